This is an optimization exercise on Yosys and OpenROAD, whose aim is small area, not a production implementation. Where RTL was checked, it was by simulation tests only, not by an equivalence proof against the original. Runs are listed by start time; runs that overlapped did not see each other's results, and the first one shown may already differ from the original design. Some runs may be left out. An edit can pass the tests and still lose a function that they never use. No functional check of the RTL was part of runs 4 and 5.

## design/flow/config.mk

```make
export PLATFORM = sky130hd
export DESIGN_NAME = tpu_mac_core
export DESIGN_NICKNAME = tpu_mac_core
export VERILOG_FILES = /design/flow/design.v
export SDC_FILE = /design/flow/constraint.sdc
export NUM_CORES = 4
export LEC_CHECK = 0
export CAP_MARGIN = 20
export CORE_MARGIN = 2
export CORE_UTILIZATION = 40
export SLEW_MARGIN = 20
```

## design/flow/design.v

```verilog
package tpu_mac_pkg;
  localparam int BYTE_W     = 8;
  localparam int WORD_BYTES = 8;
  localparam int ELEM_W     = 16;
  localparam int WORD_W     = 64;
  localparam int CNT_W      = $clog2(WORD_BYTES);
  function automatic logic [ELEM_W-1:0] get_elem(input logic [WORD_W-1:0] word,
                                                 input int unsigned r,
                                                 input int unsigned c);
    get_elem = word[ELEM_W*(2*r+c) +: ELEM_W];
  endfunction
endpackage
module byte_word_assembler
(
  input  logic              clk,
  input  logic              rst,
  input  logic [tpu_mac_pkg::BYTE_W-1:0] datos_in,
  input  logic              wr_strobe,
  output logic [tpu_mac_pkg::WORD_W-1:0] matrix_b,
  output logic              word_done
);
  logic [tpu_mac_pkg::CNT_W-1:0]  byte_cnt;
  logic [tpu_mac_pkg::WORD_W-1:0] asm_word;
  logic [tpu_mac_pkg::WORD_W-1:0] asm_next;
  always_comb begin
    asm_next = asm_word;
    asm_next[tpu_mac_pkg::BYTE_W*byte_cnt +: tpu_mac_pkg::BYTE_W] = datos_in;
  end
  always_ff @(posedge clk) begin
    if (!rst) begin
      byte_cnt  <= '0;
      asm_word  <= '0;
      matrix_b  <= '0;
      word_done <= 1'b0;
    end else begin
      word_done <= 1'b0;
      if (wr_strobe) begin
        asm_word <= asm_next;
        byte_cnt <= byte_cnt + 1'b1;
        if (byte_cnt == tpu_mac_pkg::CNT_W'(tpu_mac_pkg::WORD_BYTES - 1)) begin
          matrix_b  <= asm_next;
          word_done <= 1'b1;
        end
      end
    end
  end
endmodule
module tpu_mac_core
(
  input  logic              clk,
  input  logic              rst,
  input  logic [tpu_mac_pkg::BYTE_W-1:0] datos_in,
  input  logic              ena_write,
  input  logic              enable_accu,
  input  logic              clear,
  output logic [tpu_mac_pkg::WORD_W-1:0] matrix_a,
  output logic [tpu_mac_pkg::WORD_W-1:0] matrix_b,
  output logic [tpu_mac_pkg::WORD_W-1:0] product,
  output logic [tpu_mac_pkg::WORD_W-1:0] acc_out,
  output logic              word_done,
  output logic              a_loaded
);
  function automatic logic [tpu_mac_pkg::ELEM_W-1:0] mac_elem(input logic [tpu_mac_pkg::ELEM_W-1:0] a0,
                                                 input logic [tpu_mac_pkg::ELEM_W-1:0] b0,
                                                 input logic [tpu_mac_pkg::ELEM_W-1:0] a1,
                                                 input logic [tpu_mac_pkg::ELEM_W-1:0] b1);
    mac_elem = a0 * b0 + a1 * b1;
  endfunction
  function automatic logic [tpu_mac_pkg::ELEM_W-1:0] wrap_add(input logic [tpu_mac_pkg::ELEM_W-1:0] x,
                                                 input logic [tpu_mac_pkg::ELEM_W-1:0] y);
    wrap_add = x + y;
  endfunction
  logic wr_d;
  logic acc_d;
  logic wr_strobe;
  logic acc_strobe;
  assign wr_strobe  = ena_write & ~wr_d;
  assign acc_strobe = enable_accu & ~acc_d;
  always_ff @(posedge clk) begin
    if (!rst) begin
      wr_d  <= 1'b0;
      acc_d <= 1'b0;
    end else begin
      wr_d  <= ena_write;
      acc_d <= enable_accu;
    end
  end
  byte_word_assembler u_asm (
    .clk       (clk),
    .rst       (rst),
    .datos_in  (datos_in),
    .wr_strobe (wr_strobe),
    .matrix_b  (matrix_b),
    .word_done (word_done)
  );
  always_ff @(posedge clk) begin
    if (!rst) begin
      matrix_a <= '0;
      a_loaded <= 1'b0;
    end else if (word_done) begin
      if (!a_loaded) begin
        matrix_a <= matrix_b;
        a_loaded <= 1'b1;
      end else begin
        a_loaded <= 1'b0;
      end
    end
  end
  always_comb begin
    product = '0;
    for (int unsigned r = 0; r < 2; r++) begin
      for (int unsigned c = 0; c < 2; c++) begin
        product[tpu_mac_pkg::ELEM_W*(2*r+c) +: tpu_mac_pkg::ELEM_W] = mac_elem(tpu_mac_pkg::get_elem(matrix_a, r, 0),
                                                     tpu_mac_pkg::get_elem(matrix_b, 0, c),
                                                     tpu_mac_pkg::get_elem(matrix_a, r, 1),
                                                     tpu_mac_pkg::get_elem(matrix_b, 1, c));
      end
    end
  end
  always_ff @(posedge clk) begin
    if (!rst) begin
      acc_out <= '0;
    end else if (clear) begin
      acc_out <= '0;
    end else if (acc_strobe) begin
      for (int unsigned e = 0; e < 4; e++) begin
        acc_out[tpu_mac_pkg::ELEM_W*e +: tpu_mac_pkg::ELEM_W] <= wrap_add(acc_out[tpu_mac_pkg::ELEM_W*e +: tpu_mac_pkg::ELEM_W],
                                                product[tpu_mac_pkg::ELEM_W*e +: tpu_mac_pkg::ELEM_W]);
      end
    end
  end
endmodule
```

## design/flow/constraint.sdc

```tcl
create_clock -name core_clock -period 9.2 [get_ports {clk}]
set_input_delay 1.8400 -clock core_clock [delete_from_list [all_inputs] [get_ports {clk}]]
set_output_delay 1.8400 -clock core_clock [all_outputs]
set_load 0.01 [all_outputs]
```

## design/flow/run.sh

```bash
#!/bin/bash
# synth_recipe.tcl (not shown) runs the flow's synth.tcl, then flattens the netlist and writes it again
# the make line also repeats each setting of config.mk as NAME=value (left out here)
make -C /OpenROAD-flow-scripts/flow DESIGN_CONFIG=/design/flow/config.mk WORK_HOME=/design/flow/orfs CLKGATE_MAP_FILE= SYNTH_SCRIPT=/design/flow/synth_recipe.tcl finish
```

==> summary.txt, run 1 <==
Outcome
  – Status: complete, no violations

Yosys
  – Cell with the most instances after synthesis: inv_1
  – Cell taking the most area after synthesis: fa_1
  – Post-Syn Area per Cell: 8.759 µm²
  – Synth cell types: 54
  – Synth area leaders: fa_1, ha_1, dfxtp_1
  – Post-synth ARST share: 0%
  – Cells after Synth: 5095
  – EDFF count, synth: 0
  – Most common library cells after synthesis: inv_1, nand2_1, fa_1
  – Synth top area share: 33.20%
  – Net Count, Synth: 6282
  – Flops & latches, synth: 263
  – Cell Area, Synth: 44630 µm²
  – Seq/Total Area, Yosys: 11.80%
  – Synthesis Warnings: 2
  – Main synth FF type: dfxtp_1

Place
  – Port Buffer Count: 270
  – Placed cells: 6798
  – GP Congestion: 0.8956
  – HPWL Detailed: 114.2 mm

Clock network
  – CTS Sinks: 263
  – Clock buffer depth: 3
  – Clk root buf: clkbuf_16
  – CTS tree: built
  – CTS clk-pin slew, worst paths: 0.06 ns
  – Clock Latency Late Sink: 0.64 ns
  – CTS Hold Buffers Added: 0
  – Cts bufs inserted: 36
  – H-tree levels: 2

STA
  – Final period utilization: 98.19%
  – Min Tclk post-route: 9.033 ns
  – Worst Clk Skew: 0.05123 ns
  – Final max-slew violation count: 0
  – Measured slew at the worst slew-check pin: 1.148 ns
  – Max Fclk: 110.7 MHz
  – Worst hold slack: 0.4711 ns
  – Worst slew margin: 23.49%
  – Setup Viol. Count Final: 0
  – Hold Vio Cnt, Final: 0

Global routing
  – Overall routing resource usage: 26.15%
  – Number of global-route vias before repair: 36.55k
  – Total grt overflow: 0
  – Pin count of the biggest net entering global routing: 122
  – Initial antenna violation count: 6
  – First-pass GRT wire length: 225.3 mm

Floorplanning
  – Die Ht: 338.0 µm
  – Die W: 338.0 µm
  – Core area: 110700 µm²
  – Top Ports: 271
  – Die outline area: 114300 µm²
  – Row count: 122
  – Initial Util: 40.33%

Drt
  – Routed WL: 148.0 mm
  – DR pass1 iterations: 6
  – Initial DRC Count: 2264
  – Post-DRT Antenna Nets: 0
  – Vias/cell: 5.147
  – Wire per inst: 21.48 µm
  – DR vias: 35.45k
  – DRC viols: 0

Cells and area
  – Post-layout util: 47.33%
  – Fin cells: 6888
  – Nets: 6560
  – Layout cell share with drive strength beyond 1: 8.835%
  – Area grow syn2layout: 17.36%

Worst setup path
  – Worst R2R Start: u_asm.matrix_b[18]
  – WP data required: 7.36 ns
  – Setup crit end: product[63]
  – Worst r2r path cells: 30
  – Worst endpoint data arrival time: 7.19 ns
  – CP endpoint kind: output pin
  – R2r endpoint: acc_out[31]
  – Crit-path max FO: 7
  – Worst Setup Start Kind: flip-flop
  – Critical path type: reg2out
  – Setup crit start: u_asm.matrix_b[19]
  – Reg-to-reg slack, setup: 1.35 ns

Job
  – Max cap viols: 0

Hold path
  – Hold WC Path Type: reg2reg
[layout by cell type (no fill, tap or decap), drive strengths merged, types with 20 or more instances in the layout]
master	instances
fa	740
and2	619
xor2	63
a21oi	106
xnor2	262
buf	277
o211a	128
clkdlybuf4s50	250
o21bai	20
nor2	75
ha	434
nand2	836
a22oi	64
a21o	24
dfxtp	263
o21ai	31
inv	896
nor3	32
a21boi	67
clkbuf	56
[what timing repair did]
| action | CTS | global route |
|---|---|---|
| setup buffers | 9 | 13 |
| gates cloned | 2 | 1 |
| gates resized for setup | 105 | 83 |
| pin swaps | 25 | 46 |
| endpoints found under the setup margin | 21 | 23 |
[layer usage]
layer / up-vias / global-route usage [%] / share of wire, %
met2: 1239 / 43.94 / 48
met1: 17930 / 34.45 / 42
met3: 236 / 4.439 / 7.2
met4: 6 / 7.773 / 3.3
li1: 16040 / - / -
met5: - / 0 / 0.026
[sequential cells by signal, summed over array words and instances (netlist names)]
signal	count
u_asm.asm_word	64
u_asm.byte_cnt	3
matrix_a	64
acc_d	1
acc_out	64
a_loaded	1
u_asm.word_done	1
u_asm.matrix_b	64
wr_d	1
[per-stage QoR]
stage / worst slack (ns) / area (µm²) / TNS (ns)
2_1_floorplan: 0.7791 / 44630 / 0
3_3_place_gp: 0.06067 / 50340 / 0
3_5_place_dp: -0.06749 / 50340 / -0.07941
4_1_cts: -0.2250 / 51930 / -0.3043
5_1_grt: -0.01083 / 52370 / -0.01531
6_report: 0.1665 / 52380 / 0
[kinds of logic (layout without fill, tap and decap cells)]
kind of cell / count (synthesis) / in the layout / synth area share [%]
and+or+nand+nor: 1630 / 1630 / 17.66
buffers and inverters: 1198 / 1502 / 10.12
adders and majority gates: 1174 / 1174 / 45.36
AOI/OAI and AO/OA: 501 / 501 / 8.447
xor gates and xnor gates: 329 / 329 / 6.614
DFF: 263 / 263 / 11.80
other: 0 / 1 / 0
[worst max-delay path, stage by stage, from the launching register on]
cell	delay [ns]
dfxtp_4	0.36
buf_12	0.16
buf_12	0.16
buf_4	0.12
nand2_1	0.06
fa_1	0.53
fa_1	0.43
fa_1	0.54
fa_1	0.45
fa_1	0.47
fa_1	0.57
fa_1	0.45
fa_1	0.49
inv_1	0.04
ha_1	0.24
nor3_2	0.18
o211ai_1	0.16
a31oi_4	0.22
o21bai_2	0.11
a2111oi_4	0.31
nor3_2	0.10
xnor2_2	0.19
clkdlybuf4s15_2	0.25
[layout make-up]
cell class | count | area, µm²
inverter | 893 | 3352
clock inverter | 12 | 171.4
sequential | 263 | 5364
tap | 1488 | 1862
timing repair buffer | 545 | 5235
fill | 10600 | 58290
multi-input combinational | 3634 | 35330
clock buffer | 52 | 1061
antenna | 1 | 2.502
[how the worst min path moves through the flow]
stage	from	to	slack, ns	depth (start not counted)
after global placement	acc_out[5]	acc_out[5]	0.46	2
after detailed placement	acc_out[5]	acc_out[5]	0.47	2
final	acc_out[55]	acc_out[55]	0.47	2
after global routing	acc_out[5]	acc_out[5]	0.49	2
after floorplan	u_asm.asm_word[0]	u_asm.asm_word[0]	0.47	1
after CTS	acc_out[5]	acc_out[5]	0.47	2
Power of run 1 is not shown: the default activity estimate is doubtful for this run.
==> run 2: changes to the inputs <==
==> design/flow/design.v (replaced) <==
package tpu_mac_pkg;
  localparam int BYTE_W     = 8;
  localparam int WORD_BYTES = 8;
  localparam int ELEM_W     = 16;
  localparam int WORD_W     = 64;
  localparam int CNT_W      = $clog2(WORD_BYTES);
  function automatic logic [ELEM_W-1:0] get_elem(input logic [WORD_W-1:0] word,
                                                 input int unsigned r,
                                                 input int unsigned c);
    get_elem = word[ELEM_W*(2*r+c) +: ELEM_W];
  endfunction
endpackage
module byte_word_assembler
(
  input  logic        clk,
  input  logic [7:0]  datos_in,
  input  logic        wr_strobe,
  input  logic [2:0]  byte_cnt,
  output logic [55:0] stg
);
  always_ff @(posedge clk) begin
    for (int i = 0; i < 7; i++) begin
      if (wr_strobe && byte_cnt == 3'(i))
        stg[8*i +: 8] <= datos_in;
    end
  end
endmodule
module tpu_mac_core
(
  input  logic              clk,
  input  logic              rst,
  input  logic [tpu_mac_pkg::BYTE_W-1:0] datos_in,
  input  logic              ena_write,
  input  logic              enable_accu,
  input  logic              clear,
  output logic [tpu_mac_pkg::WORD_W-1:0] matrix_a,
  output logic [tpu_mac_pkg::WORD_W-1:0] matrix_b,
  output logic [tpu_mac_pkg::WORD_W-1:0] product,
  output logic [tpu_mac_pkg::WORD_W-1:0] acc_out,
  output logic              word_done,
  output logic              a_loaded
);
  logic wr_d, acc_d, beta;
  logic wr_strobe, acc_strobe;
  logic [2:0] byte_cnt, j;
  logic [55:0] stg;
  assign wr_strobe  = ena_write & ~wr_d;
  assign acc_strobe = enable_accu & ~acc_d;
  always_ff @(posedge clk) begin
    if (!rst) begin
      wr_d     <= 1'b0;
      acc_d    <= 1'b0;
      beta     <= 1'b0;
      byte_cnt <= '0;
    end else begin
      wr_d     <= ena_write;
      acc_d    <= enable_accu;
      beta     <= wr_strobe;
      if (wr_strobe) byte_cnt <= byte_cnt + 1'b1;
    end
  end
  byte_word_assembler u_asm (
    .clk       (clk),
    .datos_in  (datos_in),
    .wr_strobe (wr_strobe),
    .byte_cnt  (byte_cnt),
    .stg       (stg)
  );
  assign j = byte_cnt - {2'b0, beta};
  wire last_a = wr_strobe & (byte_cnt == 3'd7);    
  wire last_b = beta & (byte_cnt == 3'd0);          
  always_ff @(posedge clk) begin
    if (!rst) begin
      matrix_b  <= '0;
      word_done <= 1'b0;
    end else begin
      word_done <= last_a;
      if (last_a) matrix_b <= {datos_in, stg};
    end
  end
  always_ff @(posedge clk) begin
    if (!rst) begin
      matrix_a <= '0;
      a_loaded <= 1'b0;
    end else if (word_done) begin
      if (!a_loaded) begin
        matrix_a <= matrix_b;
        a_loaded <= 1'b1;
      end else begin
        a_loaded <= 1'b0;
      end
    end
  end
  wire [15:0] a00 = matrix_a[15:0],  a01 = matrix_a[31:16];
  wire [15:0] a10 = matrix_a[47:32], a11 = matrix_a[63:48];
  wire [15:0] w00 = stg[15:0], w01 = stg[31:16], w10 = stg[47:32];
  wire [7:0]  s0 = stg[7:0], s1 = stg[15:8], s6 = stg[55:48];
  logic [7:0] xs;    
  always_comb begin
    case (j)
      3'd0: xs = stg[7:0];
      3'd1: xs = stg[15:8];
      3'd2: xs = stg[23:16];
      3'd3: xs = stg[31:24];
      3'd4: xs = stg[39:32];
      3'd5: xs = stg[47:40];
      3'd6: xs = stg[55:48];
      default: xs = matrix_b[63:56];
    endcase
  end
  wire [7:0] x = beta ? xs : datos_in;
  logic [15:0] lin00, lin01, lin10, lin11;
  logic [15:0] q00, q01, q10, q11;
  logic [15:0] p00, p01, p10, p11;
  logic [15:0] a0, a1, acc0, acc1;
  always_comb begin
    if (beta) begin
      a0   = j[2] ? w01 : w00;
      a1   = j[1] ? w10 : w00;
      acc0 = (j == 3'd2 || j == 3'd4) ? 16'd0 : (j == 3'd5) ? q00 : q01;
      acc1 = (j == 3'd4) ? 16'd0 : q10;
    end else begin
      a0   = j[2] ? a01 : a00;
      a1   = j[2] ? a11 : a10;
      acc0 = (!j[0] && !j[2]) ? 16'd0 : j[1] ? lin01 : lin00;
      acc1 = (!j[0] && !j[2]) ? 16'd0 : j[1] ? lin11 : lin10;
    end
  end
  wire [15:0] a0s = j[0] ? {a0[7:0], 8'h00} : a0;
  wire [15:0] a1s = j[0] ? {a1[7:0], 8'h00} : a1;
  wire [15:0] r0 = acc0 + a0s * x;
  wire [15:0] r1 = acc1 + a1s * x;
  wire [7:0]  m2a = beta ? (j[0] ? s1 : s0) : datos_in;
  wire [7:0]  m2b = beta ? (j[0] ? {s0[6:0], 1'b0} : s0) : (j[0] ? {s6[6:0], 1'b0} : datos_in);
  wire [15:0] pr2 = m2a * m2b;
  wire [15:0] acc2 = (!beta && j[0]) ? q11 : q00;
  wire [15:0] r2 = acc2 + (j[0] ? {pr2[7:0], 8'h00} : pr2);
  always_ff @(posedge clk) begin
    if (wr_strobe) begin
      if (!byte_cnt[1]) begin
        lin00 <= r0;
        lin10 <= r1;
      end else begin
        lin01 <= r0;
        lin11 <= r1;
      end
      if (byte_cnt[2] && byte_cnt[1]) q11 <= r2;
    end
    if (beta) begin
      if (j[2] && !j[1]) q00 <= r0;
      else if (j[1]) q01 <= r0;
      if (j[2]) q10 <= r1;
      if (j == 3'd6) q00 <= r2;
    end
  end
  always_ff @(posedge clk) begin
    if (!rst) begin
      p00 <= '0;
      p01 <= '0;
      p10 <= '0;
      p11 <= '0;
    end else if (last_a) begin
      p00 <= lin00;
      p01 <= r0;
      p10 <= lin10;
      p11 <= r1;
    end else if (last_b && !a_loaded) begin
      p00 <= r2;
      p01 <= r0;
      p10 <= r1;
      p11 <= q11;
    end
  end
  assign product = {p11, p10, p01, p00};
  always_ff @(posedge clk) begin
    if (!rst) begin
      acc_out <= '0;
    end else if (clear) begin
      acc_out <= '0;
    end else if (acc_strobe) begin
      for (int e = 0; e < 4; e++)
        acc_out[16*e +: 16] <= acc_out[16*e +: 16] + product[16*e +: 16];
    end
  end
endmodule
==> run 2 against run 1 <==
Against the previous run: die area decreased by 32%; largest cell class unchanged; wire length fell by 34%; critical path type is now reg2reg; cell area fell by 32%; first-iteration DRC count is 14% lower.
==> summary.txt, run 2 <==
STA
  – Setup TNS Final: 0 ns
  – Setup Viol. Count Final: 0
  – Min Tclk post-route: 8.253 ns
  – Worst slew margin: 29.59%
  – Hold Vio Cnt, Final: 0
  – Measured slew at the worst slew-check pin: 1.052 ns
  – Max Fclk: 121.2 MHz
  – Worst hold slack: 0.4383 ns
  – Final max-slew violation count: 0
  – RSZ-0062 raised after global routing: false
  – Final period utilization: 89.71%
  – Worst Clk Skew: 0.03720 ns

Floorplanning
  – Die W: 279.1 µm
  – Initial Util: 40.53%
  – Top Ports: 271
  – Die outline area: 77900 µm²
  – Die Ht: 279.1 µm
  – Core area: 74700 µm²
  – Row count: 100

Cells and area
  – Fill cells: 7075
  – Commonest non-fill, non-tap cells in the layout: nand2_1, inv_1, a21oi_1
  – Area grow syn2layout: 18.03%
  – Layout cell share with drive strength beyond 1: 7.344%
  – Commonest non-fill, non-tap cell in the layout: nand2_1
  – Largest registers: acc_out x64, matrix_a x64, matrix_b x64
  – Nets: 3926
  – Inserted Diodes: 0

Clock network
  – Clk root buf: clkbuf_16
  – H-tree levels: 2
  – Cts bufs inserted: 49
  – CTS clk-pin slew, worst paths: 0.06 ns
  – Clock buffer depth: 3
  – CTS tree: built
  – CTS Hold Buffers Added: 0
  – Clock Latency Late Sink: 0.62 ns
  – Post-cts sizing count: 0
  – Setup bufs post-CTS: 0
  – CTS Sinks: 448

Yosys
  – Cell taking the most area after synthesis: edfxtp_1
  – Cells after Synth: 3322
  – Cell Area, Synth: 30270 µm²
  – Post-Syn Area per Cell: 9.113 µm²
  – EDFF count, synth: 184
  – Net Count, Synth: 3694
  – Cell with the most instances after synthesis: nand2_1
  – Synth area leaders: edfxtp_1, dfxtp_1, fa_1
  – Synth cell types: 81
  – Most common library cells after synthesis: nand2_1, inv_1, a21oi_1
  – Synthesis Warnings: 2
  – Main synth FF type: dfxtp_1
  – Seq/Total Area, Yosys: 35.71%
  – Post-synth ARST share: 0%
  – Flops & latches, synth: 448
  – Synth top area share: 18.25%

Worst setup path
  – Crit-path max FO: 20
  – Critical path type: reg2reg
  – Worst Setup Start Kind: flip-flop
  – CP endpoint kind: flip-flop
  – Worst endpoint data arrival time: 8.62 ns
  – Worst r2r path cells: 26
  – Reg-to-reg slack, setup: 0.95 ns
  – WP data required: 9.57 ns

Global routing
  – First-pass GRT wire length: 149.6 mm
  – Number of global-route vias before repair: 24.09k
  – Total grt overflow: 0
  – Pin count of the biggest net entering global routing: 94
  – Initial antenna violation count: 1
  – Overall routing resource usage: 24.96%

Drt
  – Routed WL: 97.66 mm
  – Wire per inst: 21.40 µm
  – Post-DRT Antenna Nets: 0
  – DR vias: 24.56k
  – DRC viols: 0
  – Vias/cell: 5.381
  – Initial DRC Count: 1953
  – DR pass1 iterations: 6

Hold path
  – Hold WC Path Type: reg2reg
  – Min-Delay Path Depth: 1

Job
  – Max cap viols: 0

Place
  – Port Buffer Count: 270
  – HPWL Detailed: 74.34 mm
  – GP Congestion: 0.9429

Outcome
  – Status: complete, no violations
[run 2: final timing paths]
path / start / to
worst min-delay path: wr_d / beta
worst min register to register: wr_d / beta
worst max-delay path: byte_cnt[0] / q00[15]
worst max register to register: byte_cnt[0] / q00[15]
[run 2: cell families after synthesis]
logic type                 count (synthesis)  share of synthesized area [%]
DFF                                      448                          35.71
and+or+nand+nor                         1136                          16.00
AOI/OAI and AO/OA                        612                          12.44
adders and majority gates                359                          19.52
muxes                                    157                          6.534
buffers and inverters                    505                          6.530
xor gates and xnor gates                 105                          3.261
[run 2: metal layers]
layer  part of all wire [%]  wire length, µm  vias to the layer above  global-route usage (%)
met5                      0                0                        -                       0
met4                    2.1             2063                        0                   5.652
met3                    6.2             6067                      115                   3.933
met2                     48            46730                      689                   41.56
met1                     44            42810                    12130                   34.14
li1                       -                -                    11620                       -
[run 2: area by class of cell]
class                           count  area, µm²  share of cell area (%)
Sequential cell                   448      10810                   30.26
Multi-Input combinational cell   2369      17600                   49.24
Clock buffer                       69       1364                   3.817
Tap cell                          969       1212                   3.393
Clock inverter                     23      197.7                  0.5532
Inverter                          344       1296                   3.628
Timing Repair Buffer              342       3256                   9.111
[run 2: stage by stage]
step	std cells	instance area [µm²]	util (%)	worst slack, ns
floorplan	3322	30270	-	0.1325
global placement	4472	34170	45.75	0.4906
detailed placement	4472	34170	45.75	0.4265
CTS	4564	35730	47.84	1.079
global route	4564	35730	47.84	0.5313
finish	4564	35730	47.84	0.9469
[run 2: critical path: stages (launching register included)]
cell	delay, ns
dfxtp_1	0.47
inv_1	0.13
ha_1	0.23
ha_4	0.19
xor2_4	0.76
buf_4	0.29
mux2i_1	0.08
o21ai_0	0.33
o21a_1	0.57
nand3_1	0.17
fa_1	0.51
inv_1	0.05
fa_1	0.45
ha_1	0.29
inv_1	0.04
fa_1	0.48
inv_1	0.08
ha_1	0.32
nor2b_1	0.14
o21ai_0	0.44
a21boi_0	0.22
o21ai_0	0.27
a21oi_1	0.15
a41o_1	0.28
o41ai_1	0.44
xor2_1	0.25
mux2_1	0.33
Power of run 2 is not shown: the default activity estimate is doubtful for this run.
==> run 3: changes to the inputs <==
--- a/design/flow/design.v
+++ b/design/flow/design.v
@@ -26,4 +26,694 @@
   end
 endmodule
+module tpu_mac16x8 (
+  input  logic [15:0] a,
+  input  logic [7:0] x,
+  input  logic [15:0] c,
+  output logic [15:0] r
+);
+  wire t1 = a[0] & x[0];
+  wire t2 = a[1] & x[0];
+  wire t3 = a[2] & x[0];
+  wire t4 = a[3] & x[0];
+  wire t5 = a[4] & x[0];
+  wire t6 = a[5] & x[0];
+  wire t7 = a[6] & x[0];
+  wire t8 = a[7] & x[0];
+  wire t9 = a[8] & x[0];
+  wire t10 = a[9] & x[0];
+  wire t11 = a[10] & x[0];
+  wire t12 = a[11] & x[0];
+  wire t13 = a[12] & x[0];
+  wire t14 = a[13] & x[0];
+  wire t15 = a[14] & x[0];
+  wire t16 = a[15] & x[0];
+  wire t17 = a[0] & x[1];
+  wire t18 = a[1] & x[1];
+  wire t19 = a[2] & x[1];
+  wire t20 = a[3] & x[1];
+  wire t21 = a[4] & x[1];
+  wire t22 = a[5] & x[1];
+  wire t23 = a[6] & x[1];
+  wire t24 = a[7] & x[1];
+  wire t25 = a[8] & x[1];
+  wire t26 = a[9] & x[1];
+  wire t27 = a[10] & x[1];
+  wire t28 = a[11] & x[1];
+  wire t29 = a[12] & x[1];
+  wire t30 = a[13] & x[1];
+  wire t31 = a[14] & x[1];
+  wire t32 = a[0] & x[2];
+  wire t33 = a[1] & x[2];
+  wire t34 = a[2] & x[2];
+  wire t35 = a[3] & x[2];
+  wire t36 = a[4] & x[2];
+  wire t37 = a[5] & x[2];
+  wire t38 = a[6] & x[2];
+  wire t39 = a[7] & x[2];
+  wire t40 = a[8] & x[2];
+  wire t41 = a[9] & x[2];
+  wire t42 = a[10] & x[2];
+  wire t43 = a[11] & x[2];
+  wire t44 = a[12] & x[2];
+  wire t45 = a[13] & x[2];
+  wire t46 = a[0] & x[3];
+  wire t47 = a[1] & x[3];
+  wire t48 = a[2] & x[3];
+  wire t49 = a[3] & x[3];
+  wire t50 = a[4] & x[3];
+  wire t51 = a[5] & x[3];
+  wire t52 = a[6] & x[3];
+  wire t53 = a[7] & x[3];
+  wire t54 = a[8] & x[3];
+  wire t55 = a[9] & x[3];
+  wire t56 = a[10] & x[3];
+  wire t57 = a[11] & x[3];
+  wire t58 = a[12] & x[3];
+  wire t59 = a[0] & x[4];
+  wire t60 = a[1] & x[4];
+  wire t61 = a[2] & x[4];
+  wire t62 = a[3] & x[4];
+  wire t63 = a[4] & x[4];
+  wire t64 = a[5] & x[4];
+  wire t65 = a[6] & x[4];
+  wire t66 = a[7] & x[4];
+  wire t67 = a[8] & x[4];
+  wire t68 = a[9] & x[4];
+  wire t69 = a[10] & x[4];
+  wire t70 = a[11] & x[4];
+  wire t71 = a[0] & x[5];
+  wire t72 = a[1] & x[5];
+  wire t73 = a[2] & x[5];
+  wire t74 = a[3] & x[5];
+  wire t75 = a[4] & x[5];
+  wire t76 = a[5] & x[5];
+  wire t77 = a[6] & x[5];
+  wire t78 = a[7] & x[5];
+  wire t79 = a[8] & x[5];
+  wire t80 = a[9] & x[5];
+  wire t81 = a[10] & x[5];
+  wire t82 = a[0] & x[6];
+  wire t83 = a[1] & x[6];
+  wire t84 = a[2] & x[6];
+  wire t85 = a[3] & x[6];
+  wire t86 = a[4] & x[6];
+  wire t87 = a[5] & x[6];
+  wire t88 = a[6] & x[6];
+  wire t89 = a[7] & x[6];
+  wire t90 = a[8] & x[6];
+  wire t91 = a[9] & x[6];
+  wire t92 = a[0] & x[7];
+  wire t93 = a[1] & x[7];
+  wire t94 = a[2] & x[7];
+  wire t95 = a[3] & x[7];
+  wire t96 = a[4] & x[7];
+  wire t97 = a[5] & x[7];
+  wire t98 = a[6] & x[7];
+  wire t99 = a[7] & x[7];
+  wire t100 = a[8] & x[7];
+  wire t101 = c[1] ^ t2;
+  wire t102 = c[1] & t2;
+  wire t103 = c[2] ^ t3 ^ t18;
+  wire t104 = (c[2] & t3) | (t18 & (c[2] ^ t3));
+  wire t105 = t32 ^ t102;
+  wire t106 = t32 & t102;
+  wire t107 = c[3] ^ t4 ^ t19;
+  wire t108 = (c[3] & t4) | (t19 & (c[3] ^ t4));
+  wire t109 = t33 ^ t46 ^ t104;
+  wire t110 = (t33 & t46) | (t104 & (t33 ^ t46));
+  wire t111 = t106 ^ t107;
+  wire t112 = t106 & t107;
+  wire t113 = c[4] ^ t5 ^ t20;
+  wire t114 = (c[4] & t5) | (t20 & (c[4] ^ t5));
+  wire t115 = t34 ^ t47 ^ t59;
+  wire t116 = (t34 & t47) | (t59 & (t34 ^ t47));
+  wire t117 = t108 ^ t113 ^ t115;
+  wire t118 = (t108 & t113) | (t115 & (t108 ^ t113));
+  wire t119 = t110 ^ t112;
+  wire t120 = t110 & t112;
+  wire t121 = c[5] ^ t6 ^ t21;
+  wire t122 = (c[5] & t6) | (t21 & (c[5] ^ t6));
+  wire t123 = t35 ^ t48 ^ t60;
+  wire t124 = (t35 & t48) | (t60 & (t35 ^ t48));
+  wire t125 = t71 ^ t114 ^ t116;
+  wire t126 = (t71 & t114) | (t116 & (t71 ^ t114));
+  wire t127 = t121 ^ t123 ^ t118;
+  wire t128 = (t121 & t123) | (t118 & (t121 ^ t123));
+  wire t129 = t125 ^ t120;
+  wire t130 = t125 & t120;
+  wire t131 = c[6] ^ t7 ^ t22;
+  wire t132 = (c[6] & t7) | (t22 & (c[6] ^ t7));
+  wire t133 = t36 ^ t49 ^ t61;
+  wire t134 = (t36 & t49) | (t61 & (t36 ^ t49));
+  wire t135 = t72 ^ t82 ^ t122;
+  wire t136 = (t72 & t82) | (t122 & (t72 ^ t82));
+  wire t137 = t124 ^ t131 ^ t133;
+  wire t138 = (t124 & t131) | (t133 & (t124 ^ t131));
+  wire t139 = t126 ^ t135 ^ t137;
+  wire t140 = (t126 & t135) | (t137 & (t126 ^ t135));
+  wire t141 = t130 ^ t128;
+  wire t142 = t130 & t128;
+  wire t143 = c[7] ^ t8 ^ t23;
+  wire t144 = (c[7] & t8) | (t23 & (c[7] ^ t8));
+  wire t145 = t37 ^ t50 ^ t62;
+  wire t146 = (t37 & t50) | (t62 & (t37 ^ t50));
+  wire t147 = t73 ^ t83 ^ t92;
+  wire t148 = (t73 & t83) | (t92 & (t73 ^ t83));
+  wire t149 = t132 ^ t134 ^ t143;
+  wire t150 = (t132 & t134) | (t143 & (t132 ^ t134));
+  wire t151 = t145 ^ t147 ^ t136;
+  wire t152 = (t145 & t147) | (t136 & (t145 ^ t147));
+  wire t153 = t138 ^ t149 ^ t151;
+  wire t154 = (t138 & t149) | (t151 & (t138 ^ t149));
+  wire t155 = t140 ^ t142;
+  wire t156 = t140 & t142;
+  wire t157 = c[8] ^ t9 ^ t24;
+  wire t158 = (c[8] & t9) | (t24 & (c[8] ^ t9));
+  wire t159 = t38 ^ t51 ^ t63;
+  wire t160 = (t38 & t51) | (t63 & (t38 ^ t51));
+  wire t161 = t74 ^ t84 ^ t93;
+  wire t162 = (t74 & t84) | (t93 & (t74 ^ t84));
+  wire t163 = t144 ^ t146 ^ t148;
+  wire t164 = (t144 & t146) | (t148 & (t144 ^ t146));
+  wire t165 = t157 ^ t159 ^ t161;
+  wire t166 = (t157 & t159) | (t161 & (t157 ^ t159));
+  wire t167 = t150 ^ t163 ^ t165;
+  wire t168 = (t150 & t163) | (t165 & (t150 ^ t163));
+  wire t169 = t152 ^ t167 ^ t154;
+  wire t170 = (t152 & t167) | (t154 & (t152 ^ t167));
+  wire t171 = c[9] ^ t10 ^ t25;
+  wire t172 = (c[9] & t10) | (t25 & (c[9] ^ t10));
+  wire t173 = t39 ^ t52 ^ t64;
+  wire t174 = (t39 & t52) | (t64 & (t39 ^ t52));
+  wire t175 = t75 ^ t85 ^ t94;
+  wire t176 = (t75 & t85) | (t94 & (t75 ^ t85));
+  wire t177 = t158 ^ t160 ^ t162;
+  wire t178 = (t158 & t160) | (t162 & (t158 ^ t160));
+  wire t179 = t171 ^ t173 ^ t175;
+  wire t180 = (t171 & t173) | (t175 & (t171 ^ t173));
+  wire t181 = t164 ^ t166 ^ t177;
+  wire t182 = (t164 & t166) | (t177 & (t164 ^ t166));
+  wire t183 = t179 ^ t168 ^ t181;
+  wire t184 = (t179 & t168) | (t181 & (t179 ^ t168));
+  wire t185 = c[10] ^ t11 ^ t26;
+  wire t186 = (c[10] & t11) | (t26 & (c[10] ^ t11));
+  wire t187 = t40 ^ t53 ^ t65;
+  wire t188 = (t40 & t53) | (t65 & (t40 ^ t53));
+  wire t189 = t76 ^ t86 ^ t95;
+  wire t190 = (t76 & t86) | (t95 & (t76 ^ t86));
+  wire t191 = t172 ^ t174 ^ t176;
+  wire t192 = (t172 & t174) | (t176 & (t172 ^ t174));
+  wire t193 = t185 ^ t187 ^ t189;
+  wire t194 = (t185 & t187) | (t189 & (t185 ^ t187));
+  wire t195 = t178 ^ t180 ^ t191;
+  wire t196 = (t178 & t180) | (t191 & (t178 ^ t180));
+  wire t197 = t193 ^ t182 ^ t195;
+  wire t198 = (t193 & t182) | (t195 & (t193 ^ t182));
+  wire t199 = c[11] ^ t12 ^ t27;
+  wire t200 = (c[11] & t12) | (t27 & (c[11] ^ t12));
+  wire t201 = t41 ^ t54 ^ t66;
+  wire t202 = (t41 & t54) | (t66 & (t41 ^ t54));
+  wire t203 = t77 ^ t87 ^ t96;
+  wire t204 = (t77 & t87) | (t96 & (t77 ^ t87));
+  wire t205 = t186 ^ t188 ^ t190;
+  wire t206 = (t186 & t188) | (t190 & (t186 ^ t188));
+  wire t207 = t199 ^ t201 ^ t203;
+  wire t208 = (t199 & t201) | (t203 & (t199 ^ t201));
+  wire t209 = t192 ^ t194 ^ t205;
+  wire t210 = (t192 & t194) | (t205 & (t192 ^ t194));
+  wire t211 = t207 ^ t196 ^ t209;
+  wire t212 = (t207 & t196) | (t209 & (t207 ^ t196));
+  wire t213 = c[12] ^ t13 ^ t28;
+  wire t214 = (c[12] & t13) | (t28 & (c[12] ^ t13));
+  wire t215 = t42 ^ t55 ^ t67;
+  wire t216 = (t42 & t55) | (t67 & (t42 ^ t55));
+  wire t217 = t78 ^ t88 ^ t97;
+  wire t218 = (t78 & t88) | (t97 & (t78 ^ t88));
+  wire t219 = t200 ^ t202 ^ t204;
+  wire t220 = (t200 & t202) | (t204 & (t200 ^ t202));
+  wire t221 = t213 ^ t215 ^ t217;
+  wire t222 = (t213 & t215) | (t217 & (t213 ^ t215));
+  wire t223 = t206 ^ t208 ^ t219;
+  wire t224 = (t206 & t208) | (t219 & (t206 ^ t208));
+  wire t225 = t221 ^ t210 ^ t223;
+  wire t226 = (t221 & t210) | (t223 & (t221 ^ t210));
+  wire t227 = c[13] ^ t14 ^ t29;
+  wire t228 = (c[13] & t14) | (t29 & (c[13] ^ t14));
+  wire t229 = t43 ^ t56 ^ t68;
+  wire t230 = (t43 & t56) | (t68 & (t43 ^ t56));
+  wire t231 = t79 ^ t89 ^ t98;
+  wire t232 = (t79 & t89) | (t98 & (t79 ^ t89));
+  wire t233 = t214 ^ t216 ^ t218;
+  wire t234 = (t214 & t216) | (t218 & (t214 ^ t216));
+  wire t235 = t227 ^ t229 ^ t231;
+  wire t236 = (t227 & t229) | (t231 & (t227 ^ t229));
+  wire t237 = t220 ^ t222 ^ t233;
+  wire t238 = (t220 & t222) | (t233 & (t220 ^ t222));
+  wire t239 = t235 ^ t224 ^ t237;
+  wire t240 = (t235 & t224) | (t237 & (t235 ^ t224));
+  wire t241 = c[14] ^ t15 ^ t30;
+  wire t242 = (c[14] & t15) | (t30 & (c[14] ^ t15));
+  wire t243 = t44 ^ t57 ^ t69;
+  wire t244 = (t44 & t57) | (t69 & (t44 ^ t57));
+  wire t245 = t80 ^ t90 ^ t99;
+  wire t246 = (t80 & t90) | (t99 & (t80 ^ t90));
+  wire t247 = t228 ^ t230 ^ t232;
+  wire t248 = (t228 & t230) | (t232 & (t228 ^ t230));
+  wire t249 = t241 ^ t243 ^ t245;
+  wire t250 = (t241 & t243) | (t245 & (t241 ^ t243));
+  wire t251 = t234 ^ t236 ^ t247;
+  wire t252 = (t234 & t236) | (t247 & (t234 ^ t236));
+  wire t253 = t249 ^ t238 ^ t251;
+  wire t254 = (t249 & t238) | (t251 & (t249 ^ t238));
+  wire t255 = c[15] ^ t16 ^ t31;
+  wire t256 = t45 ^ t58 ^ t70;
+  wire t257 = t81 ^ t91 ^ t100;
+  wire t258 = t242 ^ t244 ^ t246;
+  wire t259 = t255 ^ t256 ^ t257;
+  wire t260 = t248 ^ t250 ^ t258;
+  wire t261 = t259 ^ t252 ^ t260;
+  wire t262 = t1 & c[0];
+  wire t263 = t1 ^ c[0];
+  wire t264 = t17 & t101;
+  wire t265 = t17 ^ t101;
+  wire t266 = t103 & t105;
+  wire t267 = t103 ^ t105;
+  wire t268 = t109 & t111;
+  wire t269 = t109 ^ t111;
+  wire t270 = t117 & t119;
+  wire t271 = t117 ^ t119;
+  wire t272 = t127 & t129;
+  wire t273 = t127 ^ t129;
+  wire t274 = t139 & t141;
+  wire t275 = t139 ^ t141;
+  wire t276 = t153 & t155;
+  wire t277 = t153 ^ t155;
+  wire t278 = t156 & t169;
+  wire t279 = t156 ^ t169;
+  wire t280 = t170 & t183;
+  wire t281 = t170 ^ t183;
+  wire t282 = t184 & t197;
+  wire t283 = t184 ^ t197;
+  wire t284 = t198 & t211;
+  wire t285 = t198 ^ t211;
+  wire t286 = t212 & t225;
+  wire t287 = t212 ^ t225;
+  wire t288 = t226 & t239;
+  wire t289 = t226 ^ t239;
+  wire t290 = t240 & t253;
+  wire t291 = t240 ^ t253;
+  wire t292 = t254 & t261;
+  wire t293 = t254 ^ t261;
+  wire t294 = t264 | (t265 & t262);
+  wire t295 = t265 & t263;
+  wire t296 = t268 | (t269 & t266);
+  wire t297 = t269 & t267;
+  wire t298 = t272 | (t273 & t270);
+  wire t299 = t273 & t271;
+  wire t300 = t276 | (t277 & t274);
+  wire t301 = t277 & t275;
+  wire t302 = t280 | (t281 & t278);
+  wire t303 = t281 & t279;
+  wire t304 = t284 | (t285 & t282);
+  wire t305 = t285 & t283;
+  wire t306 = t288 | (t289 & t286);
+  wire t307 = t289 & t287;
+  wire t308 = t292 | (t293 & t290);
+  wire t309 = t293 & t291;
+  wire t310 = t296 | (t297 & t294);
+  wire t311 = t297 & t295;
+  wire t312 = t300 | (t301 & t298);
+  wire t313 = t301 & t299;
+  wire t314 = t304 | (t305 & t302);
+  wire t315 = t305 & t303;
+  wire t316 = t308 | (t309 & t306);
+  wire t317 = t309 & t307;
+  wire t318 = t312 | (t313 & t310);
+  wire t319 = t313 & t311;
+  wire t320 = t316 | (t317 & t314);
+  wire t321 = t317 & t315;
+  wire t322 = t320 | (t321 & t318);
+  wire t323 = t321 & t319;
+  wire t324 = t314 | (t315 & t318);
+  wire t325 = t315 & t319;
+  wire t326 = t298 | (t299 & t310);
+  wire t327 = t299 & t311;
+  wire t328 = t302 | (t303 & t318);
+  wire t329 = t303 & t319;
+  wire t330 = t306 | (t307 & t324);
+  wire t331 = t307 & t325;
+  wire t332 = t266 | (t267 & t294);
+  wire t333 = t267 & t295;
+  wire t334 = t270 | (t271 & t310);
+  wire t335 = t271 & t311;
+  wire t336 = t274 | (t275 & t326);
+  wire t337 = t275 & t327;
+  wire t338 = t278 | (t279 & t318);
+  wire t339 = t279 & t319;
+  wire t340 = t282 | (t283 & t328);
+  wire t341 = t283 & t329;
+  wire t342 = t286 | (t287 & t324);
+  wire t343 = t287 & t325;
+  wire t344 = t290 | (t291 & t330);
+  wire t345 = t291 & t331;
+  wire t346 = t265 ^ t262;
+  wire t347 = t267 ^ t294;
+  wire t348 = t269 ^ t332;
+  wire t349 = t271 ^ t310;
+  wire t350 = t273 ^ t334;
+  wire t351 = t275 ^ t326;
+  wire t352 = t277 ^ t336;
+  wire t353 = t279 ^ t318;
+  wire t354 = t281 ^ t338;
+  wire t355 = t283 ^ t328;
+  wire t356 = t285 ^ t340;
+  wire t357 = t287 ^ t324;
+  wire t358 = t289 ^ t342;
+  wire t359 = t291 ^ t330;
+  wire t360 = t293 ^ t344;
+  assign r[0] = t263;
+  assign r[1] = t346;
+  assign r[2] = t347;
+  assign r[3] = t348;
+  assign r[4] = t349;
+  assign r[5] = t350;
+  assign r[6] = t351;
+  assign r[7] = t352;
+  assign r[8] = t353;
+  assign r[9] = t354;
+  assign r[10] = t355;
+  assign r[11] = t356;
+  assign r[12] = t357;
+  assign r[13] = t358;
+  assign r[14] = t359;
+  assign r[15] = t360;
+endmodule
+module tpu_sqx (
+  input  logic [7:0] y,
+  input  logic [7:0] z,
+  input  logic sh,
+  input  logic [15:0] c,
+  output logic [15:0] r
+);
+  wire t1 = !sh & y[0];
+  wire t2 = !sh & (y[0] & y[1]);
+  wire t3 = !sh & y[1];
+  wire t4 = !sh & (y[0] & y[2]);
+  wire t5 = !sh & (y[0] & y[3]);
+  wire t6 = !sh & (y[1] & y[2]);
+  wire t7 = !sh & y[2];
+  wire t8 = !sh & (y[0] & y[4]);
+  wire t9 = !sh & (y[1] & y[3]);
+  wire t10 = !sh & (y[0] & y[5]);
+  wire t11 = !sh & (y[1] & y[4]);
+  wire t12 = !sh & (y[2] & y[3]);
+  wire t13 = !sh & y[3];
+  wire t14 = !sh & (y[0] & y[6]);
+  wire t15 = !sh & (y[1] & y[5]);
+  wire t16 = !sh & (y[2] & y[4]);
+  wire t17 = !sh & (y[0] & y[7]);
+  wire t18 = !sh & (y[1] & y[6]);
+  wire t19 = !sh & (y[2] & y[5]);
+  wire t20 = !sh & (y[3] & y[4]);
+  wire t21 = !sh & y[4];
+  wire t22 = sh ? (y[0] & z[0]) : (y[1] & y[7]);
+  wire t23 = !sh & (y[2] & y[6]);
+  wire t24 = !sh & (y[3] & y[5]);
+  wire t25 = sh ? (y[0] & z[1]) : (y[2] & y[7]);
+  wire t26 = sh ? (y[1] & z[0]) : (y[3] & y[6]);
+  wire t27 = !sh & (y[4] & y[5]);
+  wire t28 = !sh & y[5];
+  wire t29 = sh ? (y[0] & z[2]) : (y[3] & y[7]);
+  wire t30 = sh ? (y[1] & z[1]) : (y[4] & y[6]);
+  wire t31 = sh & (y[2] & z[0]);
+  wire t32 = sh ? (y[0] & z[3]) : (y[4] & y[7]);
+  wire t33 = sh ? (y[1] & z[2]) : (y[5] & y[6]);
+  wire t34 = sh ? (y[2] & z[1]) : y[6];
+  wire t35 = sh & (y[3] & z[0]);
+  wire t36 = sh ? (y[0] & z[4]) : (y[5] & y[7]);
+  wire t37 = sh & (y[1] & z[3]);
+  wire t38 = sh & (y[2] & z[2]);
+  wire t39 = sh & (y[3] & z[1]);
+  wire t40 = sh & (y[4] & z[0]);
+  wire t41 = sh ? (y[0] & z[5]) : (y[6] & y[7]);
+  wire t42 = sh ? (y[1] & z[4]) : y[7];
+  wire t43 = sh & (y[2] & z[3]);
+  wire t44 = sh & (y[3] & z[2]);
+  wire t45 = sh & (y[4] & z[1]);
+  wire t46 = sh & (y[5] & z[0]);
+  wire t47 = sh & (y[0] & z[6]);
+  wire t48 = sh & (y[1] & z[5]);
+  wire t49 = sh & (y[2] & z[4]);
+  wire t50 = sh & (y[3] & z[3]);
+  wire t51 = sh & (y[4] & z[2]);
+  wire t52 = sh & (y[5] & z[1]);
+  wire t53 = sh & (y[6] & z[0]);
+  wire t54 = c[2] ^ t2;
+  wire t55 = c[2] & t2;
+  wire t56 = c[3] ^ t4;
+  wire t57 = c[3] & t4;
+  wire t58 = c[4] ^ t5 ^ t6;
+  wire t59 = (c[4] & t5) | (t6 & (c[4] ^ t5));
+  wire t60 = t7 ^ t57;
+  wire t61 = t7 & t57;
+  wire t62 = c[5] ^ t8 ^ t9;
+  wire t63 = (c[5] & t8) | (t9 & (c[5] ^ t8));
+  wire t64 = t59 ^ t61;
+  wire t65 = t59 & t61;
+  wire t66 = c[6] ^ t10 ^ t11;
+  wire t67 = (c[6] & t10) | (t11 & (c[6] ^ t10));
+  wire t68 = t12 ^ t13 ^ t63;
+  wire t69 = (t12 & t13) | (t63 & (t12 ^ t13));
+  wire t70 = t66 ^ t65;
+  wire t71 = t66 & t65;
+  wire t72 = c[7] ^ t14 ^ t15;
+  wire t73 = (c[7] & t14) | (t15 & (c[7] ^ t14));
+  wire t74 = t16 ^ t67 ^ t72;
+  wire t75 = (t16 & t67) | (t72 & (t16 ^ t67));
+  wire t76 = t69 ^ t71;
+  wire t77 = t69 & t71;
+  wire t78 = c[8] ^ t17 ^ t18;
+  wire t79 = (c[8] & t17) | (t18 & (c[8] ^ t17));
+  wire t80 = t19 ^ t20 ^ t21;
+  wire t81 = (t19 & t20) | (t21 & (t19 ^ t20));
+  wire t82 = t73 ^ t78 ^ t80;
+  wire t83 = (t73 & t78) | (t80 & (t73 ^ t78));
+  wire t84 = t75 ^ t82;
+  wire t85 = t75 & t82;
+  wire t86 = c[9] ^ t22 ^ t23;
+  wire t87 = (c[9] & t22) | (t23 & (c[9] ^ t22));
+  wire t88 = t24 ^ t79 ^ t81;
+  wire t89 = (t24 & t79) | (t81 & (t24 ^ t79));
+  wire t90 = t86 ^ t83 ^ t88;
+  wire t91 = (t86 & t83) | (t88 & (t86 ^ t83));
+  wire t92 = c[10] ^ t25 ^ t26;
+  wire t93 = (c[10] & t25) | (t26 & (c[10] ^ t25));
+  wire t94 = t27 ^ t28 ^ t87;
+  wire t95 = (t27 & t28) | (t87 & (t27 ^ t28));
+  wire t96 = t92 ^ t89 ^ t94;
+  wire t97 = (t92 & t89) | (t94 & (t92 ^ t89));
+  wire t98 = c[11] ^ t29 ^ t30;
+  wire t99 = (c[11] & t29) | (t30 & (c[11] ^ t29));
+  wire t100 = t31 ^ t93 ^ t98;
+  wire t101 = (t31 & t93) | (t98 & (t31 ^ t93));
+  wire t102 = t95 ^ t100;
+  wire t103 = t95 & t100;
+  wire t104 = c[12] ^ t32 ^ t33;
+  wire t105 = (c[12] & t32) | (t33 & (c[12] ^ t32));
+  wire t106 = t34 ^ t35 ^ t99;
+  wire t107 = (t34 & t35) | (t99 & (t34 ^ t35));
+  wire t108 = t104 ^ t101 ^ t106;
+  wire t109 = (t104 & t101) | (t106 & (t104 ^ t101));
+  wire t110 = c[13] ^ t36 ^ t37;
+  wire t111 = (c[13] & t36) | (t37 & (c[13] ^ t36));
+  wire t112 = t38 ^ t39 ^ t40;
+  wire t113 = (t38 & t39) | (t40 & (t38 ^ t39));
+  wire t114 = t105 ^ t110 ^ t112;
+  wire t115 = (t105 & t110) | (t112 & (t105 ^ t110));
+  wire t116 = t107 ^ t114;
+  wire t117 = t107 & t114;
+  wire t118 = c[14] ^ t41 ^ t42;
+  wire t119 = (c[14] & t41) | (t42 & (c[14] ^ t41));
+  wire t120 = t43 ^ t44 ^ t45;
+  wire t121 = (t43 & t44) | (t45 & (t43 ^ t44));
+  wire t122 = t46 ^ t111 ^ t113;
+  wire t123 = (t46 & t111) | (t113 & (t46 ^ t111));
+  wire t124 = t118 ^ t120 ^ t115;
+  wire t125 = (t118 & t120) | (t115 & (t118 ^ t120));
+  wire t126 = t122 ^ t117;
+  wire t127 = t122 & t117;
+  wire t128 = c[15] ^ t47 ^ t48;
+  wire t129 = t49 ^ t50 ^ t51;
+  wire t130 = t52 ^ t53 ^ t119;
+  wire t131 = t121 ^ t128 ^ t129;
+  wire t132 = t123 ^ t130 ^ t131;
+  wire t133 = t125 ^ t127;
+  wire t134 = t1 & c[0];
+  wire t135 = t1 ^ c[0];
+  wire t136 = t3 & t54;
+  wire t137 = t3 ^ t54;
+  wire t138 = t55 & t56;
+  wire t139 = t55 ^ t56;
+  wire t140 = t58 & t60;
+  wire t141 = t58 ^ t60;
+  wire t142 = t62 & t64;
+  wire t143 = t62 ^ t64;
+  wire t144 = t68 & t70;
+  wire t145 = t68 ^ t70;
+  wire t146 = t74 & t76;
+  wire t147 = t74 ^ t76;
+  wire t148 = t77 & t84;
+  wire t149 = t77 ^ t84;
+  wire t150 = t85 & t90;
+  wire t151 = t85 ^ t90;
+  wire t152 = t91 & t96;
+  wire t153 = t91 ^ t96;
+  wire t154 = t97 & t102;
+  wire t155 = t97 ^ t102;
+  wire t156 = t103 & t108;
+  wire t157 = t103 ^ t108;
+  wire t158 = t109 & t116;
+  wire t159 = t109 ^ t116;
+  wire t160 = t124 & t126;
+  wire t161 = t124 ^ t126;
+  wire t162 = t132 & t133;
+  wire t163 = t132 ^ t133;
+  wire t164 = 1'b0 | (c[1] & t134);
+  wire t165 = c[1] & t135;
+  wire t166 = t138 | (t139 & t136);
+  wire t167 = t139 & t137;
+  wire t168 = t142 | (t143 & t140);
+  wire t169 = t143 & t141;
+  wire t170 = t146 | (t147 & t144);
+  wire t171 = t147 & t145;
+  wire t172 = t150 | (t151 & t148);
+  wire t173 = t151 & t149;
+  wire t174 = t154 | (t155 & t152);
+  wire t175 = t155 & t153;
+  wire t176 = t158 | (t159 & t156);
+  wire t177 = t159 & t157;
+  wire t178 = t162 | (t163 & t160);
+  wire t179 = t163 & t161;
+  wire t180 = t166 | (t167 & t164);
+  wire t181 = t167 & t165;
+  wire t182 = t170 | (t171 & t168);
+  wire t183 = t171 & t169;
+  wire t184 = t174 | (t175 & t172);
+  wire t185 = t175 & t173;
+  wire t186 = t178 | (t179 & t176);
+  wire t187 = t179 & t177;
+  wire t188 = t182 | (t183 & t180);
+  wire t189 = t183 & t181;
+  wire t190 = t186 | (t187 & t184);
+  wire t191 = t187 & t185;
+  wire t192 = t190 | (t191 & t188);
+  wire t193 = t191 & t189;
+  wire t194 = t184 | (t185 & t188);
+  wire t195 = t185 & t189;
+  wire t196 = t168 | (t169 & t180);
+  wire t197 = t169 & t181;
+  wire t198 = t172 | (t173 & t188);
+  wire t199 = t173 & t189;
+  wire t200 = t176 | (t177 & t194);
+  wire t201 = t177 & t195;
+  wire t202 = t136 | (t137 & t164);
+  wire t203 = t137 & t165;
+  wire t204 = t140 | (t141 & t180);
+  wire t205 = t141 & t181;
+  wire t206 = t144 | (t145 & t196);
+  wire t207 = t145 & t197;
+  wire t208 = t148 | (t149 & t188);
+  wire t209 = t149 & t189;
+  wire t210 = t152 | (t153 & t198);
+  wire t211 = t153 & t199;
+  wire t212 = t156 | (t157 & t194);
+  wire t213 = t157 & t195;
+  wire t214 = t160 | (t161 & t200);
+  wire t215 = t161 & t201;
+  wire t216 = c[1] ^ t134;
+  wire t217 = t137 ^ t164;
+  wire t218 = t139 ^ t202;
+  wire t219 = t141 ^ t180;
+  wire t220 = t143 ^ t204;
+  wire t221 = t145 ^ t196;
+  wire t222 = t147 ^ t206;
+  wire t223 = t149 ^ t188;
+  wire t224 = t151 ^ t208;
+  wire t225 = t153 ^ t198;
+  wire t226 = t155 ^ t210;
+  wire t227 = t157 ^ t194;
+  wire t228 = t159 ^ t212;
+  wire t229 = t161 ^ t200;
+  wire t230 = t163 ^ t214;
+  assign r[0] = t135;
+  assign r[1] = t216;
+  assign r[2] = t217;
+  assign r[3] = t218;
+  assign r[4] = t219;
+  assign r[5] = t220;
+  assign r[6] = t221;
+  assign r[7] = t222;
+  assign r[8] = t223;
+  assign r[9] = t224;
+  assign r[10] = t225;
+  assign r[11] = t226;
+  assign r[12] = t227;
+  assign r[13] = t228;
+  assign r[14] = t229;
+  assign r[15] = t230;
+endmodule
+module tpu_add16 (
+  input  logic [15:0] a,
+  input  logic [15:0] b,
+  output logic [15:0] s
+);
+  wire t1 = a[0] ^ b[0];
+  wire t2 = a[0] & b[0];
+  wire t3 = a[1] ^ b[1] ^ t2;
+  wire t4 = (a[1] & b[1]) | (t2 & (a[1] ^ b[1]));
+  wire t5 = a[2] ^ b[2] ^ t4;
+  wire t6 = (a[2] & b[2]) | (t4 & (a[2] ^ b[2]));
+  wire t7 = a[3] ^ b[3] ^ t6;
+  wire t8 = (a[3] & b[3]) | (t6 & (a[3] ^ b[3]));
+  wire t9 = a[4] ^ b[4] ^ t8;
+  wire t10 = (a[4] & b[4]) | (t8 & (a[4] ^ b[4]));
+  wire t11 = a[5] ^ b[5] ^ t10;
+  wire t12 = (a[5] & b[5]) | (t10 & (a[5] ^ b[5]));
+  wire t13 = a[6] ^ b[6] ^ t12;
+  wire t14 = (a[6] & b[6]) | (t12 & (a[6] ^ b[6]));
+  wire t15 = a[7] ^ b[7] ^ t14;
+  wire t16 = (a[7] & b[7]) | (t14 & (a[7] ^ b[7]));
+  wire t17 = a[8] ^ b[8] ^ t16;
+  wire t18 = (a[8] & b[8]) | (t16 & (a[8] ^ b[8]));
+  wire t19 = a[9] ^ b[9] ^ t18;
+  wire t20 = (a[9] & b[9]) | (t18 & (a[9] ^ b[9]));
+  wire t21 = a[10] ^ b[10] ^ t20;
+  wire t22 = (a[10] & b[10]) | (t20 & (a[10] ^ b[10]));
+  wire t23 = a[11] ^ b[11] ^ t22;
+  wire t24 = (a[11] & b[11]) | (t22 & (a[11] ^ b[11]));
+  wire t25 = a[12] ^ b[12] ^ t24;
+  wire t26 = (a[12] & b[12]) | (t24 & (a[12] ^ b[12]));
+  wire t27 = a[13] ^ b[13] ^ t26;
+  wire t28 = (a[13] & b[13]) | (t26 & (a[13] ^ b[13]));
+  wire t29 = a[14] ^ b[14] ^ t28;
+  wire t30 = (a[14] & b[14]) | (t28 & (a[14] ^ b[14]));
+  wire t31 = a[15] ^ b[15] ^ t30;
+  assign s[0] = t1;
+  assign s[1] = t3;
+  assign s[2] = t5;
+  assign s[3] = t7;
+  assign s[4] = t9;
+  assign s[5] = t11;
+  assign s[6] = t13;
+  assign s[7] = t15;
+  assign s[8] = t17;
+  assign s[9] = t19;
+  assign s[10] = t21;
+  assign s[11] = t23;
+  assign s[12] = t25;
+  assign s[13] = t27;
+  assign s[14] = t29;
+  assign s[15] = t31;
+endmodule
 module tpu_mac_core
 (
@@ -44,4 +734,5 @@
   logic wr_strobe, acc_strobe;
   logic [2:0] byte_cnt, j;
+  logic [2:0] cnt_d;    
   logic [55:0] stg;
   assign wr_strobe  = ena_write & ~wr_d;
@@ -53,5 +744,7 @@
       beta     <= 1'b0;
       byte_cnt <= '0;
+      cnt_d    <= '0;
     end else begin
+      cnt_d    <= byte_cnt;
       wr_d     <= ena_write;
       acc_d    <= enable_accu;
@@ -67,5 +760,5 @@
     .stg       (stg)
   );
-  assign j = byte_cnt - {2'b0, beta};
+  assign j = cnt_d;
   wire last_a = wr_strobe & (byte_cnt == 3'd7);    
   wire last_b = beta & (byte_cnt == 3'd0);          
@@ -129,11 +822,12 @@
   wire [15:0] a0s = j[0] ? {a0[7:0], 8'h00} : a0;
   wire [15:0] a1s = j[0] ? {a1[7:0], 8'h00} : a1;
-  wire [15:0] r0 = acc0 + a0s * x;
-  wire [15:0] r1 = acc1 + a1s * x;
-  wire [7:0]  m2a = beta ? (j[0] ? s1 : s0) : datos_in;
-  wire [7:0]  m2b = beta ? (j[0] ? {s0[6:0], 1'b0} : s0) : (j[0] ? {s6[6:0], 1'b0} : datos_in);
-  wire [15:0] pr2 = m2a * m2b;
+  logic [15:0] r0, r1;
+  tpu_mac16x8 u_l0 (.a(a0s), .x(x), .c(acc0), .r(r0));
+  tpu_mac16x8 u_l1 (.a(a1s), .x(x), .c(acc1), .r(r1));
+  wire [7:0]  y2 = beta ? (j[0] ? s1 : s0) : datos_in;
+  wire [7:0]  z2 = beta ? s0 : s6;
   wire [15:0] acc2 = (!beta && j[0]) ? q11 : q00;
-  wire [15:0] r2 = acc2 + (j[0] ? {pr2[7:0], 8'h00} : pr2);
+  logic [15:0] r2;
+  tpu_sqx u_l2 (.y(y2), .z(z2), .sh(j[0]), .c(acc2), .r(r2));
   always_ff @(posedge clk) begin
     if (wr_strobe) begin
@@ -173,4 +867,8 @@
   end
   assign product = {p11, p10, p01, p00};
+  logic [63:0] acc_sum;
+  for (genvar e = 0; e < 4; e++) begin : g_acc
+    tpu_add16 u_add (.a(acc_out[16*e +: 16]), .b(product[16*e +: 16]), .s(acc_sum[16*e +: 16]));
+  end
   always_ff @(posedge clk) begin
     if (!rst) begin
@@ -179,6 +877,5 @@
       acc_out <= '0;
     end else if (acc_strobe) begin
-      for (int e = 0; e < 4; e++)
-        acc_out[16*e +: 16] <= acc_out[16*e +: 16] + product[16*e +: 16];
+      acc_out <= acc_sum;
     end
   end
==> run 3 against run 2 <==
Against the previous run: still clean on timing, DRC and antenna; sequential share of layout area rose by 2.6 points; worst setup slack improved by 0.014 ns; synthesized cell count shrank 17%; non-clock buffer count shrank 15; count of clock-buffer cells in the layout shrank 7; hold slack better by 0.037 ns; final cell count down 14%; core utilization increased by 0.26 points; critical path depth is 2 lower; clock skew is 0.00072 ns higher.
==> summary.txt, run 3 <==
Clock network
  – CTS clk-pin slew, worst paths: 0.06 ns
  – Setup bufs post-CTS: 0
  – CTS Sinks: 451
  – Clk root buf: clkbuf_16
  – CTS Hold Buffers Added: 0
  – Clock buffer depth: 3
  – H-tree levels: 2
  – Cts bufs inserted: 48
  – Clock Latency Late Sink: 0.61 ns
  – CTS tree: built
  – Post-cts sizing count: 0

Yosys
  – Post-Syn Area per Cell: 10.14 µm²
  – EDFF count, synth: 184
  – Seq/Total Area, Yosys: 39.01%
  – Cell Area, Synth: 27870 µm²
  – Cells after Synth: 2748
  – Most common library cells after synthesis: nand2_1, dfxtp_1, fa_1
  – Cell taking the most area after synthesis: edfxtp_1
  – Main synth FF type: dfxtp_1
  – Flops & latches, synth: 451
  – Post-synth ARST share: 0%
  – Cell with the most instances after synthesis: nand2_1
  – Synth cell types: 64
  – Net Count, Synth: 3081
  – Synth area leaders: edfxtp_1, dfxtp_1, fa_1
  – Synthesis Warnings: 2
  – Synth top area share: 19.83%

Worst setup path
  – Critical path type: in2reg
  – Crit-path max FO: 14
  – Worst endpoint data arrival time: 8.55 ns
  – CP endpoint kind: flip-flop
  – Worst R2R Start: cnt_d[0]
  – WP data required: 9.51 ns
  – Setup crit start: datos_in[3]
  – Worst Setup Start Kind: primary input

STA
  – RSZ-0062 raised after global routing: false
  – Setup Viol. Count Final: 0
  – Final period utilization: 89.56%
  – Final max-slew violation count: 0
  – Worst hold slack: 0.4758 ns
  – Final WS setup: 0.9604 ns
  – Max Fclk: 121.4 MHz
  – Setup TNS Final: 0 ns
  – Worst Clk Skew: 0.03792 ns
  – Min Tclk post-route: 8.240 ns
  – Hold Vio Cnt, Final: 0
  – Worst slew margin: 22.23%
  – Measured slew at the worst slew-check pin: 1.164 ns

Cells and area
  – Layout cell share with drive strength beyond 1: 7.782%
  – Largest registers: acc_out x64, matrix_a x64, matrix_b x64
  – Area grow syn2layout: 18.79%
  – Commonest non-fill, non-tap cell in the layout: nand2_1
  – Post-layout util: 48.10%
  – Nets: 3300
  – Inserted Diodes: 0
  – Commonest non-fill, non-tap cells in the layout: nand2_1, clkdlybuf4s50_1, dfxtp_1

Hold path
  – Hold Crit Start: wr_d
  – Hold WC Path Type: reg2reg

Drt
  – Vias/cell: 5.336
  – Post-DRT Antenna Nets: 0
  – DR vias: 21.01k
  – Wire per inst: 22.51 µm
  – DRC viols: 0
  – Routed WL: 88.64 mm
  – Initial DRC Count: 1800
  – DR pass1 iterations: 6

Floorplanning
  – Initial Util: 40.49%
  – Die Ht: 268.0 µm
  – Core area: 68830 µm²
  – Die outline area: 71800 µm²
  – Die W: 268.0 µm
  – Top Ports: 271
  – Row count: 96

Job
  – Max cap viols: 0

Global routing
  – Pin count of the biggest net entering global routing: 123
  – First-pass GRT wire length: 133.8 mm
  – Overall routing resource usage: 24.79%
  – Number of global-route vias before repair: 21.32k
  – Initial antenna violation count: 0
  – Total grt overflow: 0

Place
  – Pre-CTS WS: 0.3981 ns
  – GP Congestion: 0.9467
  – HPWL Detailed: 67.64 mm
  – Port Buffer Count: 270

Outcome
  – Status: complete, no violations
==> run 3: through the flow <==
step / instance area (µm²) / std cells
6_report: 33110 / 3938
5_1_grt: 33110 / 3938
4_1_cts: 33110 / 3938
3_5_place_dp: 31530 / 3848
3_3_place_gp: 31530 / 3848
2_1_floorplan: 27870 / 2748
==> run 3: final timing paths <==
kind,depth (start not counted),slack [ns],to
worst max-delay path,24,0.96,lin10[15]
worst max register to register,25,1.25,q00[15]
worst min register to register,1,0.48,beta
worst min-delay path,1,0.48,beta
==> run 3: critical path, stage by stage <==
cell and delay (ns):
clkdlybuf4s50_1 0.59, nor2b_1 0.37, or2_2 0.38, nand2_1 0.14, fa_1 0.52, fa_1 0.54
fa_1 0.45, fa_1 0.57, inv_1 0.05, ha_1 0.25, o21ai_0 0.15, a21oi_1 0.07
o41ai_1 0.42, o21ai_0 0.18, fa_1 0.41, xnor2_1 0.20, xnor2_1 0.16, xnor2_1 0.16
xnor2_1 0.16, xnor2_1 0.11, xnor2_1 0.16, xnor2_1 0.15, xnor2_1 0.37, inv_1 0.12
==> run 3: per-layer routing <==
metal	share of wire (%)	vias up	global-route usage, %
li1	-	9526	-
met1	44	10600	34.48
met2	47	756	40.39
met3	6.5	127	3.720
met4	2.7	0	6.825
met5	0	-	0
==> run 3: logic make-up after synthesis <==
group / synth area share (%)
mux: 7.466
xor+xnor: 2.195
simple gates: 13.59
compound gates: 11.13
fa+ha+maj: 20.99
buf+inv: 5.621
flops: 39.01
==> run 3: final cells by class <==
class / count / area [µm²]
sequential: 451 / 10880
multi-input combinational: 1906 / 15480
tap: 931 / 1165
clock buffer: 62 / 1284
fill: 6382 / 35720
timing repair buffer: 327 / 3128
inverter: 233 / 874.6
clock inverter: 28 / 291.5
Power of run 3 is not shown: the default activity estimate is doubtful for this run.
==> run 4: changes to the inputs <==
--- a/design/flow/design.v
+++ b/design/flow/design.v
@@ -789,18 +789,7 @@
   wire [15:0] w00 = stg[15:0], w01 = stg[31:16], w10 = stg[47:32];
   wire [7:0]  s0 = stg[7:0], s1 = stg[15:8], s6 = stg[55:48];
-  logic [7:0] xs;    
-  always_comb begin
-    case (j)
-      3'd0: xs = stg[7:0];
-      3'd1: xs = stg[15:8];
-      3'd2: xs = stg[23:16];
-      3'd3: xs = stg[31:24];
-      3'd4: xs = stg[39:32];
-      3'd5: xs = stg[47:40];
-      3'd6: xs = stg[55:48];
-      default: xs = matrix_b[63:56];
-    endcase
-  end
-  wire [7:0] x = beta ? xs : datos_in;
+  logic [7:0] x_d;
+  always_ff @(posedge clk) x_d <= datos_in;
+  wire [7:0] x = beta ? x_d : datos_in;
   logic [15:0] lin00, lin01, lin10, lin11;
   logic [15:0] q00, q01, q10, q11;
@@ -869,5 +858,6 @@
   logic [63:0] acc_sum;
   for (genvar e = 0; e < 4; e++) begin : g_acc
-    tpu_add16 u_add (.a(acc_out[16*e +: 16]), .b(product[16*e +: 16]), .s(acc_sum[16*e +: 16]));
+    tpu_add16 u_add (.a(acc_out[16*e +: 16]), .b(product[16*e +: 16] & {16{acc_strobe}}),
+                     .s(acc_sum[16*e +: 16]));
   end
   always_ff @(posedge clk) begin
@@ -876,5 +866,5 @@
     end else if (clear) begin
       acc_out <= '0;
-    end else if (acc_strobe) begin
+    end else begin
       acc_out <= acc_sum;
     end
--- a/design/flow/config.mk
+++ b/design/flow/config.mk
@@ -6,6 +6,7 @@
 export NUM_CORES = 4
 export LEC_CHECK = 0
-export CAP_MARGIN = 20
+export CAP_MARGIN = 0
 export CORE_MARGIN = 2
-export CORE_UTILIZATION = 40
-export SLEW_MARGIN = 20
+export CORE_UTILIZATION = 60
+export CTS_BUF_LIST = sky130_fd_sc_hd__clkbuf_4 sky130_fd_sc_hd__clkbuf_8
+export SLEW_MARGIN = 0
==> run 4 against run 3 <==
Against the previous run: synthesized cell count decreased by 4.2%; critical path depth decreased by 1; count of clock-buffer cells in the layout increased by 66; hold slack improved by 0.0031 ns; first-iteration DRC count decreased by 0.28%; still clean.
==> summary.txt, run 4 <==
Clock network
  – CTS Hold Buffers Added: 0
  – Cts bufs inserted: 78
  – Setup bufs post-CTS: 0
  – Clk root buf: clkbuf_8
  – Clock buffer depth: 3
  – Post-cts sizing count: 0
  – Clock Latency Late Sink: 0.69 ns
  – CTS Sinks: 459
  – CTS tree: built
  – H-tree levels: 3
  – CTS clk-pin slew, worst paths: 0.06 ns

Cells and area
  – Multi-input combinational cell area: 15190 µm²
  – Layout cell share with drive strength beyond 1: 9.723%
  – Area grow syn2layout: 18.09%
  – Inserted Diodes: 0
  – Largest registers: acc_out x64, matrix_a x64, matrix_b x64
  – Register area: 11040 µm²
  – Nets: 3230
  – Post-route cell area: 32620 µm²
  – Commonest non-fill, non-tap cell in the layout: nand2_1
  – Fill cells: 3404
  – Commonest non-fill, non-tap cells in the layout: nand2_1, dfxtp_1, clkdlybuf4s50_1

Outcome
  – Status: complete, no violations

Global routing
  – Number of global-route vias before repair: 21.28k
  – Overall routing resource usage: 35.33%
  – Initial antenna violation count: 2
  – Total grt overflow: 0
  – Pin count of the biggest net entering global routing: 95
  – First-pass GRT wire length: 126.1 mm

Drt
  – Post-DRT Antenna Nets: 0
  – DRC viols: 0
  – Initial DRC Count: 1795
  – Routed WL: 82.27 mm
  – DR pass1 iterations: 5
  – DR vias: 20.93k
  – Vias/cell: 5.876
  – Wire per inst: 23.10 µm

Worst setup path
  – Setup crit start: enable_accu
  – Worst endpoint data arrival time: 8.76 ns
  – CP dominant cell by count: fa_1
  – Critical-path top delay cell: clkdlybuf4s50_1
  – Crit-path max FO: 25
  – CP endpoint kind: flip-flop
  – Critical path type: in2reg
  – WP data required: 9.77 ns
  – CP max stage delay: 0.43 ns
  – Worst R2R Start: cnt_d[0]
  – Cell Chain, Critical Path: clkdlybuf4s50_1 > nor2b_4 > and2_1 > ha_1 > inv_1 > fa_1 > inv_1 > fa_1 > fa_1 > fa_1 > fa_1 > fa_1 > fa_1 > fa_1 > fa_1 > fa_1 > fa_1 > fa_1 > fa_1 > fa_1 > xor2_1 > and3_1 > nor3_1
  – Worst Setup Start Kind: primary input

Yosys
  – Synthesis Warnings: 2
  – Cell taking the most area after synthesis: edfxtp_1
  – Net Count, Synth: 2965
  – Seq/Total Area, Yosys: 39.94%
  – Most common library cells after synthesis: nand2_1, dfxtp_1, fa_1
  – Cell with the most instances after synthesis: nand2_1
  – Post-Syn Area per Cell: 10.49 µm²
  – Synth top area share: 20.00%
  – EDFF count, synth: 184
  – Cells after Synth: 2632
  – Synth area leaders: edfxtp_1, dfxtp_1, fa_1
  – Main synth FF type: dfxtp_1
  – Flops & latches, synth: 459
  – Cell Area, Synth: 27620 µm²
  – Synth cell types: 64
  – Post-synth ARST share: 0%

Place
  – Port Buffer Count: 270
  – HPWL Detailed: 60.73 mm
  – GP Congestion: 0.9237
  – Placement Cell Area: 30920 µm²

Floorplanning
  – Die W: 218.6 µm
  – Die outline area: 47770 µm²
  – Die Ht: 218.6 µm
  – Row count: 78
  – Top Ports: 271
  – Core area: 45380 µm²
  – Initial Util: 60.86%

STA
  – Worst Clk Skew: 0.04290 ns
  – Worst slew margin: 26.57%
  – Final period utilization: 89.10%
  – Setup TNS Final: 0 ns
  – RSZ-0062 raised after global routing: false
  – Setup Viol. Count Final: 0
  – Min Tclk post-route: 8.198 ns
  – Final max-slew violation count: 0
  – Measured slew at the worst slew-check pin: 1.101 ns
  – Max Fclk: 122.0 MHz
  – Hold Vio Cnt, Final: 0

Hold path
  – Hold WC Path Type: reg2reg
  – Hold Crit Start: lin00[8]

Job
  – Max cap viols: 0
[run 4: cells by family after synthesis]
kind of cell / count (synthesis) / share of synthesized area, %
AO/OA/AOI/OAI: 377 / 9.889
flip-flops: 459 / 39.94
adder cells (fa/ha/maj): 320 / 21.18
AND/OR/NAND/NOR: 905 / 14.61
XOR/XNOR: 65 / 2.242
buffers and inverters: 355 / 5.264
multiplexers: 151 / 6.877
[run 4: layer usage]
| metal | GRT usage [%] | vias to the layer above | wire length [µm] |
|---|---|---|---|
| li1 | - | 9243 | - |
| met1 | 47.06 | 10420 | 33180 |
| met2 | 56.02 | 1018 | 38490 |
| met3 | 6.319 | 246 | 6507 |
| met4 | 17.32 | 0 | 4104 |
| met5 | 0 | - | 0 |
[run 4: path summary, 6_finish.rpt]
check                 to  slack [ns]  cells past startpoint
min               p00[8]        0.48                      2
min reg2reg       p00[8]        0.48                      2
max reg2reg      p11[15]        1.50                     24
max          acc_out[47]        1.00                     23
[run 4: through the flow]
| step | std cells | setup slack, ns | hold WS (ns) | util, % |
|---|---|---|---|---|
| 4_1_cts | 3562 | 1.034 | 0.4753 | 71.87 |
| 3_5_place_dp | 3417 | 0.3565 | 0.4665 | 68.14 |
| 5_1_grt | 3562 | 0.7997 | 0.5066 | 71.87 |
| 6_report | 3562 | 1.002 | 0.4789 | 71.87 |
| 3_3_place_gp | 3417 | 0.5113 | 0.4577 | 68.14 |
| 2_1_floorplan | 2632 | 0.8648 | 0.4413 | - |
[run 4: cell type report]
cell class                      instances  area share, %
Multi-Input combinational cell       1818          46.57
Inverter                              213          2.451
Clock inverter                         17         0.4526
Tap cell                              600          2.302
Clock buffer                          128          4.749
Sequential cell                       459          33.85
Timing Repair Buffer                  327          9.628
[run 4: worst max-delay path: cells and delay by family]
family        cells  cell delay, ns
fa+ha+maj        15            5.49
simple gates      4            0.71
buf+inv           3            0.54
xor+xnor          1            0.18
Power of run 4 is not shown: the default activity estimate is doubtful for this run.
==> run 5: changes to the inputs <==
==> design/flow/flow/run.sh (new file) <==
#!/bin/bash
# Layout flow: the standard ORFS flow, except that the port buffers that
# global placement inserts on every input and output use the smallest buffer cell.
set -euo pipefail
export BUFFER_PORTS_ARGS="-buffer_cell sky130_fd_sc_hd__buf_1"
bash standard.sh > standard_flow.log 2>&1
==> design/flow/standard.sh (new file) <==
#!/bin/bash
# synth_recipe.tcl (not shown) runs the flow's synth.tcl, then flattens the netlist and writes it again
# the make line also repeats each setting of config.mk as NAME=value (left out here)
make -C /OpenROAD-flow-scripts/flow DESIGN_CONFIG=/design/flow/config.mk WORK_HOME=/design/flow/orfs CLKGATE_MAP_FILE= SYNTH_SCRIPT=/design/flow/synth_recipe.tcl "${@:-finish}"
removed: design/flow/run.sh
==> run 5 against run 4 <==
Against the previous run: non-clock buffer count fell by 4; fmax rose by 4.8%; hold slack improved by 0.0060 ns; sequential share of layout area rose by 1.9 points; global-route usage fell by 0.27 points; critical path type unchanged; highest routed layer unchanged.
==> summary.txt, run 5 <==
STA
  – Setup Viol. Count Final: 0
  – Hold Vio Cnt, Final: 0
  – RSZ-0062 raised after global routing: false
  – Worst Clk Skew: 0.03473 ns
  – Setup TNS Final: 0 ns
  – Worst slew margin: 27.56%
  – Final max-slew violation count: 0
  – Worst hold slack: 0.4848 ns
  – Min Tclk post-route: 7.824 ns
  – Max Fclk: 127.8 MHz
  – Final period utilization: 85.04%
  – Measured slew at the worst slew-check pin: 1.084 ns

Yosys
  – Cell Area, Synth: 27620 µm²
  – Synth cell types: 64
  – Synthesis Warnings: 2
  – Synth top area share: 20.00%
  – Flops & latches, synth: 459
  – Synth area leaders: edfxtp_1, dfxtp_1, fa_1
  – Cell taking the most area after synthesis: edfxtp_1
  – Cells after Synth: 2632
  – Net Count, Synth: 2965
  – Seq/Total Area, Yosys: 39.94%
  – Cell with the most instances after synthesis: nand2_1
  – Most common library cells after synthesis: nand2_1, dfxtp_1, fa_1
  – Main synth FF type: dfxtp_1
  – EDFF count, synth: 184
  – Post-Syn Area per Cell: 10.49 µm²
  – Post-synth ARST share: 0%

Outcome
  – Status: complete, no violations

Drt
  – Wire per inst: 23.13 µm
  – DR vias: 20.83k
  – DR pass1 iterations: 8
  – Vias/cell: 5.860
  – DRC viols: 0
  – Initial DRC Count: 1700
  – Post-DRT Antenna Nets: 0
  – Routed WL: 82.19 mm

Global routing
  – Pin count of the biggest net entering global routing: 114
  – Total grt overflow: 0
  – Initial antenna violation count: 2
  – Overall routing resource usage: 35.05%
  – First-pass GRT wire length: 124.4 mm
  – Number of global-route vias before repair: 20.61k

Clock network
  – CTS clk-pin slew, worst paths: 0.06 ns
  – Post-cts sizing count: 0
  – CTS Hold Buffers Added: 0
  – Cts bufs inserted: 78
  – Clock Latency Late Sink: 0.67 ns
  – CTS tree: built
  – CTS Sinks: 459
  – H-tree levels: 3
  – Clock buffer depth: 3
  – Clk root buf: clkbuf_8
  – Setup bufs post-CTS: 0

Cells and area
  – Commonest non-fill, non-tap cells in the layout: nand2_1, dfxtp_1, buf_1
  – Layout cell share with drive strength beyond 1: 9.445%
  – Fin cells: 3554
  – Largest registers: acc_out x64, matrix_a x64, matrix_b x64
  – Commonest non-fill, non-tap cell in the layout: nand2_1
  – Nets: 3226
  – Area grow syn2layout: 11.87%
  – Inserted Diodes: 0

Worst setup path
  – Worst Setup Start Kind: primary input
  – CP endpoint kind: flip-flop
  – Worst r2r path cells: 26
  – Worst endpoint data arrival time: 8.41 ns
  – Critical path type: in2reg
  – Crit-path max FO: 24
  – WP data required: 9.78 ns

Place
  – Placed cells: 3413
  – Port Buffer Count: 270
  – HPWL Detailed: 60.66 mm
  – GP Congestion: 0.9307

Floorplanning
  – Die Ht: 218.6 µm
  – Die outline area: 47770 µm²
  – Core area: 45380 µm²
  – Top Ports: 271
  – Row count: 78
  – Initial Util: 60.86%
  – Die W: 218.6 µm

Hold path
  – Min-Delay Path Depth: 2
  – Hold WC Path Type: reg2reg

Job
  – Max cap viols: 0
==> run 5: cell counts after synthesis <==
No cell type changed its count.
==> run 5: worst paths after layout <==
check                             startpoint            to  slack [ns]
worst max-delay path             enable_accu   acc_out[63]        1.38
worst min-delay path            matrix_a[40]  matrix_a[40]        0.48
worst max register to register      cnt_d[2]     lin01[15]        1.43
worst min register to register  matrix_a[40]  matrix_a[40]        0.48
==> run 5: final cells by class <==
class / instances / area (µm²)
inverters: 213 / 799.5
fillers: 3727 / 14480
flip-flops and latches: 459 / 11040
well taps: 600 / 750.7
multi-input cells: 1818 / 15190
repair buffers: 323 / 1428
clock buffers: 129 / 1575
clock inverters: 12 / 116.4
==> run 5: cell families after synthesis <==
logic type / synth area share [%]
AND/OR/NAND/NOR: 14.61
flip-flops: 39.94
adder cells (fa/ha/maj): 21.18
XOR/XNOR: 2.242
buffers and inverters: 5.264
AO/OA/AOI/OAI: 9.889
multiplexers: 6.877
==> run 5: critical path, cell delays in order <==
cell and delay [ns]:
buf_1 0.10, nor2b_4 0.20, and2_1 0.18, ha_1 0.17
inv_1 0.06, fa_1 0.16, inv_1 0.05, fa_1 0.37
fa_1 0.39, fa_1 0.39, fa_1 0.41, fa_1 0.42
fa_1 0.40, fa_1 0.40, fa_1 0.41, fa_1 0.40
fa_1 0.39, fa_1 0.39, fa_1 0.39, fa_1 0.39
xor2_1 0.18, and3_1 0.18, nor3_1 0.12
==> run 5: per-layer routing <==
metal	wire length [µm]	vias to the layer above	part of all wire (%)	global-route usage [%]
met5	0	-	0	0
met4	3828	0	4.7	16.85
met3	5761	169	7.0	5.609
met2	38980	908	47	56.17
met1	33620	10530	41	46.76
li1	-	9223	-	-
==> run 5: through the flow <==
| step | util [%] | worst slack (ns) | instance area, µm² |
|---|---|---|---|
| after floorplan | - | 0.8648 | 27620 |
| after global placement | 64.36 | 0.8504 | 29210 |
| after detailed placement | 64.36 | 0.6735 | 29210 |
| after CTS | 68.09 | 1.365 | 30900 |
| after global routing | 68.09 | 0.9164 | 30900 |
| final | 68.09 | 1.376 | 30900 |
Power of run 5 is not shown: the default activity estimate is doubtful for this run.
==> run 6: changes to the inputs <==
==> design/flow/design.v (replaced) <==
package tpu_mac_pkg;
  localparam int BYTE_W     = 8;
  localparam int WORD_BYTES = 8;
  localparam int ELEM_W     = 16;
  localparam int WORD_W     = 64;
  localparam int CNT_W      = $clog2(WORD_BYTES);
  function automatic logic [ELEM_W-1:0] get_elem(input logic [WORD_W-1:0] word,
                                                 input int unsigned r,
                                                 input int unsigned c);
    get_elem = word[ELEM_W*(2*r+c) +: ELEM_W];
  endfunction
endpackage
module byte_word_assembler
(
  input  logic        clk,
  input  logic [7:0]  datos_in,
  input  logic        wr_strobe,
  input  logic [2:0]  byte_cnt,
  output logic [55:0] stg
);
  always_ff @(posedge clk) begin
    for (int i = 0; i < 7; i++) begin
      if (wr_strobe && byte_cnt == 3'(i))
        stg[8*i +: 8] <= datos_in;
    end
  end
endmodule
module tpu_mac16x8 (
  input  logic [15:0] a,
  input  logic [7:0] x,
  input  logic [15:0] c,
  output logic [15:0] r
);
  wire t1 = ~(a[0] & x[0]);
  wire t2 = ~(a[1] & x[0]);
  wire t3 = ~(a[2] & x[0]);
  wire t4 = ~(a[3] & x[0]);
  wire t5 = ~(a[4] & x[0]);
  wire t6 = ~(a[5] & x[0]);
  wire t7 = ~(a[6] & x[0]);
  wire t8 = ~(a[7] & x[0]);
  wire t9 = ~(a[8] & x[0]);
  wire t10 = ~(a[9] & x[0]);
  wire t11 = ~(a[10] & x[0]);
  wire t12 = ~(a[11] & x[0]);
  wire t13 = ~(a[12] & x[0]);
  wire t14 = ~(a[13] & x[0]);
  wire t15 = ~(a[14] & x[0]);
  wire t16 = ~(a[15] & x[0]);
  wire t17 = ~(a[0] & x[1]);
  wire t18 = ~(a[1] & x[1]);
  wire t19 = ~(a[2] & x[1]);
  wire t20 = ~(a[3] & x[1]);
  wire t21 = ~(a[4] & x[1]);
  wire t22 = ~(a[5] & x[1]);
  wire t23 = ~(a[6] & x[1]);
  wire t24 = ~(a[7] & x[1]);
  wire t25 = ~(a[8] & x[1]);
  wire t26 = ~(a[9] & x[1]);
  wire t27 = ~(a[10] & x[1]);
  wire t28 = ~(a[11] & x[1]);
  wire t29 = ~(a[12] & x[1]);
  wire t30 = ~(a[13] & x[1]);
  wire t31 = ~(a[14] & x[1]);
  wire t32 = ~(a[0] & x[2]);
  wire t33 = ~(a[1] & x[2]);
  wire t34 = ~(a[2] & x[2]);
  wire t35 = ~(a[3] & x[2]);
  wire t36 = ~(a[4] & x[2]);
  wire t37 = ~(a[5] & x[2]);
  wire t38 = ~(a[6] & x[2]);
  wire t39 = ~(a[7] & x[2]);
  wire t40 = ~(a[8] & x[2]);
  wire t41 = ~(a[9] & x[2]);
  wire t42 = ~(a[10] & x[2]);
  wire t43 = ~(a[11] & x[2]);
  wire t44 = ~(a[12] & x[2]);
  wire t45 = ~(a[13] & x[2]);
  wire t46 = ~(a[0] & x[3]);
  wire t47 = ~(a[1] & x[3]);
  wire t48 = ~(a[2] & x[3]);
  wire t49 = ~(a[3] & x[3]);
  wire t50 = ~(a[4] & x[3]);
  wire t51 = ~(a[5] & x[3]);
  wire t52 = ~(a[6] & x[3]);
  wire t53 = ~(a[7] & x[3]);
  wire t54 = ~(a[8] & x[3]);
  wire t55 = ~(a[9] & x[3]);
  wire t56 = ~(a[10] & x[3]);
  wire t57 = ~(a[11] & x[3]);
  wire t58 = ~(a[12] & x[3]);
  wire t59 = ~(a[0] & x[4]);
  wire t60 = ~(a[1] & x[4]);
  wire t61 = ~(a[2] & x[4]);
  wire t62 = ~(a[3] & x[4]);
  wire t63 = ~(a[4] & x[4]);
  wire t64 = ~(a[5] & x[4]);
  wire t65 = ~(a[6] & x[4]);
  wire t66 = ~(a[7] & x[4]);
  wire t67 = ~(a[8] & x[4]);
  wire t68 = ~(a[9] & x[4]);
  wire t69 = ~(a[10] & x[4]);
  wire t70 = ~(a[11] & x[4]);
  wire t71 = ~(a[0] & x[5]);
  wire t72 = ~(a[1] & x[5]);
  wire t73 = ~(a[2] & x[5]);
  wire t74 = ~(a[3] & x[5]);
  wire t75 = ~(a[4] & x[5]);
  wire t76 = ~(a[5] & x[5]);
  wire t77 = ~(a[6] & x[5]);
  wire t78 = ~(a[7] & x[5]);
  wire t79 = ~(a[8] & x[5]);
  wire t80 = ~(a[9] & x[5]);
  wire t81 = ~(a[10] & x[5]);
  wire t82 = ~(a[0] & x[6]);
  wire t83 = ~(a[1] & x[6]);
  wire t84 = ~(a[2] & x[6]);
  wire t85 = ~(a[3] & x[6]);
  wire t86 = ~(a[4] & x[6]);
  wire t87 = ~(a[5] & x[6]);
  wire t88 = ~(a[6] & x[6]);
  wire t89 = ~(a[7] & x[6]);
  wire t90 = ~(a[8] & x[6]);
  wire t91 = ~(a[9] & x[6]);
  wire t92 = ~(a[0] & x[7]);
  wire t93 = ~(a[1] & x[7]);
  wire t94 = ~(a[2] & x[7]);
  wire t95 = ~(a[3] & x[7]);
  wire t96 = ~(a[4] & x[7]);
  wire t97 = ~(a[5] & x[7]);
  wire t98 = ~(a[6] & x[7]);
  wire t99 = ~(a[7] & x[7]);
  wire t100 = ~(a[8] & x[7]);
  wire t101 = c[0] ^ t1;
  wire t102 = c[0] & ~t1;
  wire t103 = ~c[1];
  wire t104 = t103 ^ t2 ^ t17;
  wire t105 = (t103 & t2) | (t17 & (t103 ^ t2));
  wire t106 = t102 ^ t104;
  wire t107 = t102 & ~t104;
  wire t108 = ~c[2];
  wire t109 = t108 ^ t3 ^ t18;
  wire t110 = (t108 & t3) | (t18 & (t108 ^ t3));
  wire t111 = t32 ^ t105 ^ t109;
  wire t112 = (t32 & t105) | (t109 & (t32 ^ t105));
  wire t113 = t107 ^ t111;
  wire t114 = t107 & ~t111;
  wire t115 = ~c[3];
  wire t116 = t115 ^ t4 ^ t19;
  wire t117 = (t115 & t4) | (t19 & (t115 ^ t4));
  wire t118 = t33 ^ t46 ^ t110;
  wire t119 = (t33 & t46) | (t110 & (t33 ^ t46));
  wire t120 = t116 ^ t112 ^ t118;
  wire t121 = (t116 & t112) | (t118 & (t116 ^ t112));
  wire t122 = t114 ^ t120;
  wire t123 = t114 & ~t120;
  wire t124 = ~c[4];
  wire t125 = t124 ^ t5 ^ t20;
  wire t126 = (t124 & t5) | (t20 & (t124 ^ t5));
  wire t127 = t34 ^ t47 ^ t59;
  wire t128 = (t34 & t47) | (t59 & (t34 ^ t47));
  wire t129 = t117 ^ t125 ^ t127;
  wire t130 = (t117 & t125) | (t127 & (t117 ^ t125));
  wire t131 = t119 ^ t129 ^ t121;
  wire t132 = (t119 & t129) | (t121 & (t119 ^ t129));
  wire t133 = t123 ^ t131;
  wire t134 = t123 & ~t131;
  wire t135 = ~c[5];
  wire t136 = t135 ^ t6 ^ t21;
  wire t137 = (t135 & t6) | (t21 & (t135 ^ t6));
  wire t138 = t35 ^ t48 ^ t60;
  wire t139 = (t35 & t48) | (t60 & (t35 ^ t48));
  wire t140 = t71 ^ t126 ^ t128;
  wire t141 = (t71 & t126) | (t128 & (t71 ^ t126));
  wire t142 = t136 ^ t138 ^ t130;
  wire t143 = (t136 & t138) | (t130 & (t136 ^ t138));
  wire t144 = t140 ^ t142 ^ t132;
  wire t145 = (t140 & t142) | (t132 & (t140 ^ t142));
  wire t146 = t134 ^ t144;
  wire t147 = t134 & ~t144;
  wire t148 = ~c[6];
  wire t149 = t148 ^ t7 ^ t22;
  wire t150 = (t148 & t7) | (t22 & (t148 ^ t7));
  wire t151 = t36 ^ t49 ^ t61;
  wire t152 = (t36 & t49) | (t61 & (t36 ^ t49));
  wire t153 = t72 ^ t82 ^ t137;
  wire t154 = (t72 & t82) | (t137 & (t72 ^ t82));
  wire t155 = t139 ^ t149 ^ t151;
  wire t156 = (t139 & t149) | (t151 & (t139 ^ t149));
  wire t157 = t141 ^ t153 ^ t155;
  wire t158 = (t141 & t153) | (t155 & (t141 ^ t153));
  wire t159 = t143 ^ t157 ^ t145;
  wire t160 = (t143 & t157) | (t145 & (t143 ^ t157));
  wire t161 = ~c[7];
  wire t162 = t161 ^ t8 ^ t23;
  wire t163 = (t161 & t8) | (t23 & (t161 ^ t8));
  wire t164 = t37 ^ t50 ^ t62;
  wire t165 = (t37 & t50) | (t62 & (t37 ^ t50));
  wire t166 = t73 ^ t83 ^ t92;
  wire t167 = (t73 & t83) | (t92 & (t73 ^ t83));
  wire t168 = t150 ^ t152 ^ t162;
  wire t169 = (t150 & t152) | (t162 & (t150 ^ t152));
  wire t170 = t164 ^ t166 ^ t154;
  wire t171 = (t164 & t166) | (t154 & (t164 ^ t166));
  wire t172 = t156 ^ t168 ^ t170;
  wire t173 = (t156 & t168) | (t170 & (t156 ^ t168));
  wire t174 = t158 ^ t172;
  wire t175 = ~t158 & ~t172;
  wire t176 = ~c[8];
  wire t177 = t176 ^ t9 ^ t24;
  wire t178 = (t176 & t9) | (t24 & (t176 ^ t9));
  wire t179 = t38 ^ t51 ^ t63;
  wire t180 = (t38 & t51) | (t63 & (t38 ^ t51));
  wire t181 = t74 ^ t84 ^ t93;
  wire t182 = (t74 & t84) | (t93 & (t74 ^ t84));
  wire t183 = t163 ^ t165 ^ t167;
  wire t184 = (t163 & t165) | (t167 & (t163 ^ t165));
  wire t185 = t177 ^ t179 ^ t181;
  wire t186 = (t177 & t179) | (t181 & (t177 ^ t179));
  wire t187 = t169 ^ t183 ^ t185;
  wire t188 = (t169 & t183) | (t185 & (t169 ^ t183));
  wire t189 = t171 ^ t187 ^ t173;
  wire t190 = (t171 & t187) | (t173 & (t171 ^ t187));
  wire t191 = ~c[9];
  wire t192 = t191 ^ t10 ^ t25;
  wire t193 = (t191 & t10) | (t25 & (t191 ^ t10));
  wire t194 = t39 ^ t52 ^ t64;
  wire t195 = (t39 & t52) | (t64 & (t39 ^ t52));
  wire t196 = t75 ^ t85 ^ t94;
  wire t197 = (t75 & t85) | (t94 & (t75 ^ t85));
  wire t198 = t178 ^ t180 ^ t182;
  wire t199 = (t178 & t180) | (t182 & (t178 ^ t180));
  wire t200 = t192 ^ t194 ^ t196;
  wire t201 = (t192 & t194) | (t196 & (t192 ^ t194));
  wire t202 = t184 ^ t186 ^ t198;
  wire t203 = (t184 & t186) | (t198 & (t184 ^ t186));
  wire t204 = t200 ^ t188 ^ t202;
  wire t205 = (t200 & t188) | (t202 & (t200 ^ t188));
  wire t206 = ~c[10];
  wire t207 = t206 ^ t11 ^ t26;
  wire t208 = (t206 & t11) | (t26 & (t206 ^ t11));
  wire t209 = t40 ^ t53 ^ t65;
  wire t210 = (t40 & t53) | (t65 & (t40 ^ t53));
  wire t211 = t76 ^ t86 ^ t95;
  wire t212 = (t76 & t86) | (t95 & (t76 ^ t86));
  wire t213 = t193 ^ t195 ^ t197;
  wire t214 = (t193 & t195) | (t197 & (t193 ^ t195));
  wire t215 = t207 ^ t209 ^ t211;
  wire t216 = (t207 & t209) | (t211 & (t207 ^ t209));
  wire t217 = t199 ^ t201 ^ t213;
  wire t218 = (t199 & t201) | (t213 & (t199 ^ t201));
  wire t219 = t215 ^ t203 ^ t217;
  wire t220 = (t215 & t203) | (t217 & (t215 ^ t203));
  wire t221 = ~c[11];
  wire t222 = t221 ^ t12 ^ t27;
  wire t223 = (t221 & t12) | (t27 & (t221 ^ t12));
  wire t224 = t41 ^ t54 ^ t66;
  wire t225 = (t41 & t54) | (t66 & (t41 ^ t54));
  wire t226 = t77 ^ t87 ^ t96;
  wire t227 = (t77 & t87) | (t96 & (t77 ^ t87));
  wire t228 = t208 ^ t210 ^ t212;
  wire t229 = (t208 & t210) | (t212 & (t208 ^ t210));
  wire t230 = t222 ^ t224 ^ t226;
  wire t231 = (t222 & t224) | (t226 & (t222 ^ t224));
  wire t232 = t214 ^ t216 ^ t228;
  wire t233 = (t214 & t216) | (t228 & (t214 ^ t216));
  wire t234 = t230 ^ t218 ^ t232;
  wire t235 = (t230 & t218) | (t232 & (t230 ^ t218));
  wire t236 = ~c[12];
  wire t237 = t236 ^ t13 ^ t28;
  wire t238 = (t236 & t13) | (t28 & (t236 ^ t13));
  wire t239 = t42 ^ t55 ^ t67;
  wire t240 = (t42 & t55) | (t67 & (t42 ^ t55));
  wire t241 = t78 ^ t88 ^ t97;
  wire t242 = (t78 & t88) | (t97 & (t78 ^ t88));
  wire t243 = t223 ^ t225 ^ t227;
  wire t244 = (t223 & t225) | (t227 & (t223 ^ t225));
  wire t245 = t237 ^ t239 ^ t241;
  wire t246 = (t237 & t239) | (t241 & (t237 ^ t239));
  wire t247 = t229 ^ t231 ^ t243;
  wire t248 = (t229 & t231) | (t243 & (t229 ^ t231));
  wire t249 = t245 ^ t233 ^ t247;
  wire t250 = (t245 & t233) | (t247 & (t245 ^ t233));
  wire t251 = ~c[13];
  wire t252 = t251 ^ t14 ^ t29;
  wire t253 = (t251 & t14) | (t29 & (t251 ^ t14));
  wire t254 = t43 ^ t56 ^ t68;
  wire t255 = (t43 & t56) | (t68 & (t43 ^ t56));
  wire t256 = t79 ^ t89 ^ t98;
  wire t257 = (t79 & t89) | (t98 & (t79 ^ t89));
  wire t258 = t238 ^ t240 ^ t242;
  wire t259 = (t238 & t240) | (t242 & (t238 ^ t240));
  wire t260 = t252 ^ t254 ^ t256;
  wire t261 = (t252 & t254) | (t256 & (t252 ^ t254));
  wire t262 = t244 ^ t246 ^ t258;
  wire t263 = (t244 & t246) | (t258 & (t244 ^ t246));
  wire t264 = t260 ^ t248 ^ t262;
  wire t265 = (t260 & t248) | (t262 & (t260 ^ t248));
  wire t266 = ~c[14];
  wire t267 = t266 ^ t15 ^ t30;
  wire t268 = (t266 & t15) | (t30 & (t266 ^ t15));
  wire t269 = t44 ^ t57 ^ t69;
  wire t270 = (t44 & t57) | (t69 & (t44 ^ t57));
  wire t271 = t80 ^ t90 ^ t99;
  wire t272 = (t80 & t90) | (t99 & (t80 ^ t90));
  wire t273 = t253 ^ t255 ^ t257;
  wire t274 = (t253 & t255) | (t257 & (t253 ^ t255));
  wire t275 = t267 ^ t269 ^ t271;
  wire t276 = (t267 & t269) | (t271 & (t267 ^ t269));
  wire t277 = t259 ^ t261 ^ t273;
  wire t278 = (t259 & t261) | (t273 & (t259 ^ t261));
  wire t279 = t275 ^ t263 ^ t277;
  wire t280 = (t275 & t263) | (t277 & (t275 ^ t263));
  wire t281 = ~c[15];
  wire t282 = t281 ^ t16 ^ t31;
  wire t283 = t45 ^ t58 ^ t70;
  wire t284 = t81 ^ t91 ^ t100;
  wire t285 = t268 ^ t270 ^ t272;
  wire t286 = t282 ^ t283 ^ t284;
  wire t287 = t274 ^ t276 ^ t285;
  wire t288 = t286 ^ t278 ^ t287;
  wire t289 = ~t101;
  wire t290 = ~t106;
  wire t291 = ~t113;
  wire t292 = ~t122;
  wire t293 = ~t133;
  wire t294 = ~t146;
  wire t295 = t147 & ~t159;
  wire t296 = ~(t147 ^ t159);
  wire t297 = ~t160 & t174;
  wire t298 = ~(t160 ^ t174);
  wire t299 = t175 & ~t189;
  wire t300 = ~(t175 ^ t189);
  wire t301 = ~t190 & ~t204;
  wire t302 = t190 ^ t204;
  wire t303 = ~t205 & ~t219;
  wire t304 = t205 ^ t219;
  wire t305 = ~t220 & ~t234;
  wire t306 = t220 ^ t234;
  wire t307 = ~t235 & ~t249;
  wire t308 = t235 ^ t249;
  wire t309 = ~t250 & ~t264;
  wire t310 = t250 ^ t264;
  wire t311 = ~t265 & ~t279;
  wire t312 = t265 ^ t279;
  wire t313 = ~t280 & ~t288;
  wire t314 = t280 ^ t288;
  wire t315 = t297 | (t298 & t295);
  wire t316 = t298 & t296;
  wire t317 = t301 | (t302 & t299);
  wire t318 = t302 & t300;
  wire t319 = t305 | (t306 & t303);
  wire t320 = t306 & t304;
  wire t321 = t309 | (t310 & t307);
  wire t322 = t310 & t308;
  wire t323 = t313 | (t314 & t311);
  wire t324 = t314 & t312;
  wire t325 = t317 | (t318 & t315);
  wire t326 = t318 & t316;
  wire t327 = t321 | (t322 & t319);
  wire t328 = t322 & t320;
  wire t329 = t327 | (t328 & t325);
  wire t330 = t328 & t326;
  wire t331 = t319 | (t320 & t325);
  wire t332 = t320 & t326;
  wire t333 = t323 | (t324 & t329);
  wire t334 = t324 & t330;
  wire t335 = t299 | (t300 & t315);
  wire t336 = t300 & t316;
  wire t337 = t303 | (t304 & t325);
  wire t338 = t304 & t326;
  wire t339 = t307 | (t308 & t331);
  wire t340 = t308 & t332;
  wire t341 = t311 | (t312 & t329);
  wire t342 = t312 & t330;
  wire t343 = t298 ^ t295;
  wire t344 = t300 ^ t315;
  wire t345 = t302 ^ t335;
  wire t346 = t304 ^ t325;
  wire t347 = t306 ^ t337;
  wire t348 = t308 ^ t331;
  wire t349 = t310 ^ t339;
  wire t350 = t312 ^ t329;
  wire t351 = t314 ^ t341;
  assign r[0] = t289;
  assign r[1] = t290;
  assign r[2] = t291;
  assign r[3] = t292;
  assign r[4] = t293;
  assign r[5] = t294;
  assign r[6] = t296;
  assign r[7] = t343;
  assign r[8] = t344;
  assign r[9] = t345;
  assign r[10] = t346;
  assign r[11] = t347;
  assign r[12] = t348;
  assign r[13] = t349;
  assign r[14] = t350;
  assign r[15] = t351;
endmodule
module tpu_sqx (
  input  logic [7:0] y,
  input  logic [7:0] z,
  input  logic sh,
  input  logic [15:0] c,
  output logic [15:0] r
);
  wire t1 = ~(!sh & y[0]);
  wire t2 = ~(!sh & (y[0] & y[1]));
  wire t3 = ~(!sh & y[1]);
  wire t4 = ~(!sh & (y[0] & y[2]));
  wire t5 = ~(!sh & (y[0] & y[3]));
  wire t6 = ~(!sh & (y[1] & y[2]));
  wire t7 = ~(!sh & y[2]);
  wire t8 = ~(!sh & (y[0] & y[4]));
  wire t9 = ~(!sh & (y[1] & y[3]));
  wire t10 = ~(!sh & (y[0] & y[5]));
  wire t11 = ~(!sh & (y[1] & y[4]));
  wire t12 = ~(!sh & (y[2] & y[3]));
  wire t13 = ~(!sh & y[3]);
  wire t14 = ~(!sh & (y[0] & y[6]));
  wire t15 = ~(!sh & (y[1] & y[5]));
  wire t16 = ~(!sh & (y[2] & y[4]));
  wire t17 = ~(!sh & (y[0] & y[7]));
  wire t18 = ~(!sh & (y[1] & y[6]));
  wire t19 = ~(!sh & (y[2] & y[5]));
  wire t20 = ~(!sh & (y[3] & y[4]));
  wire t21 = ~(!sh & y[4]);
  wire t22 = ~(sh ? (y[0] & z[0]) : (y[1] & y[7]));
  wire t23 = ~(!sh & (y[2] & y[6]));
  wire t24 = ~(!sh & (y[3] & y[5]));
  wire t25 = ~(sh ? (y[0] & z[1]) : (y[2] & y[7]));
  wire t26 = ~(sh ? (y[1] & z[0]) : (y[3] & y[6]));
  wire t27 = ~(!sh & (y[4] & y[5]));
  wire t28 = ~(!sh & y[5]);
  wire t29 = ~(sh ? (y[0] & z[2]) : (y[3] & y[7]));
  wire t30 = ~(sh ? (y[1] & z[1]) : (y[4] & y[6]));
  wire t31 = ~(sh & (y[2] & z[0]));
  wire t32 = ~(sh ? (y[0] & z[3]) : (y[4] & y[7]));
  wire t33 = ~(sh ? (y[1] & z[2]) : (y[5] & y[6]));
  wire t34 = ~(sh ? (y[2] & z[1]) : y[6]);
  wire t35 = ~(sh & (y[3] & z[0]));
  wire t36 = ~(sh ? (y[0] & z[4]) : (y[5] & y[7]));
  wire t37 = ~(sh & (y[1] & z[3]));
  wire t38 = ~(sh & (y[2] & z[2]));
  wire t39 = ~(sh & (y[3] & z[1]));
  wire t40 = ~(sh & (y[4] & z[0]));
  wire t41 = ~(sh ? (y[0] & z[5]) : (y[6] & y[7]));
  wire t42 = ~(sh ? (y[1] & z[4]) : y[7]);
  wire t43 = ~(sh & (y[2] & z[3]));
  wire t44 = ~(sh & (y[3] & z[2]));
  wire t45 = ~(sh & (y[4] & z[1]));
  wire t46 = ~(sh & (y[5] & z[0]));
  wire t47 = ~(sh & (y[0] & z[6]));
  wire t48 = ~(sh & (y[1] & z[5]));
  wire t49 = ~(sh & (y[2] & z[4]));
  wire t50 = ~(sh & (y[3] & z[3]));
  wire t51 = ~(sh & (y[4] & z[2]));
  wire t52 = ~(sh & (y[5] & z[1]));
  wire t53 = ~(sh & (y[6] & z[0]));
  wire t54 = c[0] ^ t1;
  wire t55 = c[0] & ~t1;
  wire t56 = c[1] ^ t55;
  wire t57 = c[1] & t55;
  wire t58 = ~c[2];
  wire t59 = t58 ^ t2 ^ t3;
  wire t60 = (t58 & t2) | (t3 & (t58 ^ t2));
  wire t61 = t57 ^ t59;
  wire t62 = t57 & ~t59;
  wire t63 = ~c[3];
  wire t64 = t63 ^ t4 ^ t60;
  wire t65 = (t63 & t4) | (t60 & (t63 ^ t4));
  wire t66 = t62 ^ t64;
  wire t67 = t62 & ~t64;
  wire t68 = ~c[4];
  wire t69 = t68 ^ t5 ^ t6;
  wire t70 = (t68 & t5) | (t6 & (t68 ^ t5));
  wire t71 = t7 ^ t69 ^ t65;
  wire t72 = (t7 & t69) | (t65 & (t7 ^ t69));
  wire t73 = t67 ^ t71;
  wire t74 = t67 & ~t71;
  wire t75 = ~c[5];
  wire t76 = t75 ^ t8 ^ t9;
  wire t77 = (t75 & t8) | (t9 & (t75 ^ t8));
  wire t78 = t70 ^ t76 ^ t72;
  wire t79 = (t70 & t76) | (t72 & (t70 ^ t76));
  wire t80 = t74 ^ t78;
  wire t81 = t74 & ~t78;
  wire t82 = ~c[6];
  wire t83 = t82 ^ t10 ^ t11;
  wire t84 = (t82 & t10) | (t11 & (t82 ^ t10));
  wire t85 = t12 ^ t13 ^ t77;
  wire t86 = (t12 & t13) | (t77 & (t12 ^ t13));
  wire t87 = t83 ^ t85 ^ t79;
  wire t88 = (t83 & t85) | (t79 & (t83 ^ t85));
  wire t89 = ~c[7];
  wire t90 = t89 ^ t14 ^ t15;
  wire t91 = (t89 & t14) | (t15 & (t89 ^ t14));
  wire t92 = t16 ^ t84 ^ t90;
  wire t93 = (t16 & t84) | (t90 & (t16 ^ t84));
  wire t94 = t86 ^ t92;
  wire t95 = ~t86 & ~t92;
  wire t96 = ~c[8];
  wire t97 = t96 ^ t17 ^ t18;
  wire t98 = (t96 & t17) | (t18 & (t96 ^ t17));
  wire t99 = t19 ^ t20 ^ t21;
  wire t100 = (t19 & t20) | (t21 & (t19 ^ t20));
  wire t101 = t91 ^ t97 ^ t99;
  wire t102 = (t91 & t97) | (t99 & (t91 ^ t97));
  wire t103 = t93 ^ t101;
  wire t104 = ~t93 & ~t101;
  wire t105 = ~c[9];
  wire t106 = t105 ^ t22 ^ t23;
  wire t107 = (t105 & t22) | (t23 & (t105 ^ t22));
  wire t108 = t24 ^ t98 ^ t100;
  wire t109 = (t24 & t98) | (t100 & (t24 ^ t98));
  wire t110 = t106 ^ t102 ^ t108;
  wire t111 = (t106 & t102) | (t108 & (t106 ^ t102));
  wire t112 = ~c[10];
  wire t113 = t112 ^ t25 ^ t26;
  wire t114 = (t112 & t25) | (t26 & (t112 ^ t25));
  wire t115 = t27 ^ t28 ^ t107;
  wire t116 = (t27 & t28) | (t107 & (t27 ^ t28));
  wire t117 = t113 ^ t109 ^ t115;
  wire t118 = (t113 & t109) | (t115 & (t113 ^ t109));
  wire t119 = ~c[11];
  wire t120 = t119 ^ t29 ^ t30;
  wire t121 = (t119 & t29) | (t30 & (t119 ^ t29));
  wire t122 = t31 ^ t114 ^ t120;
  wire t123 = (t31 & t114) | (t120 & (t31 ^ t114));
  wire t124 = t116 ^ t122;
  wire t125 = ~t116 & ~t122;
  wire t126 = ~c[12];
  wire t127 = t126 ^ t32 ^ t33;
  wire t128 = (t126 & t32) | (t33 & (t126 ^ t32));
  wire t129 = t34 ^ t35 ^ t121;
  wire t130 = (t34 & t35) | (t121 & (t34 ^ t35));
  wire t131 = t127 ^ t123 ^ t129;
  wire t132 = (t127 & t123) | (t129 & (t127 ^ t123));
  wire t133 = ~c[13];
  wire t134 = t133 ^ t36 ^ t37;
  wire t135 = (t133 & t36) | (t37 & (t133 ^ t36));
  wire t136 = t38 ^ t39 ^ t40;
  wire t137 = (t38 & t39) | (t40 & (t38 ^ t39));
  wire t138 = t128 ^ t134 ^ t136;
  wire t139 = (t128 & t134) | (t136 & (t128 ^ t134));
  wire t140 = t130 ^ t138;
  wire t141 = ~t130 & ~t138;
  wire t142 = ~c[14];
  wire t143 = t142 ^ t41 ^ t42;
  wire t144 = (t142 & t41) | (t42 & (t142 ^ t41));
  wire t145 = t43 ^ t44 ^ t45;
  wire t146 = (t43 & t44) | (t45 & (t43 ^ t44));
  wire t147 = t46 ^ t135 ^ t137;
  wire t148 = (t46 & t135) | (t137 & (t46 ^ t135));
  wire t149 = t143 ^ t145 ^ t139;
  wire t150 = (t143 & t145) | (t139 & (t143 ^ t145));
  wire t151 = t147 ^ t141;
  wire t152 = ~t147 & t141;
  wire t153 = ~c[15];
  wire t154 = t153 ^ t47 ^ t48;
  wire t155 = t49 ^ t50 ^ t51;
  wire t156 = t52 ^ t53 ^ t144;
  wire t157 = t146 ^ t154 ^ t155;
  wire t158 = t148 ^ t156 ^ t157;
  wire t159 = t150 ^ t152;
  wire t160 = ~t54;
  wire t161 = ~t61;
  wire t162 = ~t66;
  wire t163 = ~t73;
  wire t164 = ~t80;
  wire t165 = t81 & ~t87;
  wire t166 = ~(t81 ^ t87);
  wire t167 = ~t88 & t94;
  wire t168 = ~(t88 ^ t94);
  wire t169 = t95 & t103;
  wire t170 = t95 ^ t103;
  wire t171 = t104 & ~t110;
  wire t172 = ~(t104 ^ t110);
  wire t173 = ~t111 & ~t117;
  wire t174 = t111 ^ t117;
  wire t175 = ~t118 & t124;
  wire t176 = ~(t118 ^ t124);
  wire t177 = t125 & ~t131;
  wire t178 = ~(t125 ^ t131);
  wire t179 = ~t132 & t140;
  wire t180 = ~(t132 ^ t140);
  wire t181 = ~t149 & ~t151;
  wire t182 = t149 ^ t151;
  wire t183 = ~t158 & ~t159;
  wire t184 = t158 ^ t159;
  wire t185 = t167 | (t168 & t165);
  wire t186 = t168 & t166;
  wire t187 = t171 | (t172 & t169);
  wire t188 = t172 & t170;
  wire t189 = t175 | (t176 & t173);
  wire t190 = t176 & t174;
  wire t191 = t179 | (t180 & t177);
  wire t192 = t180 & t178;
  wire t193 = t183 | (t184 & t181);
  wire t194 = t184 & t182;
  wire t195 = t187 | (t188 & t185);
  wire t196 = t188 & t186;
  wire t197 = t191 | (t192 & t189);
  wire t198 = t192 & t190;
  wire t199 = t197 | (t198 & t195);
  wire t200 = t198 & t196;
  wire t201 = t189 | (t190 & t195);
  wire t202 = t190 & t196;
  wire t203 = t193 | (t194 & t199);
  wire t204 = t194 & t200;
  wire t205 = t169 | (t170 & t185);
  wire t206 = t170 & t186;
  wire t207 = t173 | (t174 & t195);
  wire t208 = t174 & t196;
  wire t209 = t177 | (t178 & t201);
  wire t210 = t178 & t202;
  wire t211 = t181 | (t182 & t199);
  wire t212 = t182 & t200;
  wire t213 = t168 ^ t165;
  wire t214 = t170 ^ t185;
  wire t215 = t172 ^ t205;
  wire t216 = t174 ^ t195;
  wire t217 = t176 ^ t207;
  wire t218 = t178 ^ t201;
  wire t219 = t180 ^ t209;
  wire t220 = t182 ^ t199;
  wire t221 = t184 ^ t211;
  assign r[0] = t160;
  assign r[1] = t56;
  assign r[2] = t161;
  assign r[3] = t162;
  assign r[4] = t163;
  assign r[5] = t164;
  assign r[6] = t166;
  assign r[7] = t213;
  assign r[8] = t214;
  assign r[9] = t215;
  assign r[10] = t216;
  assign r[11] = t217;
  assign r[12] = t218;
  assign r[13] = t219;
  assign r[14] = t220;
  assign r[15] = t221;
endmodule
module tpu_add16 (
  input  logic [15:0] a,
  input  logic [15:0] b,
  output logic [15:0] s
);
  wire t1 = a[0] ^ b[0];
  wire t2 = a[0] & b[0];
  wire t3 = a[1] ^ b[1] ^ t2;
  wire t4 = (a[1] & b[1]) | (t2 & (a[1] ^ b[1]));
  wire t5 = a[2] ^ b[2] ^ t4;
  wire t6 = (a[2] & b[2]) | (t4 & (a[2] ^ b[2]));
  wire t7 = a[3] ^ b[3] ^ t6;
  wire t8 = (a[3] & b[3]) | (t6 & (a[3] ^ b[3]));
  wire t9 = a[4] ^ b[4] ^ t8;
  wire t10 = (a[4] & b[4]) | (t8 & (a[4] ^ b[4]));
  wire t11 = a[5] ^ b[5] ^ t10;
  wire t12 = (a[5] & b[5]) | (t10 & (a[5] ^ b[5]));
  wire t13 = a[6] ^ b[6] ^ t12;
  wire t14 = (a[6] & b[6]) | (t12 & (a[6] ^ b[6]));
  wire t15 = a[7] ^ b[7] ^ t14;
  wire t16 = (a[7] & b[7]) | (t14 & (a[7] ^ b[7]));
  wire t17 = a[8] ^ b[8] ^ t16;
  wire t18 = (a[8] & b[8]) | (t16 & (a[8] ^ b[8]));
  wire t19 = a[9] ^ b[9] ^ t18;
  wire t20 = (a[9] & b[9]) | (t18 & (a[9] ^ b[9]));
  wire t21 = a[10] ^ b[10] ^ t20;
  wire t22 = (a[10] & b[10]) | (t20 & (a[10] ^ b[10]));
  wire t23 = a[11] ^ b[11] ^ t22;
  wire t24 = (a[11] & b[11]) | (t22 & (a[11] ^ b[11]));
  wire t25 = a[12] ^ b[12] ^ t24;
  wire t26 = (a[12] & b[12]) | (t24 & (a[12] ^ b[12]));
  wire t27 = a[13] ^ b[13] ^ t26;
  wire t28 = (a[13] & b[13]) | (t26 & (a[13] ^ b[13]));
  wire t29 = a[14] ^ b[14] ^ t28;
  wire t30 = (a[14] & b[14]) | (t28 & (a[14] ^ b[14]));
  wire t31 = a[15] ^ b[15] ^ t30;
  assign s[0] = t1;
  assign s[1] = t3;
  assign s[2] = t5;
  assign s[3] = t7;
  assign s[4] = t9;
  assign s[5] = t11;
  assign s[6] = t13;
  assign s[7] = t15;
  assign s[8] = t17;
  assign s[9] = t19;
  assign s[10] = t21;
  assign s[11] = t23;
  assign s[12] = t25;
  assign s[13] = t27;
  assign s[14] = t29;
  assign s[15] = t31;
endmodule
module tpu_mac_core
(
  input  logic              clk,
  input  logic              rst,
  input  logic [tpu_mac_pkg::BYTE_W-1:0] datos_in,
  input  logic              ena_write,
  input  logic              enable_accu,
  input  logic              clear,
  output logic [tpu_mac_pkg::WORD_W-1:0] matrix_a,
  output logic [tpu_mac_pkg::WORD_W-1:0] matrix_b,
  output logic [tpu_mac_pkg::WORD_W-1:0] product,
  output logic [tpu_mac_pkg::WORD_W-1:0] acc_out,
  output logic              word_done,
  output logic              a_loaded
);
  logic wr_d, acc_d, beta;
  logic wr_strobe, acc_strobe;
  logic [2:0] byte_cnt, j;
  logic [2:0] cnt_d;    
  logic [55:0] stg;
  assign wr_strobe  = ena_write & ~wr_d;
  assign acc_strobe = enable_accu & ~acc_d;
  always_ff @(posedge clk) begin
    if (!rst) begin
      wr_d     <= 1'b0;
      acc_d    <= 1'b0;
      beta     <= 1'b0;
      byte_cnt <= '0;
      cnt_d    <= '0;
    end else begin
      cnt_d    <= byte_cnt;
      wr_d     <= ena_write;
      acc_d    <= enable_accu;
      beta     <= wr_strobe;
      if (wr_strobe) byte_cnt <= byte_cnt + 1'b1;
    end
  end
  byte_word_assembler u_asm (
    .clk       (clk),
    .datos_in  (datos_in),
    .wr_strobe (wr_strobe),
    .byte_cnt  (byte_cnt),
    .stg       (stg)
  );
  assign j = cnt_d;
  wire last_a = wr_strobe & (byte_cnt == 3'd7);    
  wire last_b = beta & (byte_cnt == 3'd0);          
  always_ff @(posedge clk) begin
    if (!rst) begin
      matrix_b  <= '0;
      word_done <= 1'b0;
    end else begin
      word_done <= last_a;
      if (last_a) matrix_b <= {datos_in, stg};
    end
  end
  always_ff @(posedge clk) begin
    if (!rst) begin
      matrix_a <= '0;
      a_loaded <= 1'b0;
    end else if (word_done) begin
      if (!a_loaded) begin
        matrix_a <= matrix_b;
        a_loaded <= 1'b1;
      end else begin
        a_loaded <= 1'b0;
      end
    end
  end
  wire [15:0] a00 = matrix_a[15:0],  a01 = matrix_a[31:16];
  wire [15:0] a10 = matrix_a[47:32], a11 = matrix_a[63:48];
  wire [15:0] w00 = stg[15:0], w01 = stg[31:16], w10 = stg[47:32];
  wire [7:0]  s0 = stg[7:0], s1 = stg[15:8], s6 = stg[55:48];
  logic [7:0] x_d;
  always_ff @(posedge clk) x_d <= datos_in;
  wire [7:0] x = beta ? x_d : datos_in;
  logic [15:0] lin00, lin01, lin10, lin11;
  logic [15:0] q00, q01, q10, q11;
  logic [15:0] p00, p01, p10, p11;
  logic [15:0] a0, a1, acc0, acc1;
  always_comb begin
    if (beta) begin
      a0   = j[2] ? w01 : w00;
      a1   = j[1] ? w10 : w00;
      acc0 = (j == 3'd2 || j == 3'd4) ? 16'd0 : (j == 3'd5) ? q00 : q01;
      acc1 = (j == 3'd4) ? 16'd0 : q10;
    end else begin
      a0   = j[2] ? a01 : a00;
      a1   = j[2] ? a11 : a10;
      acc0 = (!j[0] && !j[2]) ? 16'd0 : j[1] ? lin01 : lin00;
      acc1 = (!j[0] && !j[2]) ? 16'd0 : j[1] ? lin11 : lin10;
    end
  end
  wire [15:0] a0s = j[0] ? {a0[7:0], 8'h00} : a0;
  wire [15:0] a1s = j[0] ? {a1[7:0], 8'h00} : a1;
  logic [15:0] r0, r1;
  tpu_mac16x8 u_l0 (.a(a0s), .x(x), .c(acc0), .r(r0));
  tpu_mac16x8 u_l1 (.a(a1s), .x(x), .c(acc1), .r(r1));
  wire [7:0]  y2 = beta ? (j[0] ? s1 : s0) : datos_in;
  wire [7:0]  z2 = beta ? s0 : s6;
  wire [15:0] acc2 = (!beta && j[0]) ? q11 : q00;
  logic [15:0] r2;
  tpu_sqx u_l2 (.y(y2), .z(z2), .sh(j[0]), .c(acc2), .r(r2));
  always_ff @(posedge clk) begin
    if (wr_strobe) begin
      if (!byte_cnt[1]) begin
        lin00 <= r0;
        lin10 <= r1;
      end else begin
        lin01 <= r0;
        lin11 <= r1;
      end
      if (byte_cnt[2] && byte_cnt[1]) q11 <= r2;
    end
    if (beta) begin
      if (j[2] && !j[1]) q00 <= r0;
      else if (j[1]) q01 <= r0;
      if (j[2]) q10 <= r1;
      if (j == 3'd6) q00 <= r2;
    end
  end
  always_ff @(posedge clk) begin
    if (!rst) begin
      p00 <= '0;
      p01 <= '0;
      p10 <= '0;
      p11 <= '0;
    end else if (last_a) begin
      p00 <= lin00;
      p01 <= r0;
      p10 <= lin10;
      p11 <= r1;
    end else if (last_b && !a_loaded) begin
      p00 <= r2;
      p01 <= r0;
      p10 <= r1;
      p11 <= q11;
    end
  end
  assign product = {p11, p10, p01, p00};
  logic [63:0] acc_sum;
  for (genvar e = 0; e < 4; e++) begin : g_acc
    tpu_add16 u_add (.a(acc_out[16*e +: 16]), .b(product[16*e +: 16] & {16{acc_strobe}}),
                     .s(acc_sum[16*e +: 16]));
  end
  always_ff @(posedge clk) begin
    if (!rst) begin
      acc_out <= '0;
    end else if (clear) begin
      acc_out <= '0;
    end else begin
      acc_out <= acc_sum;
    end
  end
endmodule
==> design/flow/flow/run.sh (replaced) <==
#!/bin/bash
# Layout flow: the standard ORFS flow (standard.sh, unchanged synthesis) with two changes.
#  - The port buffers that global placement inserts on every input and output use the
#    smallest buffer cell (outputs drive a 10 fF load).
#  - Clock tree synthesis uses clkbuf_8 with sink clusters of at most 12 flip-flops within
#    60 um, and no dummy loads.
# The make output goes to standard_flow.log; each ORFS step keeps its own log under orfs/logs.
set -euo pipefail
export BUFFER_PORTS_ARGS="-buffer_cell sky130_fd_sc_hd__buf_1"
export CTS_ARGS="-sink_clustering_enable -repair_clock_nets -dont_use_dummy_load -buf_list sky130_fd_sc_hd__clkbuf_8 -sink_clustering_size 12 -sink_clustering_max_diameter 60"
bash standard.sh > standard_flow.log 2>&1
==> design/flow/config.mk (replaced) <==
export PLATFORM = sky130hd
export DESIGN_NAME = tpu_mac_core
export DESIGN_NICKNAME = tpu_mac_core
export VERILOG_FILES = /design/flow/design.v
export SDC_FILE = /design/flow/constraint.sdc
export NUM_CORES = 4
export LEC_CHECK = 0
export CAP_MARGIN = 20
export CORE_MARGIN = 2
export CORE_UTILIZATION = 65
export SLEW_MARGIN = 20
==> run 6 against run 5 <==
Against the previous run: count of clock-buffer cells in the layout shrank 84; area after synthesis fell by 2.1%; hold slack worse by 0.013 ns; worst setup slack worse by 0.72 ns; core utilization is 3.5 points higher; final cell count is 6.6% lower; highest routed layer unchanged; sequential share of layout area is 2.0 points higher; still clean.
==> summary.txt, run 6 <==
Clock network
  – Post-cts sizing count: 0
  – Setup bufs post-CTS: 0
  – Cts bufs inserted: 45
  – CTS clk-pin slew, worst paths: 0.08 ns
  – CTS Hold Buffers Added: 0
  – CTS tree: built
  – Clock buffer depth: 3
  – H-tree levels: 2
  – CTS Sinks: 459
  – Clk root buf: clkbuf_8
  – Clock Latency Late Sink: 0.65 ns

Floorplanning
  – Core area: 40920 µm²
  – Die outline area: 43240 µm²
  – Die W: 208.0 µm
  – Initial Util: 66.07%
  – Top Ports: 271
  – Row count: 74
  – Die Ht: 208.0 µm

Place
  – GP Congestion: 1.004
  – Port Buffer Count: 270
  – Placed cells: 3276
  – HPWL Detailed: 61.72 mm

STA
  – Measured slew at the worst slew-check pin: 1.126 ns
  – Setup Viol. Count Final: 0
  – Final period utilization: 92.82%
  – RSZ-0062 raised after global routing: false
  – Final max-slew violation count: 0
  – Worst Clk Skew: 0.06043 ns
  – Setup TNS Final: 0 ns
  – Worst slew margin: 24.82%
  – Max Fclk: 117.1 MHz
  – Hold Vio Cnt, Final: 0
  – Min Tclk post-route: 8.539 ns

Cells and area
  – Layout cell share with drive strength beyond 1: 7.135%
  – Area grow syn2layout: 8.325%
  – Fin cells: 3321
  – Largest registers: acc_out x64, matrix_a x64, matrix_b x64
  – Inserted Diodes: 0
  – Nets: 3115
  – Commonest non-fill, non-tap cells in the layout: nand2_1, dfxtp_1, buf_1
  – Post-layout util: 71.57%
  – Commonest non-fill, non-tap cell in the layout: nand2_1

Worst setup path
  – CP delay by family, top: adder cells
  – Crit-path max FO: 8
  – CP max stage delay: 0.51 ns
  – Worst endpoint data arrival time: 9.04 ns
  – Critical path type: in2reg
  – CP Buf/Inv Count: 2
  – Critical-path top delay cell: fa_1
  – CP endpoint kind: flip-flop
  – WP data required: 9.70 ns
  – Worst Setup Start Kind: primary input

Drt
  – Post-DRT Antenna Nets: 0
  – Wire per inst: 24.13 µm
  – Vias/cell: 6.089
  – Routed WL: 80.12 mm
  – DRC viols: 0
  – DR pass1 iterations: 6
  – DR vias: 20.22k
  – Initial DRC Count: 2217

Yosys
  – Main combinational cell family by area after synthesis: adder cells
  – Cell taking the most area after synthesis: edfxtp_1
  – EDFF count, synth: 184
  – Compound-gate portion of the synthesized area: 8.890%
  – Post-synth ARST share: 0%
  – Cell with the most instances after synthesis: nand2_1
  – Simple-gate share of the synthesized area: 14.75%
  – Adder-Cell Fraction of Synth Area: 21.47%
  – Cell Area, Synth: 27040 µm²
  – Post-synthesis mux area share: 7.261%
  – Synth top area share: 20.44%
  – Seq/Total Area, Yosys: 40.80%
  – Post-Syn Area per Cell: 10.59 µm²
  – Synthesis Warnings: 2
  – Synth area leaders: edfxtp_1, dfxtp_1, fa_1
  – Flops & latches, synth: 459
  – Xor and xnor fraction of the mapped netlist area: 2.018%
  – Main synth FF type: dfxtp_1
  – Cells after Synth: 2554
  – Most common library cells after synthesis: nand2_1, dfxtp_1, fa_1
  – Net Count, Synth: 2878
  – Synth cell types: 61

Global routing
  – Number of global-route vias before repair: 20.45k
  – Initial antenna violation count: 0
  – First-pass GRT wire length: 122.5 mm
  – Total grt overflow: 0
  – Pin count of the biggest net entering global routing: 136
  – Overall routing resource usage: 37.32%

Job
  – Max cap viols: 0

Outcome
  – Status: complete, no violations

Hold path
  – Hold WC Path Type: reg2reg
## run 6: path summary, 6_finish.rpt
kind | start | end | slack [ns] | cells past startpoint
hold / removal | matrix_b[59] | matrix_a[59] | 0.47 | 2
setup / recovery | datos_in[0] | p10[15] | 0.66 | 27
hold reg to reg | matrix_b[59] | matrix_a[59] | 0.47 | 2
setup reg to reg | cnt_d[2] | p10[15] | 0.86 | 26
## run 6: layout make-up
type	instances	area, µm²
fill	3123	11640
inverter	169	634.4
tap	532	665.6
timing repair buffer	342	1574
multi-input combinational	1774	14760
clock buffer	45	619.3
sequential	459	11040
## run 6: worst reg2reg max path: stages (launching register included)
cell and delay (ns):
dfxtp_2 0.73, buf_4 0.33, a211oi_1 0.13, a211oi_2 0.94
nand2_1 0.18, fa_1 0.55, fa_1 0.45, fa_1 0.50
inv_1 0.05, fa_1 0.45, ha_1 0.20, fa_1 0.40
a21o_1 0.20, a21o_1 0.20, a21o_1 0.17, a21o_1 0.19
a21o_1 0.17, a21o_1 0.18, fa_1 0.40, xnor2_1 0.20
xnor2_1 0.15, xnor2_1 0.16, xnor2_1 0.16, xnor3_1 0.39
xnor3_1 0.45, nor3_1 0.07, o21a_1 0.20
## run 6: cells by family after synthesis
group,after synthesis
and+or+nand+nor,914
DFF,459
AOI/OAI and AO/OA,337
buffers and inverters,321
adders and majority gates,311
muxes,157
xor gates and xnor gates,55
## run 6: stage by stage
step	instance area, µm²	hold WS (ns)	setup WS [ns]
2_1_floorplan	27040	0.4413	0.7395
3_3_place_gp	28670	0.4613	0.2125
3_5_place_dp	28670	0.4676	0.1021
4_1_cts	29280	0.4777	0.7488
5_1_grt	29290	0.5040	0.3571
6_report	29290	0.4720	0.6607
## run 6: metal layers
layer  global-route usage, %  wire (µm)
met5                  0.2225          0
met3                   6.551       6938
met2                   61.93      39050
met1                   48.86      30250
met4                   15.55       3883
Power of run 6 is not shown: the default activity estimate is doubtful for this run.
==> run 7: changes to the inputs <==
--- a/design/flow/config.mk
+++ b/design/flow/config.mk
@@ -8,4 +8,4 @@
 export CAP_MARGIN = 20
 export CORE_MARGIN = 2
-export CORE_UTILIZATION = 65
+export CORE_UTILIZATION = 75
 export SLEW_MARGIN = 20
==> run 7 against run 6 <==
Against the previous run: still clean; synthesized cell count is the same; count of clock-buffer cells in the layout is the same; die area shrank 13%; first-iteration DRC count grew 0.23%; non-clock buffer count shrank 3; area after synthesis is the same; worst setup slack lost 0.10 ns; cell area shrank 0.32%; wire length is essentially flat; clock skew shrank 0.023 ns; critical path depth grew 3; hold slack gained 0.00098 ns; highest routed layer is now met5.
==> summary.txt, run 7 <==
Outcome
  – Status: complete, no violations

Drt
  – Vias/cell: 6.407
  – DRC viols: 0
  – Initial DRC Count: 2222
  – Post-DRT Antenna Nets: 0
  – Wire per inst: 24.69 µm
  – DR vias: 20.81k
  – Routed WL: 80.19 mm
  – DR pass1 iterations: 5

Place
  – HPWL Detailed: 60.45 mm
  – Pre-CTS WS: -0.01818 ns
  – Port Buffer Count: 270
  – Placed cells: 3201
  – GP Congestion: 0.9934

Yosys
  – Adder-Cell Fraction of Synth Area: 21.47%
  – Cell Area, Synth: 27040 µm²
  – EDFF count, synth: 184
  – Main combinational cell family by area after synthesis: adder cells
  – Compound-gate portion of the synthesized area: 8.890%
  – Main synth FF type: dfxtp_1
  – Synth area leaders: edfxtp_1, dfxtp_1, fa_1
  – Cells after Synth: 2554
  – Xor and xnor fraction of the mapped netlist area: 2.018%
  – Most common library cells after synthesis: nand2_1, dfxtp_1, fa_1
  – Post-synth ARST share: 0%
  – Post-synthesis mux area share: 7.261%
  – Flops & latches, synth: 459
  – Cell taking the most area after synthesis: edfxtp_1
  – Cell with the most instances after synthesis: nand2_1
  – Synthesis Warnings: 2
  – Post-Syn Area per Cell: 10.59 µm²
  – Synth top area share: 20.44%
  – Simple-gate share of the synthesized area: 14.75%
  – Synth cell types: 61
  – Seq/Total Area, Yosys: 40.80%
  – Net Count, Synth: 2878

Global routing
  – Overall routing resource usage: 43.14%
  – Pin count of the biggest net entering global routing: 135
  – First-pass GRT wire length: 123.1 mm
  – Initial antenna violation count: 2
  – Total grt overflow: 0
  – Number of global-route vias before repair: 21.15k

Cells and area
  – Layout cell share with drive strength beyond 1: 7.035%
  – Nets: 3112
  – Area grow syn2layout: 7.974%
  – Post-layout util: 82.07%
  – Fin cells: 3248
  – Commonest non-fill, non-tap cell in the layout: nand2_1
  – Commonest non-fill, non-tap cells in the layout: nand2_1, dfxtp_1, buf_1
  – Largest registers: acc_out x64, matrix_a x64, matrix_b x64
  – Fill cells: 2103

Clock network
  – Clk root buf: clkbuf_8
  – Setup bufs post-CTS: 0
  – Post-cts sizing count: 0
  – Clock buffer depth: 3
  – CTS Hold Buffers Added: 0
  – H-tree levels: 2
  – Cts bufs inserted: 45
  – Clock Latency Late Sink: 0.64 ns
  – CTS clk-pin slew, worst paths: 0.08 ns
  – CTS tree: built
  – CTS Sinks: 459

STA
  – Setup Viol. Count Final: 0
  – Worst hold slack: 0.4729 ns
  – Final max-slew violation count: 0
  – Final WS setup: 0.5561 ns
  – Worst slew margin: 21.77%
  – Min Tclk post-route: 8.644 ns
  – Final period utilization: 93.96%
  – Worst Clk Skew: 0.03716 ns
  – RSZ-0062 raised after global routing: false
  – Measured slew at the worst slew-check pin: 1.171 ns
  – Max Fclk: 115.7 MHz
  – Hold Vio Cnt, Final: 0

Worst setup path
  – CP dominant cell by count: fa_1
  – Crit-path max FO: 8
  – Reg-to-reg slack, setup: 0.70 ns
  – Setup crit start: datos_in[0]
  – Worst r2r path cells: 31
  – Worst R2R Start: cnt_d[2]
  – Worst endpoint data arrival time: 9.22 ns
  – WP data required: 9.77 ns
  – Worst Setup Start Kind: primary input
  – CP endpoint kind: flip-flop
  – CP max stage delay: 0.52 ns
  – R2r endpoint: p10[15]
  – Setup crit end: p10[15]
  – Critical path type: in2reg
  – Critical path depth in cells: 30
  – CP Buf/Inv Count: 4
  – Critical-path top delay cell: fa_1
  – CP delay by family, top: adder cells

Floorplanning
  – Top Ports: 271
  – Initial Util: 76.01%
  – Die outline area: 37580 µm²
  – Die Ht: 193.9 µm
  – Row count: 69
  – Die W: 193.9 µm
  – Core area: 35570 µm²

Hold path
  – Hold WC Path Type: reg2reg

Job
  – Max cap viols: 0
## run 7: kinds of logic after synthesis
group / after synthesis
AOI/OAI and AO/OA: 337
xor gates and xnor gates: 55
adders and majority gates: 311
buffers and inverters: 321
DFF: 459
muxes: 157
and+or+nand+nor: 914
## run 7: worst reg2reg max path, delay by kind of cell (launching register included)
kind	cells	cell delay [ns]
fa+ha+maj	9	3.37
buf+inv	4	0.75
simple gates	3	0.52
xor+xnor	6	1.47
flops	1	0.60
compound gates	9	1.74
## run 7: routing by layer
metal / track usage, % / wire length, µm
met3: 9.376 / 9073
met1: 55.40 / 28000
met4: 24.52 / 5387
met5: 0 / 13
met2: 68.76 / 37720
## run 7: final cells by class
class	instances	area (µm²)	share of cell area, %
Multi-Input combinational cell	1774	14760	50.55
Sequential cell	459	11040	37.81
Timing Repair Buffer	339	1564	5.357
Inverter	169	635.6	2.177
Clock buffer	45	619.3	2.122
Tap cell	461	576.8	1.976
Antenna cell	1	2.502	0.008572
## run 7: worst min-delay path by stage
stage | startpoint | cells after the start | slack (ns) | to
after global placement | wr_d | 1 | 0.46 | beta
after floorplan | wr_d | 1 | 0.44 | beta
after CTS | matrix_b[63] | 2 | 0.48 | matrix_a[63]
after global routing | matrix_b[63] | 2 | 0.50 | matrix_a[63]
after detailed placement | p01[9] | 2 | 0.47 | p01[9]
final | p01[7] | 2 | 0.47 | p01[7]
## run 7: stage by stage
stage                     setup TNS (ns)  instance area (µm²)
after floorplan                        0                27040
after detailed placement        -0.01818                28550
after global routing                   0                29190
final                                  0                29190
after CTS                              0                29170
after global placement                 0                28550
Power of run 7 is not shown: the default activity estimate is doubtful for this run.
==> run 8: changes to the inputs <==
==> design/flow/run.sh (new file) <==
#!/bin/bash
# synth_recipe.tcl (not shown) runs the flow's synth.tcl, then flattens the netlist and writes it again
# the make line also repeats each setting of config.mk as NAME=value (left out here)
make -C /OpenROAD-flow-scripts/flow DESIGN_CONFIG=/design/flow/config.mk WORK_HOME=/design/flow/orfs CLKGATE_MAP_FILE= SYNTH_SCRIPT=/design/flow/synth_recipe.tcl finish
--- a/design/flow/config.mk
+++ b/design/flow/config.mk
@@ -8,4 +8,7 @@
 export CAP_MARGIN = 20
 export CORE_MARGIN = 2
-export CORE_UTILIZATION = 75
+export CORE_UTILIZATION = 65
+export CTS_BUF_LIST = sky130_fd_sc_hd__clkbuf_8
+export CTS_CLUSTER_DIAMETER = 60
+export CTS_CLUSTER_SIZE = 12
 export SLEW_MARGIN = 20
removed: design/flow/flow/run.sh
removed: design/flow/standard.sh
==> run 8 against run 7 <==
Against the previous run: count of clock-buffer cells in the layout is 2 higher; hold slack got worse by 0.0048 ns; synthesized cell count stayed put; wire length up 2.0%; core utilization is 5.6 points lower; area after synthesis unchanged; critical path depth did not move; critical path type unchanged; critical endpoint unchanged.
==> summary.txt, run 8 <==
STA
  – Setup Viol. Count Final: 0
  – Final max-slew violation count: 0
  – RSZ-0062 raised after global routing: false
  – Worst slew margin: 38.78%
  – Hold Vio Cnt, Final: 0
  – Final period utilization: 95.72%
  – Min Tclk post-route: 8.806 ns
  – Worst Clk Skew: 0.02694 ns
  – Max Fclk: 113.6 MHz
  – Measured slew at the worst slew-check pin: 0.9118 ns

Drt
  – DR pass1 iterations: 5
  – Vias/cell: 6.119
  – DR vias: 20.60k
  – Routed WL: 81.81 mm
  – DRC viols: 0
  – Initial DRC Count: 2388
  – Post-DRT Antenna Nets: 0
  – Wire per inst: 24.30 µm

Cells and area
  – Nets: 3126
  – Commonest non-fill, non-tap cells in the layout: nand2_1, dfxtp_1, clkdlybuf4s50_1
  – Layout cell share with drive strength beyond 1: 7.763%
  – Post-route cell area: 31300 µm²
  – Commonest non-fill, non-tap cell in the layout: nand2_1
  – Largest registers: acc_out x64, matrix_a x64, matrix_b x64
  – Inserted Diodes: 0
  – Area grow syn2layout: 15.76%

Global routing
  – Pin count of the biggest net entering global routing: 126
  – Total grt overflow: 0
  – Number of global-route vias before repair: 20.94k
  – Initial antenna violation count: 1
  – Overall routing resource usage: 38.12%
  – First-pass GRT wire length: 125.2 mm

Clock network
  – Setup bufs post-CTS: 0
  – Clk root buf: clkbuf_8
  – CTS clk-pin slew, worst paths: 0.09 ns
  – CTS Sinks: 459
  – CTS Hold Buffers Added: 0
  – Post-cts sizing count: 0
  – CTS tree: built
  – H-tree levels: 2
  – Cts bufs inserted: 47
  – Clock buffer depth: 3
  – Clock Latency Late Sink: 0.65 ns

Worst setup path
  – Critical path depth in cells: 30
  – Reg-to-reg slack, setup: 0.83 ns
  – CP dominant cell by count: fa_1
  – Critical path type: in2reg
  – Worst r2r path cells: 27
  – WP data required: 9.78 ns
  – CP Buf/Inv Count: 4
  – CP max stage delay: 0.51 ns
  – Crit-path max FO: 6
  – Setup crit start: datos_in[0]
  – Worst endpoint data arrival time: 9.39 ns
  – R2r endpoint: p10[15]
  – Worst R2R Start: beta
  – Worst Setup Start Kind: primary input
  – Critical-path top delay cell: fa_1
  – Setup crit end: p10[15]
  – CP delay by family, top: adder cells
  – CP endpoint kind: flip-flop

Yosys
  – Cell taking the most area after synthesis: edfxtp_1
  – Cells after Synth: 2554
  – Synth top area share: 20.44%
  – Flops & latches, synth: 459
  – EDFF count, synth: 184
  – Most common library cells after synthesis: nand2_1, dfxtp_1, fa_1
  – Main synth FF type: dfxtp_1
  – Synthesis Warnings: 2
  – Synth cell types: 61
  – Cell with the most instances after synthesis: nand2_1
  – Cell Area, Synth: 27040 µm²
  – Net Count, Synth: 2878
  – Seq/Total Area, Yosys: 40.80%
  – Post-Syn Area per Cell: 10.59 µm²
  – Synth area leaders: edfxtp_1, dfxtp_1, fa_1
  – Post-synth ARST share: 0%

Floorplanning
  – Die outline area: 43240 µm²
  – Initial Util: 66.07%
  – Top Ports: 271
  – Die Ht: 208.0 µm
  – Core area: 40920 µm²
  – Die W: 208.0 µm
  – Row count: 74

Place
  – Port Buffer Count: 270
  – Placement Cell Area: 30410 µm²
  – GP Congestion: 0.9860
  – HPWL Detailed: 62.01 mm

Hold path
  – Hold WC Path Type: reg2reg

Outcome
  – Status: complete, no violations

Job
  – Max cap viols: 0
[run 8: per-stage QoR]
stage | setup TNS [ns] | std cells | hold WS (ns) | setup slack [ns] | utilization (%)
6_report | 0 | 3366 | 0.4682 | 0.3936 | 76.48
5_1_grt | 0 | 3366 | 0.4982 | 0.05278 | 76.48
4_1_cts | 0 | 3365 | 0.4711 | 0.4566 | 76.40
3_5_place_dp | -0.7627 | 3284 | 0.4621 | -0.2003 | 74.30
3_3_place_gp | -0.4205 | 3284 | 0.4650 | -0.1305 | 74.30
2_1_floorplan | 0 | 2554 | 0.4413 | 0.7395 | -
[run 8: cell families after synthesis]
kind of cell               count (synthesis)  synth area share [%]
buffers and inverters                    321                 4.813
muxes                                    157                 7.261
and+or+nand+nor                          914                 14.75
xor gates and xnor gates                  55                 2.018
DFF                                      459                 40.80
adders and majority gates                311                 21.47
AOI/OAI and AO/OA                        337                 8.890
[run 8: per-layer routing]
metal  part of all wire [%]  vias to the layer above  wire [µm]  track usage [%]
met1                     38                    10210      30920            50.74
met2                     47                     1234      38560            60.69
li1                       -                     8893          -                -
met3                    9.4                      259       7680            6.808
met4                    5.7                        0       4641            19.30
met5                      0                        -          0                0
[run 8: how the worst min path moves through the flow]
| stage | to | start | slack, ns | cells after the start |
|---|---|---|---|---|
| global placement | matrix_a[63] | matrix_b[63] | 0.46 | 2 |
| global route | matrix_a[63] | matrix_b[63] | 0.50 | 2 |
| finish | matrix_a[63] | matrix_b[63] | 0.47 | 2 |
| CTS | matrix_a[63] | matrix_b[63] | 0.47 | 2 |
| detailed placement | p01[5] | p01[5] | 0.46 | 2 |
| floorplan | beta | wr_d | 0.44 | 1 |
[run 8: area by class of cell]
type	instances	area, µm²
clock buffer	47	646.9
clock inverter	34	210.2
fill	2842	9627
inverter	169	634.4
multi-input combinational	1774	14760
sequential	459	11040
tap	532	665.6
timing repair buffer	351	3341
[run 8: worst register-to-register path: cells and delay by family, from the launching register on]
| family | cells | cell delay [ns] |
|---|---|---|
| xor gates and xnor gates | 6 | 1.43 |
| buffers and inverters | 3 | 0.38 |
| adders and majority gates | 8 | 3.38 |
| AOI/OAI and AO/OA | 9 | 2.15 |
| and+or+nand+nor | 1 | 0.20 |
| DFF | 1 | 0.76 |
Power of run 8 is not shown: the default activity estimate is doubtful for this run.

==> separate check: timing with driven ports <==
The flow's constraints put no driver on any port. The routed layouts listed below were extracted and timed again, unchanged, in two steps.
Step 1 sets driving cells, clkbuf_16 on the clock port and buf_2 on the other inputs (assumed; they add their load-dependent delay and slew).
Step 2 also shifts input and output timing later by t, the mid clock arrival at the registers, as if the neighbouring blocks saw the same clock.
Three values: no drivers, after step 1, after step 2; two values: the first two.
run | shift t [ns] | setup WS [ns] | pins driven straight from the clock port
run 1 | 0.683 | 0.167 / 0.091 / 0.775 | 1
run 2 | 0.657 | 0.947 / 0.947 / 0.361 | 1
run 3 | 0.653 | 0.960 / 1.002 / 0.349 | 1
run 4 | 0.724 | 1.002 / 1.037 / 0.312 | 1
run 5 | 0.712 | 1.376 / 1.413 / 0.701 | 1
run 6 | 0.675 | 0.661 / 0.687 / 0.012 | 1
run 7 | 0.673 | 0.556 / 0.577 / -0.097 | 1
run 8 | 0.695 | 0.394 / 0.427 / -0.268 | 1
With both steps, setup timing fails in run 7 and run 8, where it was met with ideal ports. For run 4, which loses most, drivers alone change the setup slack by +0.035 ns; drivers and shift together by -0.690 ns.
